Background: an optimization exercise with open tools, aiming at small area and a short achievable clock period. Do not read the settings as production practice.
RTL that was checked went through simulation tests only; none was proved equivalent to the original.
Runs are listed by start time; runs that overlapped did not see each other's results, and the first one shown may already differ from the original design.
Not every run is shown, and edits may drop behaviour that the tests do not exercise.
No functional check of the RTL was part of run 5.
Power figures rest on the tool's default switching activity, not on a simulated workload.

--- config.mk ---
export PLATFORM = sky130hd
export DESIGN_NAME = snake_engine
export DESIGN_NICKNAME = snake_engine
export VERILOG_FILES = /design/flow/design.v
export SDC_FILE = /design/flow/constraint.sdc
export NUM_CORES = 4
export LEC_CHECK = 0
export CAP_MARGIN = 20
export CELL_PAD_IN_SITES_DETAIL_PLACEMENT = 1
export CELL_PAD_IN_SITES_GLOBAL_PLACEMENT = 2
export CORE_MARGIN = 2
export CORE_UTILIZATION = 25
export GPL_ROUTABILITY_DRIVEN = 1
export PLACE_DENSITY = 0.45
export SLEW_MARGIN = 20
--- constraint.sdc ---
create_clock -name core_clock -period 10.5 [get_ports {clk}]
set_input_delay 2.1000 -clock core_clock [delete_from_list [all_inputs] [get_ports {clk}]]
set_output_delay 2.1000 -clock core_clock [all_outputs]
set_load 0.01 [all_outputs]
--- design.v ---
module snake_engine #(
  parameter  int SIZE_X   = 10,
  parameter  int SIZE_Y   = 10,
  parameter  int WRAP     = 0,
  parameter  int INIT_LEN = 4,
  parameter  int SCORE_W  = 8,
  localparam int N        = SIZE_X * SIZE_Y,
  localparam int SBITS    = $clog2(N)
) (
  input  logic               clk,
  input  logic               rst,
  input  logic               start,
  input  logic               step,
  input  logic [1:0]         snake_dir,
  input  logic [SBITS-1:0]   seed,
  output logic [3*N-1:0]     field,
  output logic [SBITS-1:0]   apple_pos,
  output logic               busy,
  output logic               game_over,
  output logic               won,
  output logic [SCORE_W-1:0] score
);
  localparam int CW      = 7;
  localparam int LW      = 16;
  localparam int APPLE_I = (SIZE_Y / 2) * SIZE_X + SIZE_X / 2;
  typedef enum logic [2:0] {S_IDLE, S_RUN, S_PLACE, S_DEAD, S_WIN} state_t;
  state_t           r_state, w_next;
  logic [2:0]       r_field [N];
  logic [CW-1:0]    r_hx, r_hy, r_tx, r_ty;
  logic [1:0]       r_dir;
  logic [LW-1:0]    r_lfsr;
  logic [SBITS-1:0] r_ptr, r_cnt, r_apple_pos;
  logic             r_busy, r_game_over, r_won;
  logic [1:0]       w_dir, w_tail_dir;
  logic [CW-1:0]    w_nx, w_ny, w_ntx, w_nty;
  logic [SBITS-1:0] w_head_idx, w_new_idx, w_tail_idx, w_ptr_inc;
  logic [2:0]       w_target, w_tail_code, w_code;
  logic             w_oob, w_eat, w_body, w_dead, w_move, w_commit, w_slot_free, w_fb;
  function automatic logic [SBITS-1:0] cell_idx(input logic [CW-1:0] x, input logic [CW-1:0] y);
    cell_idx = SBITS'(32'(y) * 32'(SIZE_X) + 32'(x));
  endfunction
  function automatic logic [CW-1:0] nxt_x(input logic [CW-1:0] x, input logic [1:0] d);
    logic [CW-1:0] v;
    case (d)
      2'd1:    v = (x == CW'(SIZE_X - 1)) ? CW'(0) : x + CW'(1);
      2'd3:    v = (x == CW'(0)) ? CW'(SIZE_X - 1) : x - CW'(1);
      default: v = x;
    endcase
    nxt_x = v;
  endfunction
  function automatic logic [CW-1:0] nxt_y(input logic [CW-1:0] y, input logic [1:0] d);
    logic [CW-1:0] v;
    case (d)
      2'd0:    v = (y == CW'(0)) ? CW'(SIZE_Y - 1) : y - CW'(1);
      2'd2:    v = (y == CW'(SIZE_Y - 1)) ? CW'(0) : y + CW'(1);
      default: v = y;
    endcase
    nxt_y = v;
  endfunction
  function automatic logic [2:0] init_cell(input int i);
    logic [2:0] c;
    if ((i / SIZE_X) == 1 && (i % SIZE_X) >= 1 && (i % SIZE_X) <= INIT_LEN) begin
      c = 3'd2;
    end else if (i == APPLE_I) begin
      c = 3'd5;
    end else begin
      c = 3'd0;
    end
    init_cell = c;
  endfunction
  assign w_dir       = (snake_dir == (r_dir ^ 2'b10)) ? r_dir : snake_dir;
  assign w_nx        = nxt_x(r_hx, w_dir);
  assign w_ny        = nxt_y(r_hy, w_dir);
  assign w_oob       = (WRAP == 0) &&
                       ((w_dir == 2'd0 && r_hy == CW'(0)) ||
                        (w_dir == 2'd1 && r_hx == CW'(SIZE_X - 1)) ||
                        (w_dir == 2'd2 && r_hy == CW'(SIZE_Y - 1)) ||
                        (w_dir == 2'd3 && r_hx == CW'(0)));
  assign w_head_idx  = cell_idx(r_hx, r_hy);
  assign w_new_idx   = cell_idx(w_nx, w_ny);
  assign w_tail_idx  = cell_idx(r_tx, r_ty);
  assign w_target    = r_field[w_new_idx];
  assign w_eat       = (w_target == 3'd5);
  assign w_body      = (w_target >= 3'd1) && (w_target <= 3'd4);
  assign w_dead      = w_oob || (w_body && (w_new_idx != w_tail_idx));
  assign w_tail_code = r_field[w_tail_idx];
  assign w_tail_dir  = 2'(w_tail_code - 3'd1);
  assign w_ntx       = nxt_x(r_tx, w_tail_dir);
  assign w_nty       = nxt_y(r_ty, w_tail_dir);
  assign w_code      = {1'b0, w_dir} + 3'd1;
  assign w_move      = (r_state == S_RUN) && step && !start;
  assign w_commit    = w_move && !w_dead;
  assign w_slot_free = (r_field[r_ptr] == 3'd0);
  assign w_ptr_inc   = (r_ptr == SBITS'(N - 1)) ? SBITS'(0) : r_ptr + SBITS'(1);
  assign w_fb        = r_lfsr[15] ^ r_lfsr[13] ^ r_lfsr[12] ^ r_lfsr[10];
  always_comb begin
    w_next = r_state;
    if (start) begin
      w_next = S_RUN;
    end else begin
      case (r_state)
        S_RUN: begin
          if (step) begin
            if (w_dead)     w_next = S_DEAD;
            else if (w_eat) w_next = S_PLACE;
            else            w_next = S_RUN;
          end else begin
            w_next = S_RUN;
          end
        end
        S_PLACE: begin
          if (w_slot_free)                   w_next = S_RUN;
          else if (r_cnt == SBITS'(N - 1))   w_next = S_WIN;
          else                               w_next = S_PLACE;
        end
        default: w_next = r_state;
      endcase
    end
  end
  always_ff @(posedge clk or posedge rst) begin
    if (rst) begin
      r_state     <= S_IDLE;
      r_busy      <= 1'b0;
      r_game_over <= 1'b0;
      r_won       <= 1'b0;
    end else begin
      r_state     <= w_next;
      r_busy      <= (w_next == S_PLACE);
      r_game_over <= (w_next == S_DEAD);
      r_won       <= (w_next == S_WIN);
    end
  end
  always_ff @(posedge clk or posedge rst) begin
    if (rst) begin
      r_hx        <= CW'(0);
      r_hy        <= CW'(0);
      r_tx        <= CW'(0);
      r_ty        <= CW'(0);
      r_dir       <= 2'd0;
      r_lfsr      <= LW'(1);
      r_ptr       <= SBITS'(0);
      r_cnt       <= SBITS'(0);
      r_apple_pos <= SBITS'(0);
    end else if (start) begin
      r_hx        <= CW'(INIT_LEN);
      r_hy        <= CW'(1);
      r_tx        <= CW'(1);
      r_ty        <= CW'(1);
      r_dir       <= 2'd1;
      r_lfsr      <= (seed == SBITS'(0)) ? LW'(1) : LW'(seed);
      r_apple_pos <= SBITS'(APPLE_I);
    end else begin
      r_lfsr <= {r_lfsr[LW-2:0], w_fb};
      if (w_commit) begin
        r_dir <= w_dir;
        r_hx  <= w_nx;
        r_hy  <= w_ny;
        if (w_eat) begin
          r_ptr <= SBITS'(32'(r_lfsr) % 32'(N));
          r_cnt <= SBITS'(0);
        end else begin
          r_tx <= w_ntx;
          r_ty <= w_nty;
        end
      end else if (r_state == S_PLACE) begin
        if (w_slot_free) begin
          r_apple_pos <= r_ptr;
        end else begin
          r_ptr <= w_ptr_inc;
          r_cnt <= r_cnt + SBITS'(1);
        end
      end
    end
  end
  always_ff @(posedge clk or posedge rst) begin
    if (rst) begin
      for (int i = 0; i < N; i++) r_field[i] <= 3'd0;
    end else if (start) begin
      for (int i = 0; i < N; i++) r_field[i] <= init_cell(i);
    end else if (w_commit) begin
      r_field[w_head_idx] <= w_code;
      if (!w_eat) begin
        r_field[w_tail_idx] <= 3'd0;
      end
      r_field[w_new_idx] <= w_code;
    end else if (r_state == S_PLACE && w_slot_free) begin
      r_field[r_ptr] <= 3'd5;
    end
  end
  for (genvar gi = 0; gi < N; gi++) begin : g_field
    assign field[gi*3 +: 3] = r_field[gi];
  end
  assign apple_pos = r_apple_pos;
  assign busy      = r_busy;
  assign game_over = r_game_over;
  assign won       = r_won;
  logic [SCORE_W-1:0] r_score;
  always_ff @(posedge clk or posedge rst) begin
    if (rst) begin
      r_score <= SCORE_W'(0);
    end else if (start) begin
      r_score <= SCORE_W'(0);
    end else if (w_commit && w_eat && (r_score != {SCORE_W{1'b1}})) begin
      r_score <= r_score + SCORE_W'(1);
    end
  end
  assign score = r_score;
endmodule
--- run.sh ---
#!/bin/bash
# synth_recipe.tcl (not shown) runs the flow's synth.tcl, then flattens the netlist and writes it again
# the make line also repeats each setting of config.mk as NAME=value (left out here)
make -C /OpenROAD-flow-scripts/flow DESIGN_CONFIG=/design/flow/config.mk WORK_HOME=/design/flow/orfs CLKGATE_MAP_FILE= SYNTH_SCRIPT=/design/flow/synth_recipe.tcl finish
==> impl_metrics.json, run 1 <==
{
  "yosys_register_bits": 381,
  "post-route-min-period_ns": 10.18,
  "clock_latency_ns": 0.69,
  "hpwlAfterDp_um": 227200,
  "rsz0062_at_grt": "false",
  "die_area_um2": 131100,
  "die_h_um": 362.0,
  "gr-usage-all-layers": 0.4440,
  "num_io_pins": 331,
  "drv_slew": 0,
  "outcome": "timing/DRC/antenna clean",
  "r2r_slack_ns": 1.39,
  "max_stage_delay_ns": 0.64,
  "worstHoldStart": "r_hy[6]",
  "grt-ovfl-total": 0,
  "n_fill_cell": 15330,
  "layout.nets": 5156,
  "avgSynthCellArea_um2": 7.235,
  "final.setup.tns_ns": 0,
  "finalCritPeriodShare": 0.9692,
  "tightest_slew_ns": 1.250,
  "numCtsBuffers": 51,
  "ant_nets": 0,
  "postCtsHoldBufs": 0,
  "syn_inst": 4429,
  "cts.htree.levels": 2,
  "slowest_stage": "a222oi_1",
  "dpl_cell_area_um2": 41550,
  "cts_setup_buffers": 0,
  "seqCellArea_um2": 9535,
  "hold_class": "flip-flop to flip-flop",
  "drive_gt1_frac": 0.1615,
  "synth.distinct_cells": 111,
  "hold_viol_final": 0,
  "drt-initial-drc-count": 5972,
  "crit_fanout": 50,
  "cpMostUsedCell": "buf_4",
  "wl_per_cell_um": 43.84,
  "utilization": 0.3413,
  "rr_worst_depth": 35,
  "critPathKind": "primary input to flip-flop",
  "yosysTopAreaCell": "dfrtp_1",
  "ys_warn_count": 2,
  "wirelength_um": 299000,
  "grt_pass1_wl_um": 398900,
  "grt_util_met2": 0.6414,
  "initial_core_util": 0.2516,
  "clock_skew_ns": 0.04409,
  "fp-row-count": 131,
  "io_buffers": 330,
  "holdPathEnd": "r_hy[6]",
  "ir_worst_vdd_mv": 0.3969,
  "syn_area_um2": 32040,
  "worstPathRequired_ns": 11.07,
  "total_power_mw": 20.27,
  "r2r_start": "r_hy[1]",
  "max-cap-violations": 0,
  "r2r-end": "r_field[72][1]",
  "critPathArrivalTime_ns": 10.74,
  "place_congestion": 1.121,
  "p_leak_nw": 16.88,
  "met1_usage": 0.5581,
  "design_area_um2": 43470,
  "fmax_mhz": 98.26,
  "coreArea_um2": 127400,
  "synth_edf_count": 0,
  "dpl_worst_slack_ns": -0.2157,
  "area_growth_pct": 35.66,
  "viasPerCell": 6.578,
  "die_w_um": 362.0,
  "p_per_area_nw_per_um2": 466.2,
  "synth-main-ff-cell": "dfrtp_1",
  "antenna_found_initial": 49,
  "crit_path_start_kind": "primary input",
  "cts_tree": "built",
  "ctsResizeCount": 0,
  "cts_root_buf": "clkbuf_16",
  "grt_pass1_vias": 43017,
  "synth_nets": 4498,
  "ys_async_sr_fraction": 1.000,
  "vias": 44869,
  "relSlewSlack": 0.1641,
  "seq_area_frac_synth": 0.2976,
  "clock-sinks": 381,
  "grt.busiest_layer": "met2",
  "timing.final.ws_setup_ns": 0.3229,
  "final_common_cell": "o21ai_0",
  "clk_pin_slew_ns": 0.06,
  "endpoint_kind": "flip-flop",
  "grt_max_degree": 140,
  "multiInputGateArea_um2": 21050,
  "grtUsageMet3": 0.1259,
  "clockBufferDepth": 3,
  "drt-pass1-iter-count": 9,
  "synth_top_area_share": 0.2967,
  "setup_viol": 0,
  "worstHoldPathCells": 1,
  "drcViolationCount": 0,
  "final_cell_mix": "699 x o21ai_0, 677 x nand2_1, 582 x buf_4",
  "synth_area_leaders": "dfrtp_1 30%, o21ai_0 11%, nand2_1 7.9%"
}
==> cell type report <==
| type | count | share of cell area |
|---|---|---|
| inverter | 125 | 0.01091 |
| tap | 1662 | 0.04784 |
| antenna | 32 | 0.001842 |
| sequential | 381 | 0.2194 |
| clock buffer | 78 | 0.03563 |
| clock inverter | 15 | 0.006246 |
| timing repair buffer | 949 | 0.1939 |
| multi-input combinational | 3579 | 0.4843 |
==> cell families after synthesis <==
logic type | Yosys count | synth area share
AO/OA/AOI/OAI | 1962 | 0.3888
XOR/XNOR | 79 | 0.02183
adder cells (fa/ha/maj) | 59 | 0.02421
buffers and inverters | 469 | 0.05595
flip-flops | 381 | 0.2976
multiplexers | 40 | 0.01300
AND/OR/NAND/NOR | 1439 | 0.1986
==> worst max-delay path by stage <==
stage                 startpoint              to  cells past startpoint
floorplan           snake_dir[0]        r_ptr[4]                     33
global placement    snake_dir[1]  r_field[42][0]                     36
detailed placement  snake_dir[1]         r_tx[3]                     38
CTS                 snake_dir[1]         r_tx[0]                     37
global route        snake_dir[1]        r_ptr[3]                     38
finish              snake_dir[1]  r_field[72][1]                     36
==> worst max-delay path, delay by kind of cell <==
family	cells	cell delay, ns
simple gates	7	2.01
compound gates	9	2.05
mux	1	0.26
fa+ha+maj	5	1.48
buf+inv	11	1.81
xor+xnor	3	0.86
==> cells in the mapped netlist (8+ instances only) <==
cell and n:
and2_1 23, ha_1 50, a211o_1 20, nor2b_1 24
nor2_1 329, o21ai_1 17, o31ai_1 17, mux2i_1 30
a32oi_1 59, dfrtp_1 380, a22o_1 39, or3_1 17
nand2_1 678, mux2_2 9, nor3_1 84, xnor2_1 52
o21a_1 34, xor2_1 26, a221oi_1 67, o221ai_1 30
a221o_1 12, a21o_1 19, a21oi_1 418, a222oi_1 46
o21ai_0 702, a311oi_1 11, o21bai_1 8, clkbuf_1 320
o22ai_1 38, a211oi_1 20, inv_1 124, o211ai_1 22
buf_2 8, and3_1 20, buf_1 12, nand3_1 100
a22oi_1 215, a31oi_1 75, nand4_1 34, nand2b_1 43
nor4_1 28
==> per-stage QoR <==
stage                     instances  hold slack [ns]
after floorplan                4429           0.4806
after global placement         6694           0.5009
after detailed placement       6694           0.5209
after CTS                      6787           0.5357
after global routing           6796           0.5681
final                          6821           0.5354
==> flip-flops by register name, summed over array words and instances (netlist names) <==
name         cells
r_game_over      1
r_busy           1
r_ptr            7
r_hy             7
r_won            1
r_hx             7
r_field        300
r_tx             7
r_dir            2
r_score          8
r_apple_pos      7
r_cnt            7
r_ty             7
r_state          3
r_lfsr          16
==> power by group <==
part	internal, mW	switching (mW)	leakage (nW)
combinational	5.13	9.85	11.1
clock	1.18	0.773	0.893
sequential	1.91	1.42	4.92
total	8.23	12.0	16.9
==> layer usage <==
layer  part of all wire  up-vias
met2               0.41     3068
met4              0.091       30
met5            0.00081        -
met3               0.10      967
li1                   -    17925
met1               0.40    22879
==> run 2: changes to the inputs <==
==> design.v (replaced) <==
module snake_engine (
  input  logic         clk,
  input  logic         rst,
  input  logic         start,
  input  logic         step,
  input  logic [1:0]   snake_dir,
  input  logic [6:0]   seed,
  output logic [299:0] field,
  output logic [6:0]   apple_pos,
  output logic         busy,
  output logic         game_over,
  output logic         won,
  output logic [7:0]   score
);
  logic        r_run, r_place, r_dead, r_win;
  logic [99:0] c0, c1, c2;                  
  logic [3:0]  hx, hy;                      
  logic [3:0]  tx, ty;                      
  logic [1:0]  r_dir;
  logic [3:0]  ax, ay;                      
  logic [15:0] r_lfsr;
  logic [6:0]  r_mod;                       
  logic [6:0]  r_score;                     
  function automatic logic [9:0] dec10(input logic [3:0] v);
    logic [9:0] o;
    for (int k = 0; k < 10; k++) o[k] = (v == 4'(k));
    dec10 = o;
  endfunction
  logic [9:0] hx1, hy1, tx1, ty1;
  assign hx1 = dec10(hx);
  assign hy1 = dec10(hy);
  assign tx1 = dec10(tx);
  assign ty1 = dec10(ty);
  logic [99:0] occ;
  logic [1:0] tcode;
  always_comb begin
    tcode = 2'd0;
    for (int i = 0; i < 100; i++)
      if (tx1[i % 10] && ty1[i / 10]) tcode = tcode | {c1[i], c0[i]};
  end
  logic [9:0] rowo, colo;
  always_comb begin
    rowo = 10'd0;
    colo = 10'd0;
    for (int i = 0; i < 100; i++) begin
      if (hy1[i / 10]) rowo[i % 10] = rowo[i % 10] | occ[i];
      if (hx1[i % 10]) colo[i / 10] = colo[i / 10] | occ[i];
    end
  end
  logic [3:0] nocc;
  always_comb begin
    nocc = 4'd0;
    for (int k = 0; k < 10; k++) begin
      if (k > 0 && hy1[k]) nocc[0] = nocc[0] | colo[k - 1];
      if (k < 9 && hx1[k]) nocc[1] = nocc[1] | rowo[k + 1];
      if (k < 9 && hy1[k]) nocc[2] = nocc[2] | colo[k + 1];
      if (k > 0 && hx1[k]) nocc[3] = nocc[3] | rowo[k - 1];
    end
  end
  logic [3:0] hxp, hxm, hyp, hym;
  assign hxp = hx + 4'd1;
  assign hxm = hx - 4'd1;
  assign hyp = hy + 4'd1;
  assign hym = hy - 4'd1;
  logic [3:0] oob, eat_d, tail_d, dead_d;
  assign oob    = {hx == 4'd0, hy == 4'd9, hx == 4'd9, hy == 4'd0};
  assign eat_d  = {ay == hy  && ax == hxm, ay == hyp && ax == hx,
                   ay == hy  && ax == hxp, ay == hym && ax == hx};
  assign tail_d = {ty == hy  && tx == hxm, ty == hyp && tx == hx,
                   ty == hy  && tx == hxp, ty == hym && tx == hx};
  assign dead_d = oob | (nocc & ~eat_d & ~tail_d);
  logic [1:0] w_dir;
  logic [3:0] dsel;
  logic       w_dead, w_eat, w_commit, w_grow, w_norm;
  logic [2:0] w_code;
  assign w_dir    = (snake_dir == (r_dir ^ 2'b10)) ? r_dir : snake_dir;
  assign dsel     = 4'b0001 << w_dir;
  assign w_dead   = |(dsel & dead_d);
  assign w_eat    = |(dsel & eat_d);
  assign w_commit = r_run && step && !start && !w_dead;
  assign w_grow   = w_commit && w_eat;
  assign w_norm   = w_commit && !w_eat;
  assign w_code   = {1'b0, w_dir} + 3'd1;
  logic [9:0] nx1, ny1;
  assign nx1 = dsel[1] ? {hx1[8:0], 1'b0} : dsel[3] ? {1'b0, hx1[9:1]} : hx1;
  assign ny1 = dsel[2] ? {hy1[8:0], 1'b0} : dsel[0] ? {1'b0, hy1[9:1]} : hy1;
  logic       p_free, p_full, p_last, p_on;
  assign p_free = ~|(rowo & hx1);
  assign p_full = (r_score == 7'd96);
  assign p_last = (hx == 4'd9) && (hy == 4'd9);
  assign p_on   = r_place && !start;
  logic [9:0] ux, uy, kx, ky, px1;
  assign ux  = (hx1 | nx1) & {10{w_commit}};
  assign uy  = hy1 | ny1;
  assign kx  = tx1 | {10{start}};                    
  assign ky  = (ty1 & {10{w_norm}}) | {10{start}};
  assign px1 = hy1 & {10{p_on}};
  function automatic logic [2:0] init_cell(input int i);
    logic [2:0] c;
    if ((i / 10) == 1 && (i % 10) >= 1 && (i % 10) <= 4) c = 3'd2;
    else if (i == 55)                                     c = 3'd5;
    else                                                  c = 3'd0;
    init_cell = c;
  endfunction
  logic [99:0] n0, n1, n2;
  for (genvar i = 0; i < 100; i++) begin : g_cell
    localparam int X = i % 10;
    localparam int Y = i / 10;
    snake_cell #(.INIT(init_cell(i))) u_cell (
      .ux(ux[X]), .uy(uy[Y]), .kx(kx[X]), .ky(ky[Y]), .px(hx1[X]), .py(px1[Y]),
      .start(start), .code(w_code),
      .c({c2[i], c1[i], c0[i]}), .nxt({n2[i], n1[i], n0[i]}), .occ(occ[i]));
    always_ff @(posedge clk or posedge rst) begin
      if (rst) begin
        c0[i] <= 1'b0;
        c1[i] <= 1'b0;
        c2[i] <= 1'b0;
      end else begin
        c0[i] <= n0[i];
        c1[i] <= n1[i];
        c2[i] <= n2[i];
      end
    end
    assign field[i*3 +: 3] = {c2[i], c1[i], c0[i]};
  end
  logic       fb;
  logic [8:0] mv, mv1;
  logic [6:0] mod_nxt, seed1;
  assign fb      = r_lfsr[15] ^ r_lfsr[13] ^ r_lfsr[12] ^ r_lfsr[10];
  assign mv      = {1'b0, r_mod, fb} + (r_lfsr[15] ? 9'd64 : 9'd0);
  assign mv1     = (mv >= 9'd200) ? mv - 9'd200 : mv;
  assign mod_nxt = (mv1 >= 9'd100) ? 7'(mv1 - 9'd100) : 7'(mv1);
  assign seed1   = (seed == 7'd0) ? 7'd1 : seed;
  logic [3:0] ntx, nty;
  always_comb begin
    ntx = tx;
    nty = ty;
    case (tcode)
      2'd1:    nty = ty - 4'd1;
      2'd2:    ntx = tx + 4'd1;
      2'd3:    nty = ty + 4'd1;
      default: ntx = tx - 4'd1;
    endcase
  end
  always_ff @(posedge clk or posedge rst) begin
    if (rst) begin
      r_run   <= 1'b0;
      r_place <= 1'b0;
      r_dead  <= 1'b0;
      r_win   <= 1'b0;
      r_lfsr  <= 16'd1;
      r_mod   <= 7'd1;
      ax      <= 4'd0;
      ay      <= 4'd0;
      r_score <= 7'd0;
    end else if (start) begin
      r_run   <= 1'b1;
      r_place <= 1'b0;
      r_dead  <= 1'b0;
      r_win   <= 1'b0;
      r_lfsr  <= {9'd0, seed1};
      r_mod   <= seed1;
      ax      <= 4'd5;
      ay      <= 4'd5;
      r_score <= 7'd0;
    end else begin
      r_lfsr <= {r_lfsr[14:0], fb};
      r_mod  <= mod_nxt;
      if (r_run && step) begin
        if (w_dead) begin
          r_run  <= 1'b0;
          r_dead <= 1'b1;
        end else if (w_eat) begin
          r_run   <= 1'b0;
          r_place <= 1'b1;
          r_score <= r_score + 7'd1;
        end
      end
      if (r_place) begin
        if (p_free) begin
          r_place <= 1'b0;
          r_run   <= 1'b1;
          ax      <= hx;
          ay      <= hy;
        end else if (p_full && p_last) begin
          r_place <= 1'b0;
          r_win   <= 1'b1;
        end
      end
    end
  end
  always_ff @(posedge clk) begin
    if (start) begin
      hx    <= 4'd4;
      hy    <= 4'd1;
      tx    <= 4'd1;
      ty    <= 4'd1;
      r_dir <= 2'd1;
    end else begin
      if (w_commit) r_dir <= w_dir;
      if (w_norm) begin
        hx <= dsel[1] ? hxp : dsel[3] ? hxm : hx;
        hy <= dsel[2] ? hyp : dsel[0] ? hym : hy;
        tx <= ntx;
        ty <= nty;
      end else if (w_grow) begin
        if (r_score == 7'd95) begin
          hx <= 4'd0;
          hy <= 4'd0;
        end else begin
          hx <= 4'(r_mod % 7'd10);
          hy <= 4'(r_mod / 7'd10);
        end
      end else if (r_place) begin
        if (p_free) begin
          hx <= ax;
          hy <= ay;
        end else if (hx == 4'd9) begin
          hx <= 4'd0;
          hy <= (hy == 4'd9) ? 4'd0 : hy + 4'd1;
        end else begin
          hx <= hx + 4'd1;
        end
      end
    end
  end
  assign apple_pos = 7'(ay * 7'd10) + 7'(ax);
  assign busy      = r_place;
  assign game_over = r_dead;
  assign won       = r_win;
  assign score     = {1'b0, r_score};
endmodule
module snake_cell #(
  parameter logic [2:0] INIT = 3'd0
) (
  input  logic       ux, uy,      
  input  logic       kx, ky,      
  input  logic       px, py,      
  input  logic       start,
  input  logic [2:0] code,
  input  logic [2:0] c,
  output logic [2:0] nxt,
  output logic       occ
);
  logic set_a, clr, set_p, keep;
  assign occ    = |c;
  assign set_a  = ux & uy;
  assign clr    = kx & ky;
  assign set_p  = px & py & ~occ;
  assign keep   = ~(set_a | clr | set_p);
  assign nxt[0] = (c[0] & keep) | (set_a & code[0]) | set_p | (start & INIT[0]);
  assign nxt[1] = (c[1] & keep) | (set_a & code[1])         | (start & INIT[1]);
  assign nxt[2] = (c[2] & keep) | (set_a & code[2]) | set_p | (start & INIT[2]);
endmodule
--- a/config.mk
+++ b/config.mk
@@ -7,3 +7,3 @@
 export LEC_CHECK = 0
-export CAP_MARGIN = 20
+export CAP_MARGIN = 30
 export CELL_PAD_IN_SITES_DETAIL_PLACEMENT = 1
@@ -14,2 +14,2 @@
 export PLACE_DENSITY = 0.45
-export SLEW_MARGIN = 20
+export SLEW_MARGIN = 30
==> impl_metrics.json, run 2 <==
{
  "outcome": "timing/DRC/antenna clean",
  "worstPathRequired_ns": 11.02,
  "coreArea_um2": 91390,
  "design_area_um2": 29520,
  "cts_root_buf": "clkbuf_16",
  "cts.htree.levels": 2,
  "met1_usage": 0.4574,
  "hold_class": "flip-flop to flip-flop",
  "drv_slew": 0,
  "syn_area_um2": 22990,
  "clock_skew_ns": 0.03535,
  "gr-usage-all-layers": 0.3386,
  "final_cell_mix": "339 x dfrtp_1, 327 x clkdlybuf4s50_1, 203 x nor3_1",
  "post-route-min-period_ns": 6.576,
  "worstHoldPathCells": 1,
  "avgSynthCellArea_um2": 9.008,
  "area_growth_pct": 28.42,
  "ctsResizeCount": 0,
  "fp-row-count": 111,
  "die_area_um2": 94400,
  "p_per_area_nw_per_um2": 200.7,
  "synth_nets": 2603,
  "clock_latency_ns": 0.64,
  "cts_tree": "built",
  "path_cells": "inv_1 > ha_1 > nand3b_1 > o22ai_1 > a2111oi_1 > a31oi_1 > nor4_1 > nand4_1 > a21oi_2 > buf_4 > nand4_1 > buf_4 > or2_2 > a311o_1",
  "initial_core_util": 0.2516,
  "fmax_mhz": 152.1,
  "cts_setup_buffers": 0,
  "synth_area_leaders": "dfrtp_1 37%, a311o_1 5.4%, a31o_2 4.8%",
  "viasPerCell": 6.385,
  "wl_per_cell_um": 40.52,
  "relSlewSlack": 0.2554,
  "ys_warn_count": 5,
  "grt_max_degree": 123,
  "grt-ovfl-total": 0,
  "rsz0062_at_grt": "false",
  "drt-initial-drc-count": 2805,
  "grt.busiest_layer": "met2",
  "hpwlAfterDp_um": 120700,
  "endpoint_kind": "flip-flop",
  "grtUsageMet3": 0.06662,
  "dpl_cell_area_um2": 27910,
  "grt_util_met2": 0.5226,
  "synthTopCellsByCount": "339 x dfrtp_1, 212 x nor3_1, 148 x clkbuf_1, 146 x nor2_1, 126 x a31o_2",
  "crit_fanout": 32,
  "drt-pass1-iter-count": 5,
  "clk_pin_slew_ns": 0.07,
  "layout.nets": 2881,
  "total_power_mw": 5.925,
  "syn_inst": 2552,
  "num_io_pins": 331,
  "vias": 25943,
  "critPathKind": "flip-flop to flip-flop",
  "grt_pass1_wl_um": 223500,
  "rr_worst_depth": 14,
  "place_congestion": 0.9505,
  "max_stage_delay_ns": 0.85,
  "slowest_stage": "a2111oi_1",
  "dpl_worst_slack_ns": 3.518,
  "utilization": 0.3231,
  "grt_pass1_vias": 25929,
  "p_leak_nw": 11.30,
  "setup_viol": 0,
  "synth_top_area_share": 0.3690,
  "cp_num_buf_inv": 3,
  "ir_worst_vdd_mv": 0.1242,
  "final.setup.tns_ns": 0,
  "critPathArrivalTime_ns": 7.09,
  "clockBufferDepth": 3,
  "max-cap-violations": 0,
  "wirelength_um": 164600,
  "tightest_slew_ns": 1.108,
  "yosys_register_bits": 358,
  "numCtsBuffers": 49,
  "crit_family": "compound AO/OA/AOI/OAI gates",
  "synth_most_common_cell": "dfrtp_1",
  "ys_async_sr_fraction": 0.9497,
  "antenna_found_initial": 5,
  "synth-main-ff-cell": "dfrtp_1",
  "die_w_um": 307.2,
  "synth_edf_count": 0,
  "clock-sinks": 358,
  "final_common_cell": "dfrtp_1",
  "io_buffers": 329,
  "hold_viol_final": 0,
  "seq_area_frac_synth": 0.3858,
  "die_h_um": 307.2,
  "drive_gt1_frac": 0.1471,
  "synth.distinct_cells": 85,
  "largestRegisters": "c0 (100), c1 (100), c2 (100)",
  "postCtsHoldBufs": 0,
  "yosysTopAreaCell": "dfrtp_1",
  "finalCritPeriodShare": 0.6262,
  "ant_nets": 0,
  "cp.depth": 14,
  "crit_path_start_kind": "flip-flop",
  "drcViolationCount": 0,
  "timing.final.ws_setup_ns": 3.924
}
==> run 2: stage by stage <==
step                      std cells  hold WS [ns]
after floorplan                2552        0.4385
after global placement         3962        0.4404
after detailed placement       3965        0.4537
after CTS                      4054        0.4721
after global routing           4054        0.4942
final                          4063        0.4641
==> run 2: worst paths after layout <==
path / end / slack, ns / from
setup / recovery: c0[50] / 3.92 / hy[0]
hold reg to reg: r_lfsr[8] / 0.46 / r_lfsr[7]
max in group asynchronous: c1[92] / 7.05 / rst
setup reg to reg: c0[50] / 3.92 / hy[0]
hold / removal: r_lfsr[8] / 0.46 / r_lfsr[7]
min in group asynchronous: c1[3] / 2.04 / rst
==> run 2: where the power goes <==
part           internal (mW)  total [mW]  switching (mW)
Clock                  0.979        1.70           0.718
Sequential              1.44        1.57           0.130
Combinational          0.754        2.66            1.90
Total                   3.18        5.93            2.75
==> run 2: final cells by class <==
type	instances	area, um^2
fillers	10383	61860
multi-input cells	1909	13080
well taps	1186	1484
clock buffers	79	1470
diodes	9	22.52
repair buffers	461	4302
inverters	51	195.2
clock inverters	10	103.9
flip-flops and latches	358	8870
==> run 2: kinds of logic (layout without fill, tap and decap cells) <==
group | count (synthesis) | in the layout | synth area share
fa+ha+maj | 38 | 38 | 0.02133
buf+inv | 285 | 601 | 0.05464
other cells | 1 | 10 | 0.0001631
compound gates | 900 | 900 | 0.2932
xor+xnor | 67 | 67 | 0.02553
flops | 358 | 358 | 0.3858
mux | 26 | 26 | 0.01176
simple gates | 877 | 877 | 0.2075
==> run 2: per-layer routing <==
layer | vias to the layer above | routed length [um]
met3 | 325 | 12550
met2 | 1446 | 73410
li1 | 10513 | -
met4 | 6 | 7772
met5 | - | 39
met1 | 13653 | 70870
==> run 2: worst reg2reg max path, delay by kind of cell (launching register included) <==
family                   cells  cell delay, ns
buffers and inverters        3            0.93
AND/OR/NAND/NOR              5            2.26
AO/OA/AOI/OAI                5            2.35
flip-flops                   1            0.59
adder cells (fa/ha/maj)      1            0.34
==> run 3: changes to the inputs <==
--- a/config.mk
+++ b/config.mk
@@ -12,4 +12,6 @@
 export CORE_UTILIZATION = 25
+export CTS_BUF_LIST = sky130_fd_sc_hd__clkbuf_4 sky130_fd_sc_hd__clkbuf_8
 export GPL_ROUTABILITY_DRIVEN = 1
 export PLACE_DENSITY = 0.45
+export SETUP_SLACK_MARGIN = 5
 export SLEW_MARGIN = 30
==> impl_metrics.json, run 3 <==
{
  "seq_area_frac_synth": 0.3858,
  "ys_warn_count": 5,
  "synth_edf_count": 0,
  "ir_worst_vdd_mv": 0.1012,
  "fmax_mhz": 185.3,
  "dpl_cell_area_um2": 27910,
  "critPathArrivalTime_ns": 6.01,
  "worstHoldStart": "r_lfsr[7]",
  "clockBufferDepth": 3,
  "timing.final.ws_setup_ns": 5.102,
  "synth_most_common_cell": "dfrtp_1",
  "post-route-min-period_ns": 5.398,
  "multiInputGateArea_um2": 13170,
  "cts_root_buf": "clkbuf_8",
  "clock_skew_ns": 0.04021,
  "crit_fanout": 36,
  "power.internal_mw": 3.180,
  "setup_viol": 0,
  "p_sw_frac": 0.4699,
  "hpwlAfterDp_um": 120700,
  "largestRegisters": "c0 (100), c1 (100), c2 (100)",
  "rsz0062_at_grt": "false",
  "grt_max_degree": 123,
  "gr-usage-all-layers": 0.3416,
  "wl_per_cell_um": 40.33,
  "pwr-share-comb": 0.457,
  "hold_viol_final": 0,
  "numCtsBuffers": 78,
  "ys_async_sr_fraction": 0.9497,
  "p_per_area_nw_per_um2": 200.9,
  "num_io_pins": 331,
  "grt_pass1_wl_um": 224900,
  "die_h_um": 307.2,
  "grt-ovfl-total": 0,
  "worstPathRequired_ns": 11.11,
  "coreArea_um2": 91390,
  "vias": 26350,
  "endpoint_kind": "flip-flop",
  "ant_nets": 0,
  "area_growth_pct": 29.87,
  "synth_top_area_share": 0.3690,
  "io_buffers": 329,
  "die_area_um2": 94400,
  "fp-row-count": 111,
  "outcome": "timing/DRC/antenna clean",
  "grt_pass1_vias": 26356,
  "cts_tree": "built",
  "synth_area_leaders": "dfrtp_1 37%, a311o_1 5.4%, a31o_2 4.8%",
  "place_congestion": 0.9505,
  "finalCritPeriodShare": 0.5141,
  "synthTopCellsByCount": "339 x dfrtp_1, 212 x nor3_1, 148 x clkbuf_1, 146 x nor2_1, 126 x a31o_2",
  "critPathKind": "flip-flop to flip-flop",
  "syn_area_um2": 22990,
  "p_leak_nw": 11.51,
  "initial_core_util": 0.2516,
  "max-cap-violations": 0,
  "yosys_register_bits": 358,
  "dpl_worst_slack_ns": 3.518,
  "pwr-share-clk": 0.280,
  "clock_latency_ns": 0.75,
  "yosysTopAreaCell": "dfrtp_1",
  "synth_nets": 2603,
  "design_area_um2": 29860,
  "drv_slew": 0,
  "syn_inst": 2552,
  "die_w_um": 307.2,
  "layout.nets": 2930,
  "power.switching_mw": 2.818,
  "seqCellArea_um2": 8871,
  "viasPerCell": 6.388,
  "drcViolationCount": 0,
  "hold_class": "flip-flop to flip-flop",
  "n_fill_cell": 10410,
  "drt-initial-drc-count": 3139,
  "r2r_start": "hx[1]",
  "tightest_slew_ns": 1.111,
  "crit_path_start_kind": "flip-flop",
  "avgSynthCellArea_um2": 9.008,
  "final.setup.tns_ns": 0,
  "synth.distinct_cells": 85,
  "clk_pin_slew_ns": 0.06,
  "wirelength_um": 166400,
  "drive_gt1_frac": 0.1768,
  "drt-pass1-iter-count": 6,
  "final_common_cell": "dfrtp_1",
  "seq_power_share": 0.262,
  "crit_start": "hx[1]",
  "synth-main-ff-cell": "dfrtp_1",
  "antenna_found_initial": 8,
  "final_cell_mix": "339 x dfrtp_1, 327 x clkdlybuf4s50_1, 203 x nor3_1",
  "relSlewSlack": 0.2596,
  "clock-sinks": 358,
  "cts.htree.levels": 3
}
-- run 3: cell counts after synthesis --
Identical to the previous run, type by type.
-- run 3: power by group through the flow --
| stage | registers, mW | clock network (mW) | logic, mW |
|---|---|---|---|
| floorplan | 1.53 | 0 | 1.50 |
| global placement | 1.59 | 0 | 2.56 |
| detailed placement | 1.60 | 0 | 2.59 |
| CTS | 1.57 | 1.73 | 2.63 |
| global route | 1.58 | 1.78 | 2.84 |
| finish | 1.57 | 1.68 | 2.74 |
-- run 3: final cells by class --
cell class | instances | share of cell area
antenna | 3 | 0.0002514
clock buffer | 126 | 0.05221
clock inverter | 11 | 0.002850
inverter | 51 | 0.006537
multi-input combinational | 1910 | 0.4410
sequential | 358 | 0.2971
tap | 1186 | 0.04970
timing repair buffer | 480 | 0.1503
-- run 3: what timing repair did --
action / in CTS / in global routing
resized for setup: 13 / 12
hold endpoints to repair: 0 / 0
endpoints found under the setup margin: 304 / 285
pin swaps: 4 / 4
cloned: 0 / 1
hold buffers: 0 / 0
setup buffers: 14 / 5
-- run 3: kinds of logic after synthesis --
kind of cell / share of synthesized area
DFF: 0.3858
buffers and inverters: 0.05464
adders and majority gates: 0.02133
and+or+nand+nor: 0.2075
AOI/OAI and AO/OA: 0.2932
xor gates and xnor gates: 0.02553
other: 0.0001631
muxes: 0.01176
-- run 3: worst paths after layout --
check                             to  slack (ns)  cells after the start
max in group asynchronous     c1[32]        7.16                      4
setup / recovery              c0[68]        5.10                     14
hold / removal             r_lfsr[8]        0.46                      1
hold reg to reg            r_lfsr[8]        0.46                      1
min in group asynchronous      c1[3]        1.95                      3
setup reg to reg              c0[68]        5.10                     14
-- run 3: metrics by stage --
step | power (mW) | utilization | hold slack (ns) | instances
after global routing | 6.201 | 0.3267 | 0.4933 | 4124
after global placement | 4.156 | 0.3045 | 0.4404 | 3962
after CTS | 5.929 | 0.3253 | 0.4721 | 4116
after floorplan | 3.028 | - | 0.4385 | 2552
final | 5.998 | 0.3267 | 0.4638 | 4125
after detailed placement | 4.181 | 0.3054 | 0.4537 | 3965
-- run 3: per-layer routing --
| layer | vias up | wire length [um] | track usage |
|---|---|---|---|
| met3 | 381 | 13410 | 0.07391 |
| met5 | - | 27 | 0 |
| met4 | 4 | 8968 | 0.1576 |
| met2 | 1505 | 72940 | 0.5233 |
| met1 | 13841 | 71040 | 0.4584 |
| li1 | 10619 | - | - |
-- run 3: critical path, cell delays in order (launching register included) --
cell and delay, ns:
dfxtp_1 0.54, inv_1 0.15, ha_1 0.34, or3b_2 0.59, o22ai_1 0.22, a2111oi_4 0.41
a21oi_1 0.14, nor4_1 0.43, nand4_1 0.29, a32oi_2 0.30, buf_6 0.33, nand4_1 0.33
buf_4 0.38, or2_2 0.40, a311o_1 0.36
==> run 4: changes to the inputs <==
--- a/config.mk
+++ b/config.mk
@@ -11,7 +11,5 @@
 export CORE_MARGIN = 2
-export CORE_UTILIZATION = 25
-export CTS_BUF_LIST = sky130_fd_sc_hd__clkbuf_4 sky130_fd_sc_hd__clkbuf_8
+export CORE_UTILIZATION = 45
 export GPL_ROUTABILITY_DRIVEN = 1
-export PLACE_DENSITY = 0.45
-export SETUP_SLACK_MARGIN = 5
+export PLACE_DENSITY = 0.6
 export SLEW_MARGIN = 30
==> impl_metrics.json, run 4 <==
{
  "final_cell_mix": "339 x dfrtp_1, 327 x clkdlybuf4s50_1, 204 x nor3_1",
  "drt-initial-drc-count": 4522,
  "grt.busiest_layer": "met2",
  "p_per_area_nw_per_um2": 199.8,
  "area_growth_pct": 23.81,
  "hpwlAfterDp_um": 96440,
  "gr-usage-all-layers": 0.4993,
  "fin_hold_ws_ns": 0.4643,
  "crit_path_start_kind": "primary input",
  "largestRegisters": "c0 (100), c1 (100), c2 (100)",
  "cts_tree": "built",
  "die_w_um": 230.0,
  "met1_usage": 0.6190,
  "grtUsageMet3": 0.2175,
  "fp-row-count": 82,
  "synth_nets": 2603,
  "syn_area_um2": 22990,
  "crit_family": "compound AO/OA/AOI/OAI gates",
  "vias": 27079,
  "grt-ovfl-total": 0,
  "clk_pin_slew_ns": 0.06,
  "outcome": "timing/DRC/antenna clean",
  "synthTopCellsByCount": "339 x dfrtp_1, 212 x nor3_1, 148 x clkbuf_1, 146 x nor2_1, 126 x a31o_2",
  "tightest_slew_ns": 1.274,
  "critPathArrivalTime_ns": 6.98,
  "ant_nets": 0,
  "timing.final.ws_setup_ns": 4.006,
  "grt_pass1_wl_um": 193100,
  "final_common_cell": "dfrtp_1",
  "total_power_mw": 5.688,
  "wirelength_um": 136300,
  "relSlewSlack": 0.1439,
  "post-route-min-period_ns": 6.494,
  "rsz0062_at_grt": "false",
  "clock_latency_ns": 0.61,
  "worstHoldStart": "r_lfsr[9]",
  "grt_util_met2": 0.7003,
  "drive_gt1_frac": 0.1339,
  "synth.distinct_cells": 85,
  "cpMostUsedCell": "inv_1",
  "slowest_stage": "buf_4",
  "max_stage_delay_ns": 0.66,
  "layout.nets": 2837,
  "seq_area_frac_synth": 0.3858,
  "clock_skew_ns": 0.03115,
  "worstPathRequired_ns": 10.99,
  "ir_worst_vdd_mv": 0.1418,
  "p_leak_nw": 11.04,
  "critPathKind": "primary input to flip-flop",
  "numCtsBuffers": 43,
  "ctsResizeCount": 0,
  "wl_per_cell_um": 39.04,
  "synth_edf_count": 0,
  "yosysTopAreaCell": "dfrtp_1",
  "drv_slew": 0,
  "ys_async_sr_fraction": 0.9497,
  "path_cells": "buf_2 > xor2_1 > mux2i_1 > inv_1 > ha_1 > inv_1 > a2bb2oi_1 > o22a_1 > nand4_1 > a21o_1 > nor3_4 > buf_4 > a31oi_1 > a311o_1",
  "cts.htree.levels": 2,
  "fmax_mhz": 154.0,
  "design_area_um2": 28460,
  "finalCritPeriodShare": 0.6184,
  "cp_num_buf_inv": 4,
  "synth_most_common_cell": "dfrtp_1",
  "dpl_worst_slack_ns": 3.791,
  "coreArea_um2": 50270,
  "cts_setup_buffers": 0,
  "antenna_found_initial": 3,
  "ys_warn_count": 5,
  "die_area_um2": 52910,
  "io_buffers": 329,
  "hold_class": "flip-flop to flip-flop",
  "r2r_start": "hy[0]",
  "final.setup.tns_ns": 0,
  "synth-main-ff-cell": "dfrtp_1",
  "initial_core_util": 0.4573,
  "dpl_cell_area_um2": 26910,
  "endpoint_kind": "flip-flop",
  "synth_area_leaders": "dfrtp_1 37%, a311o_1 5.4%, a31o_2 4.8%",
  "clockBufferDepth": 3,
  "num_io_pins": 331,
  "drcViolationCount": 0,
  "grt_max_degree": 71,
  "setup_viol": 0,
  "hold_viol_final": 0,
  "viasPerCell": 7.755,
  "place_congestion": 1.064,
  "clock-sinks": 358,
  "max-cap-violations": 0,
  "synth_top_area_share": 0.3690,
  "avgSynthCellArea_um2": 9.008,
  "die_h_um": 230.0,
  "drt-pass1-iter-count": 9,
  "syn_inst": 2552,
  "crit_fanout": 54,
  "cts_root_buf": "clkbuf_16",
  "crit_start": "snake_dir[0]",
  "yosys_register_bits": 358,
  "grt_pass1_vias": 26994,
  "postCtsHoldBufs": 0
}
-- run 4: cell type report --
class | count | area [um^2]
Tap cell | 672 | 840.8
Antenna cell | 4 | 10.01
Timing Repair Buffer | 423 | 4025
Clock buffer | 61 | 1256
Multi-Input combinational cell | 1909 | 13070
Sequential cell | 358 | 8871
Clock inverter | 14 | 191.4
Inverter | 51 | 196.4
Fill cell | 5615 | 21810
-- run 4: stage by stage --
stage / std cells / utilization
4_1_cts: 3483 / 0.5640
6_report: 3492 / 0.5662
2_1_floorplan: 2552 / -
3_3_place_gp: 3408 / 0.5342
3_5_place_dp: 3408 / 0.5352
5_1_grt: 3488 / 0.5660
-- run 4: layer usage --
metal,wire length [um],vias to the layer above,share of wire
met1,48360,13463,0.35
li1,-,10393,-
met2,54990,2487,0.40
met5,0,-,0
met4,11390,0,0.084
met3,21590,736,0.16
-- run 4: worst register-to-register path: stages (launching register included) --
cell and delay, ns:
dfxtp_1 0.58, inv_1 0.20, ha_1 0.32, nand3b_1 0.58, o22ai_1 0.22, a2111oi_1 0.77
a31oi_1 0.20, nor4_1 0.29, nand4_1 0.36, a21oi_4 0.71, and4_1 0.73, buf_4 0.40
nand2b_1 0.17, a311o_1 0.39
-- run 4: path summary, 6_finish.rpt --
kind	cells past startpoint	end	slack, ns
hold / removal	1	r_lfsr[10]	0.46
max in group asynchronous	4	c0[79]	6.41
min in group asynchronous	2	c0[54]	1.91
setup reg to reg	13	c0[75]	4.50
hold reg to reg	1	r_lfsr[10]	0.46
setup / recovery	14	c0[27]	4.01
-- run 4: power by group --
group          switching (mW)  internal (mW)
clock                   0.651          0.931
combinational            1.80          0.728
sequential              0.132           1.44
-- run 4: logic make-up (layout without fill, tap and decap cells) --
family	after synthesis	count (layout)	synth area share
AO/OA/AOI/OAI	900	900	0.2932
AND/OR/NAND/NOR	877	877	0.2075
flip-flops	358	358	0.3858
buffers and inverters	285	549	0.05464
XOR/XNOR	67	67	0.02553
adder cells (fa/ha/maj)	38	38	0.02133
multiplexers	26	26	0.01176
other	1	5	0.0001631
==> run 5: changes to the inputs <==
--- a/design.v
+++ b/design.v
@@ -16,3 +16,3 @@
   logic [99:0] c0, c1, c2;                  
-  logic [3:0]  hx, hy;                      
+  logic [9:0]  hx1, hy1;                    
   logic [3:0]  tx, ty;                      
@@ -28,7 +28,13 @@
   endfunction
-  logic [9:0] hx1, hy1, tx1, ty1;
-  assign hx1 = dec10(hx);
-  assign hy1 = dec10(hy);
+  function automatic logic [3:0] enc10(input logic [9:0] v);
+    logic [3:0] o;
+    o = 4'd0;
+    for (int k = 0; k < 10; k++) if (v[k]) o = o | 4'(k);
+    enc10 = o;
+  endfunction
+  logic [9:0] tx1, ty1, ax1, ay1;
   assign tx1 = dec10(tx);
   assign ty1 = dec10(ty);
+  assign ax1 = dec10(ax);
+  assign ay1 = dec10(ay);
   logic [99:0] occ;
@@ -49,39 +55,56 @@
   end
-  logic [3:0] nocc;
-  always_comb begin
-    nocc = 4'd0;
-    for (int k = 0; k < 10; k++) begin
-      if (k > 0 && hy1[k]) nocc[0] = nocc[0] | colo[k - 1];
-      if (k < 9 && hx1[k]) nocc[1] = nocc[1] | rowo[k + 1];
-      if (k < 9 && hy1[k]) nocc[2] = nocc[2] | colo[k + 1];
-      if (k > 0 && hx1[k]) nocc[3] = nocc[3] | rowo[k - 1];
-    end
-  end
-  logic [3:0] hxp, hxm, hyp, hym;
-  assign hxp = hx + 4'd1;
-  assign hxm = hx - 4'd1;
-  assign hyp = hy + 4'd1;
-  assign hym = hy - 4'd1;
-  logic [3:0] oob, eat_d, tail_d, dead_d;
-  assign oob    = {hx == 4'd0, hy == 4'd9, hx == 4'd9, hy == 4'd0};
-  assign eat_d  = {ay == hy  && ax == hxm, ay == hyp && ax == hx,
-                   ay == hy  && ax == hxp, ay == hym && ax == hx};
-  assign tail_d = {ty == hy  && tx == hxm, ty == hyp && tx == hx,
-                   ty == hy  && tx == hxp, ty == hym && tx == hx};
+  logic [9:0] hxp, hxm, hyp, hym;
+  assign hxp = {hx1[8:0], 1'b0};
+  assign hxm = {1'b0, hx1[9:1]};
+  assign hyp = {hy1[8:0], 1'b0};
+  assign hym = {1'b0, hy1[9:1]};
+  logic       ty_eq, tx_eq, ay_eq, ax_eq;
+  logic [3:0] nocc, eat_d, tail_d, oob, dead_d;
+  assign ty_eq  = |(ty1 & hy1);
+  assign tx_eq  = |(tx1 & hx1);
+  assign ay_eq  = |(ay1 & hy1);
+  assign ax_eq  = |(ax1 & hx1);
+  assign nocc   = {|(rowo & hxm), |(colo & hyp), |(rowo & hxp), |(colo & hym)};
+  assign eat_d  = {ay_eq & |(ax1 & hxm), ax_eq & |(ay1 & hyp),
+                   ay_eq & |(ax1 & hxp), ax_eq & |(ay1 & hym)};
+  assign tail_d = {ty_eq & |(tx1 & hxm), tx_eq & |(ty1 & hyp),
+                   ty_eq & |(tx1 & hxp), tx_eq & |(ty1 & hym)};
+  assign oob    = {hx1[0], hy1[9], hx1[9], hy1[0]};
   assign dead_d = oob | (nocc & ~eat_d & ~tail_d);
+  logic [3:0] rev, mv_dead, mv_eat, cm, cm_norm, cm_grow;
+  logic [1:0] eff [4];
+  logic [2:0] code_d [4];
+  logic [9:0] ux_d [4], uy_d [4], nx_d [4], ny_d [4];
+  always_comb begin
+    for (int d = 0; d < 4; d++) begin
+      rev[d]     = (r_dir == 2'(d ^ 2));
+      eff[d]     = rev[d] ? r_dir : 2'(d);
+      mv_dead[d] = dead_d[eff[d]];
+      mv_eat[d]  = eat_d[eff[d]];
+      cm[d]      = r_run & ~mv_dead[d];
+      cm_norm[d] = cm[d] & ~mv_eat[d];
+      cm_grow[d] = cm[d] & mv_eat[d];
+      code_d[d]  = {1'b0, eff[d]} + 3'd1;
+      nx_d[d]    = (eff[d] == 2'd1) ? hxp : (eff[d] == 2'd3) ? hxm : hx1;
+      ny_d[d]    = (eff[d] == 2'd2) ? hyp : (eff[d] == 2'd0) ? hym : hy1;
+      ux_d[d]    = (hx1 | nx_d[d]) & {10{cm[d]}};
+      uy_d[d]    = hy1 | ny_d[d];
+    end
+  end
+  logic       go;
+  logic       w_commit, w_norm, w_grow, w_dead;
   logic [1:0] w_dir;
-  logic [3:0] dsel;
-  logic       w_dead, w_eat, w_commit, w_grow, w_norm;
   logic [2:0] w_code;
-  assign w_dir    = (snake_dir == (r_dir ^ 2'b10)) ? r_dir : snake_dir;
-  assign dsel     = 4'b0001 << w_dir;
-  assign w_dead   = |(dsel & dead_d);
-  assign w_eat    = |(dsel & eat_d);
-  assign w_commit = r_run && step && !start && !w_dead;
-  assign w_grow   = w_commit && w_eat;
-  assign w_norm   = w_commit && !w_eat;
-  assign w_code   = {1'b0, w_dir} + 3'd1;
-  logic [9:0] nx1, ny1;
-  assign nx1 = dsel[1] ? {hx1[8:0], 1'b0} : dsel[3] ? {1'b0, hx1[9:1]} : hx1;
-  assign ny1 = dsel[2] ? {hy1[8:0], 1'b0} : dsel[0] ? {1'b0, hy1[9:1]} : hy1;
+  logic [9:0] ux, uy, nx1, ny1;
+  assign go       = step & ~start;
+  assign w_commit = go & cm[snake_dir];
+  assign w_norm   = go & cm_norm[snake_dir];
+  assign w_grow   = go & cm_grow[snake_dir];
+  assign w_dead   = go & r_run & mv_dead[snake_dir];
+  assign w_dir    = eff[snake_dir];
+  assign w_code   = code_d[snake_dir];
+  assign ux       = ux_d[snake_dir] & {10{go}};
+  assign uy       = uy_d[snake_dir];
+  assign nx1      = nx_d[snake_dir];
+  assign ny1      = ny_d[snake_dir];
   logic       p_free, p_full, p_last, p_on;
@@ -89,10 +112,11 @@
   assign p_full = (r_score == 7'd96);
-  assign p_last = (hx == 4'd9) && (hy == 4'd9);
-  assign p_on   = r_place && !start;
-  logic [9:0] ux, uy, kx, ky, px1;
-  assign ux  = (hx1 | nx1) & {10{w_commit}};
-  assign uy  = hy1 | ny1;
-  assign kx  = tx1 | {10{start}};                    
-  assign ky  = (ty1 & {10{w_norm}}) | {10{start}};
-  assign px1 = hy1 & {10{p_on}};
+  assign p_last = hx1[9] & hy1[9];
+  assign p_on   = r_place & ~start;
+  logic [9:0] ux_n, uy_n, kx_n, ky_n, px_n, py_n;
+  assign ux_n = ~ux;
+  assign uy_n = ~uy;
+  assign kx_n = ~(tx1 | {10{start}});                
+  assign ky_n = ~((ty1 & {10{w_norm}}) | {10{start}});
+  assign px_n = ~hx1;
+  assign py_n = ~(hy1 & {10{p_on}});
   function automatic logic [2:0] init_cell(input int i);
@@ -109,3 +133,3 @@
     snake_cell #(.INIT(init_cell(i))) u_cell (
-      .ux(ux[X]), .uy(uy[Y]), .kx(kx[X]), .ky(ky[Y]), .px(hx1[X]), .py(px1[Y]),
+      .ux_n(ux_n[X]), .uy_n(uy_n[Y]), .kx_n(kx_n[X]), .ky_n(ky_n[Y]), .px_n(px_n[X]), .py_n(py_n[Y]),
       .start(start), .code(w_code),
@@ -168,11 +192,9 @@
       r_mod  <= mod_nxt;
-      if (r_run && step) begin
-        if (w_dead) begin
-          r_run  <= 1'b0;
-          r_dead <= 1'b1;
-        end else if (w_eat) begin
-          r_run   <= 1'b0;
-          r_place <= 1'b1;
-          r_score <= r_score + 7'd1;
-        end
+      if (w_dead) begin
+        r_run  <= 1'b0;
+        r_dead <= 1'b1;
+      end else if (w_grow) begin
+        r_run   <= 1'b0;
+        r_place <= 1'b1;
+        r_score <= r_score + 7'd1;
       end
@@ -182,4 +204,4 @@
           r_run   <= 1'b1;
-          ax      <= hx;
-          ay      <= hy;
+          ax      <= enc10(hx1);
+          ay      <= enc10(hy1);
         end else if (p_full && p_last) begin
@@ -193,4 +215,4 @@
     if (start) begin
-      hx    <= 4'd4;
-      hy    <= 4'd1;
+      hx1   <= 10'b0000010000;
+      hy1   <= 10'b0000000010;
       tx    <= 4'd1;
@@ -201,13 +223,13 @@
       if (w_norm) begin
-        hx <= dsel[1] ? hxp : dsel[3] ? hxm : hx;
-        hy <= dsel[2] ? hyp : dsel[0] ? hym : hy;
-        tx <= ntx;
-        ty <= nty;
+        hx1 <= nx1;
+        hy1 <= ny1;
+        tx  <= ntx;
+        ty  <= nty;
       end else if (w_grow) begin
         if (r_score == 7'd95) begin
-          hx <= 4'd0;
-          hy <= 4'd0;
+          hx1 <= 10'b0000000001;
+          hy1 <= 10'b0000000001;
         end else begin
-          hx <= 4'(r_mod % 7'd10);
-          hy <= 4'(r_mod / 7'd10);
+          hx1 <= dec10(4'(r_mod % 7'd10));
+          hy1 <= dec10(4'(r_mod / 7'd10));
         end
@@ -215,9 +237,9 @@
         if (p_free) begin
-          hx <= ax;
-          hy <= ay;
-        end else if (hx == 4'd9) begin
-          hx <= 4'd0;
-          hy <= (hy == 4'd9) ? 4'd0 : hy + 4'd1;
+          hx1 <= ax1;
+          hy1 <= ay1;
+        end else if (hx1[9]) begin
+          hx1 <= 10'b0000000001;
+          hy1 <= {hy1[8:0], hy1[9]};
         end else begin
-          hx <= hx + 4'd1;
+          hx1 <= hxp;
         end
@@ -235,5 +257,5 @@
 ) (
-  input  logic       ux, uy,      
-  input  logic       kx, ky,      
-  input  logic       px, py,      
+  input  logic       ux_n, uy_n,      
+  input  logic       kx_n, ky_n,      
+  input  logic       px_n, py_n,      
   input  logic       start,
@@ -246,5 +268,5 @@
   assign occ    = |c;
-  assign set_a  = ux & uy;
-  assign clr    = kx & ky;
-  assign set_p  = px & py & ~occ;
+  assign set_a  = ~(ux_n | uy_n);
+  assign clr    = ~(kx_n | ky_n);
+  assign set_p  = ~(px_n | py_n | occ);
   assign keep   = ~(set_a | clr | set_p);
--- a/config.mk
+++ b/config.mk
@@ -11,5 +11,7 @@
 export CORE_MARGIN = 2
-export CORE_UTILIZATION = 45
+export CORE_UTILIZATION = 25
+export CTS_BUF_LIST = sky130_fd_sc_hd__clkbuf_4 sky130_fd_sc_hd__clkbuf_8
 export GPL_ROUTABILITY_DRIVEN = 1
-export PLACE_DENSITY = 0.6
+export PLACE_DENSITY = 0.45
+export SETUP_SLACK_MARGIN = 5
 export SLEW_MARGIN = 30
==> impl_metrics.json, run 5 <==
{
  "initial_core_util": 0.2524,
  "hpwlAfterDp_um": 149100,
  "syn_inst": 2984,
  "max_stage_delay_ns": 0.88,
  "slowest_stage": "o31ai_2",
  "r2r_slack_ns": 5.05,
  "place_congestion": 1.012,
  "wl_per_cell_um": 45.13,
  "cts_root_buf": "clkbuf_8",
  "synth_edf_count": 0,
  "cpMostUsedCell": "o2111ai_1",
  "crit_family": "compound AO/OA/AOI/OAI gates",
  "io_buffers": 329,
  "ir_worst_vdd_mv": 0.1037,
  "synth.distinct_cells": 88,
  "worstHoldStart": "r_lfsr[6]",
  "wirelength_um": 208500,
  "yosysTopAreaCell": "dfrtp_1",
  "r2r-end": "c0[52]",
  "grt_max_degree": 137,
  "coreArea_um2": 100100,
  "synth_most_common_cell": "dfrtp_1",
  "vias": 31248,
  "multiInputGateArea_um2": 15220,
  "hold_class": "flip-flop to flip-flop",
  "post-route-min-period_ns": 5.447,
  "largestRegisters": "c0 (100), c1 (100), c2 (100)",
  "clk_pin_slew_ns": 0.06,
  "layout.nets": 3284,
  "crit_fanout": 45,
  "die_w_um": 322.0,
  "die_area_um2": 103700,
  "synth_nets": 3024,
  "postCtsHoldBufs": 0,
  "grt-ovfl-total": 0,
  "die_h_um": 322.0,
  "max-cap-violations": 0,
  "critPathArrivalTime_ns": 6.10,
  "hold_viol_final": 0,
  "clock_skew_ns": 0.04102,
  "synth-main-ff-cell": "dfrtp_1",
  "r2r_start": "c1[11]",
  "tightest_slew_ns": 1.101,
  "rsz0062_at_grt": "false",
  "drcViolationCount": 0,
  "holdPathEnd": "r_lfsr[7]",
  "relSlewSlack": 0.2637,
  "synth_top_area_share": 0.3356,
  "worstHoldPathCells": 1,
  "crit_path_start_kind": "flip-flop",
  "setup_viol": 0,
  "cts.htree.levels": 3,
  "path_cells": "o31ai_2 > o2111ai_1 > o31ai_1 > o2111ai_1 > nor4_1 > a211o_1 > o211ai_1 > a311oi_4 > buf_12 > nand2_2 > o221a_1 > a221o_1",
  "clock_latency_ns": 0.78,
  "clock-sinks": 370,
  "antenna_found_initial": 27,
  "drv_slew": 0,
  "yosys_register_bits": 370,
  "grt_pass1_vias": 30941,
  "rr_worst_depth": 12,
  "viasPerCell": 6.765,
  "final_common_cell": "dfrtp_1",
  "gr-usage-all-layers": 0.3942,
  "fp-row-count": 116,
  "area_growth_pct": 28.25,
  "grt_pass1_wl_um": 279500,
  "outcome": "timing/DRC/antenna clean",
  "ys_warn_count": 7,
  "synthTopCellsByCount": "339 x dfrtp_1, 246 x nand2_1, 237 x clkbuf_1, 168 x o211ai_1, 162 x nor2_1",
  "final.setup.tns_ns": 0,
  "synth_area_leaders": "dfrtp_1 34%, o211ai_1 5.0%, o31ai_1 4.8%",
  "drt-pass1-iter-count": 6,
  "worstPathRequired_ns": 11.16,
  "ant_nets": 0,
  "n_fill_cell": 11533,
  "num_io_pins": 331,
  "clockBufferDepth": 3,
  "p_leak_nw": 12.73,
  "cp_num_buf_inv": 1,
  "endpoint_kind": "flip-flop",
  "dpl_cell_area_um2": 30360,
  "final_cell_mix": "336 x dfrtp_1, 327 x clkdlybuf4s50_1, 233 x nand2_1",
  "cts_tree": "built",
  "design_area_um2": 32420,
  "seq_area_frac_synth": 0.3604,
  "ys_async_sr_fraction": 0.9189,
  "fmax_mhz": 183.6,
  "drt-initial-drc-count": 3699,
  "syn_area_um2": 25280,
  "critPathKind": "flip-flop to flip-flop",
  "p_per_area_nw_per_um2": 182.7,
  "numCtsBuffers": 81,
  "drive_gt1_frac": 0.1340,
  "finalCritPeriodShare": 0.5188,
  "seqCellArea_um2": 9117,
  "avgSynthCellArea_um2": 8.470
}
==> run 5: changes by cell type after synthesis, sizes merged, moves of 53 or more <==
cell / previous run / this run
o211ai: 10 / 168
a311o: 123 / 24
o2111ai: 0 / 56
nor3: 215 / 138
nand2b: 69 / 12
o221ai: 14 / 67
nand2: 87 / 247
a31o: 126 / 43
clkbuf: 148 / 237
o31ai: 11 / 161
==> run 5: per-stage QoR <==
step / setup slack [ns] / instances / power, mW / utilization / hold WS (ns)
final: 5.053 / 4619 / 5.921 / 0.3237 / 0.4676
after CTS: 5.002 / 4600 / 5.837 / 0.3214 / 0.4740
after global routing: 4.998 / 4606 / 6.085 / 0.3234 / 0.4938
after detailed placement: 4.015 / 4453 / 4.002 / 0.3031 / 0.4584
after floorplan: 3.854 / 2984 / 2.880 / - / 0.4385
after global placement: 4.133 / 4452 / 3.976 / 0.3019 / 0.4412
==> run 5: how the worst max path moves through the flow <==
stage / cells after the start / slack, ns / start / endpoint
2_1_floorplan: 1 / 3.85 / rst / ax[0]
3_3_place_gp: 10 / 4.13 / snake_dir[1] / c2[6]
3_5_place_dp: 10 / 4.02 / snake_dir[1] / c0[56]
4_1_cts: 12 / 5.00 / c0[91] / c2[82]
5_1_grt: 7 / 5.00 / ay[1] / apple_pos[6]
6_report: 12 / 5.05 / c1[11] / c0[52]
==> run 5: power breakdown <==
group,switching (mW),internal (mW),total [mW]
Clock,0.805,1.01,1.81
Combinational,1.81,0.629,2.44
Sequential,0.186,1.49,1.67
==> run 5: routing by layer <==
| metal | wire length (um) | share of wire | GRT usage |
|---|---|---|---|
| met1 | 82420 | 0.40 | 0.4850 |
| met4 | 16010 | 0.077 | 0.2698 |
| met2 | 91560 | 0.44 | 0.5975 |
| met3 | 18410 | 0.088 | 0.1090 |
| met5 | 61 | 0.00029 | 0 |
==> run 5: cells by family after synthesis <==
kind of cell | Yosys count | share of synthesized area
buffers and inverters | 377 | 0.05727
AOI/OAI and AO/OA | 1212 | 0.3581
muxes | 52 | 0.02168
adders and majority gates | 27 | 0.01396
DFF | 370 | 0.3604
xor gates and xnor gates | 31 | 0.01074
other | 1 | 0.0001484
and+or+nand+nor | 914 | 0.1777
==> run 5: final cells by class <==
type | instances | share of cell area
Clock buffer | 134 | 0.05188
Clock inverter | 11 | 0.002393
Multi-Input combinational cell | 2237 | 0.4696
Sequential cell | 370 | 0.2813
Tap cell | 1298 | 0.05010
Inverter | 99 | 0.01166
Timing Repair Buffer | 455 | 0.1320
Antenna cell | 15 | 0.001158
==> run 5: repair_timing <==
item / in CTS / in global routing
gates resized for setup: 14 / 24
setup buffers: 2 / 2
endpoints found under the setup margin: 247 / 236
pin swaps: 1 / 1
==> run 6: changes to the inputs <==
==> design.v: back to that of run 2 <==
==> flow/run.sh (new file) <==
#!/bin/bash
# The standard layout, with each port buffered by the smallest buffer cell.
set -euo pipefail
bash standard.sh "BUFFER_PORTS_ARGS=-buffer_cell sky130_fd_sc_hd__buf_1" finish > standard_flow.log 2>&1
==> standard.sh (new file) <==
#!/bin/bash
# synth_recipe.tcl (not shown) runs the flow's synth.tcl, then flattens the netlist and writes it again
# the make line also repeats each setting of config.mk as NAME=value (left out here)
make -C /OpenROAD-flow-scripts/flow DESIGN_CONFIG=/design/flow/config.mk WORK_HOME=/design/flow/orfs CLKGATE_MAP_FILE= SYNTH_SCRIPT=/design/flow/synth_recipe.tcl "${@:-finish}"
removed: run.sh
==> impl_metrics.json, run 6 <==
{
  "avgSynthCellArea_um2": 9.008,
  "cpMostUsedCell": "buf_4",
  "coreArea_um2": 91390,
  "synth-main-ff-cell": "dfrtp_1",
  "gr-usage-all-layers": 0.3430,
  "die_area_um2": 94400,
  "p_per_area_nw_per_um2": 217.4,
  "p_leak_nw": 10.84,
  "pwr-share-comb": 0.447,
  "final_cell_mix": "339 x dfrtp_1, 327 x buf_1, 204 x nor3_1",
  "synth.area.mux_share": 0.01176,
  "path_cells": "inv_1 > ha_1 > or3b_2 > o22ai_1 > nor3_1 > a21oi_1 > nor4_1 > nand4_1 > a32oi_2 > buf_4 > and4_2 > buf_4 > nand2b_1 > a311o_1",
  "clock_latency_ns": 0.76,
  "io_buffers": 329,
  "clockBufferDepth": 3,
  "p_sw_frac": 0.4685,
  "synth_top_area_share": 0.3690,
  "grt-ovfl-total": 0,
  "n_fill_cell": 10647,
  "grt_pass1_vias": 26450,
  "multiInputGateArea_um2": 13150,
  "grt_pass1_wl_um": 225800,
  "cts_tree": "built",
  "die_w_um": 307.2,
  "yosys.area_share.adder": 0.02133,
  "final_common_cell": "dfrtp_1",
  "fp-row-count": 111,
  "numCtsBuffers": 80,
  "clock-sinks": 358,
  "wl_per_cell_um": 40.28,
  "ir_worst_vdd_mv": 0.1052,
  "power.switching_mw": 2.846,
  "num_io_pins": 331,
  "max_stage_delay_ns": 0.59,
  "drv_slew": 0,
  "slowest_stage": "or3b_2",
  "clk_pin_slew_ns": 0.05,
  "largestRegisters": "c0 (100), c1 (100), c2 (100)",
  "cp_num_buf_inv": 3,
  "ys_async_sr_fraction": 0.9497,
  "post-route-min-period_ns": 5.401,
  "rsz0062_at_grt": "true",
  "cts_root_buf": "clkbuf_8",
  "place_congestion": 0.9417,
  "synth_xor_xnor_area_share": 0.02553,
  "critPathArrivalTime_ns": 6.00,
  "relSlewSlack": 0.2351,
  "fmax_mhz": 185.1,
  "syn_area_um2": 22990,
  "synthSimpleGateAreaFrac": 0.2075,
  "wirelength_um": 166300,
  "synth.distinct_cells": 85,
  "crit_path_start_kind": "flip-flop",
  "viasPerCell": 6.320,
  "synthTopCellsByCount": "339 x dfrtp_1, 212 x nor3_1, 148 x clkbuf_1, 146 x nor2_1, 126 x a31o_2",
  "dpl_worst_slack_ns": 3.511,
  "place_inst": 3952,
  "timing.final.ws_setup_ns": 5.099,
  "ant_nets": 0,
  "final.setup.tns_ns": 0,
  "crit_family": "simple AND/OR/NAND/NOR gates",
  "ys_warn_count": 5,
  "synth_area_leaders": "dfrtp_1 37%, a311o_1 5.4%, a31o_2 4.8%",
  "cts.htree.levels": 3,
  "finalCritPeriodShare": 0.5144,
  "power.internal_mw": 3.230,
  "layout.nets": 2931,
  "seqCellArea_um2": 8871,
  "synth_nets": 2603,
  "pwr-share-clk": 0.295,
  "fin_hold_ws_ns": 0.4616,
  "yosys_register_bits": 358,
  "endpoint_kind": "flip-flop",
  "yosysTopAreaCell": "dfrtp_1",
  "hpwlAfterDp_um": 119400,
  "clock_skew_ns": 0.06043,
  "drt-initial-drc-count": 2897,
  "seq_area_frac_synth": 0.3858,
  "area_growth_pct": 21.60,
  "synth_compound_area_frac": 0.2932,
  "instances_no_fill": 4128,
  "setup_viol": 0,
  "synth_edf_count": 0,
  "crit_fanout": 30,
  "critPathKind": "flip-flop to flip-flop",
  "hold_class": "flip-flop to flip-flop",
  "vias": 26089,
  "worstPathRequired_ns": 11.10,
  "outcome": "timing/DRC/antenna clean",
  "initial_core_util": 0.2516,
  "syn_inst": 2552,
  "max-cap-violations": 0,
  "synth_most_common_cell": "dfrtp_1",
  "die_h_um": 307.2,
  "grt_max_degree": 153,
  "seq_power_share": 0.259,
  "tightest_slew_ns": 1.139,
  "drcViolationCount": 0,
  "postCtsHoldBufs": 0,
  "drive_gt1_frac": 0.1783,
  "drt-pass1-iter-count": 6,
  "synth_comb_area_leader": "compound AO/OA/AOI/OAI gates",
  "hold_viol_final": 0,
  "antenna_found_initial": 7
}
## run 6: worst reg2reg max path, delay by kind of cell, from the launching register on
kind | cells | cell delay (ns)
adder cells (fa/ha/maj) | 1 | 0.32
AND/OR/NAND/NOR | 6 | 2.46
flip-flops | 1 | 0.56
AO/OA/AOI/OAI | 4 | 0.96
buffers and inverters | 3 | 0.98
## run 6: timing repair
action / 4_1_cts / 5_1_grt
cloned: 1 / 1
setup buffers: 15 / 12
resized for setup: 14 / 10
setup endpoints to repair: 305 / 298
pin swaps: 4 / 5
hold endpoints to repair: 0 / 0
## run 6: cells by family after synthesis
logic type | after synthesis
AOI/OAI and AO/OA | 900
and+or+nand+nor | 877
DFF | 358
buffers and inverters | 285
xor gates and xnor gates | 67
adders and majority gates | 38
muxes | 26
other | 1
## run 6: power groups by stage
stage	combinational, mW	clock [mW]	sequential, mW
after CTS	2.59	1.83	1.57
after global placement	2.51	0	1.60
after detailed placement	2.52	0	1.60
final	2.71	1.79	1.57
after floorplan	1.50	0	1.53
after global routing	2.81	1.89	1.58
## run 6: worst paths after layout
kind                                   end       start  cells after the start  slack (ns)
worst min-delay path            r_lfsr[15]  r_lfsr[14]                      1        0.46
worst max-delay path                c0[23]       hx[1]                     14        5.10
worst min register to register  r_lfsr[15]  r_lfsr[14]                      1        0.46
worst max register to register      c0[23]       hx[1]                     14        5.10
max in group asynchronous           c1[30]         rst                      5        7.34
min in group asynchronous            c2[5]         rst                      3        1.54
## run 6: through the flow
stage | util | cell area, um^2 | power (mW)
5_1_grt | 0.3059 | 27950 | 6.283
2_1_floorplan | - | 22990 | 3.028
3_3_place_gp | 0.2810 | 25680 | 4.101
3_5_place_dp | 0.2820 | 25770 | 4.117
6_report | 0.3059 | 27950 | 6.076
4_1_cts | 0.3030 | 27690 | 5.989
## run 6: final cells by class
cell class | count | share of cell area
timing repair buffer | 479 | 0.08956
antenna | 3 | 0.0002686
sequential | 358 | 0.3173
clock buffer | 127 | 0.05626
tap | 1186 | 0.05308
clock inverter | 14 | 0.005953
multi-input combinational | 1910 | 0.4706
inverter | 51 | 0.006982
## run 6: layer usage
layer	up-vias	global-route usage	routed length, um
met5	-	0	25
met4	4	0.1474	8059
met3	328	0.07198	12610
met2	1333	0.5296	73660
met1	13807	0.4623	71910
li1	10617	-	-

separate check: timing with driven ports:
In the flow no input, the clock included, has a driving cell. The finished layouts below were timed again as built, in two steps. Step 1 sets driving cells, clkbuf_16 on the clock port and buf_2 on the other inputs (assumed; they add their load-dependent delay and slew). Step 2 also shifts input and output timing later by t, the mid clock arrival at the registers, as if the neighbouring blocks saw the same clock. a / b / c = no drivers / after step 1 / after step 2; a / b = the first two.
run	shift t [ns]	slack for setup (ns)	hold WS [ns]	clock arrival spread, ns	cell pins on the clock port's net
run 1	0.750	0.323 / 0.386 / -0.363	0.535 / 0.535 / 0.535	0.046 / 0.047	1
run 2	0.696	3.924 / 3.924 / 3.459	0.464 / 0.464 / 0.464	0.036 / 0.035	1
run 3	0.796	5.102 / 5.102 / 4.389	0.464 / 0.464 / 0.464	0.040 / 0.040	1
run 4	0.665	4.006 / 4.053 / 3.388	0.464 / 0.464 / 0.464	0.033 / 0.033	1
run 5	0.822	5.053 / 5.053 / 4.298	0.468 / 0.468 / 0.468	0.041 / 0.041	1
run 6	0.797	5.099 / 5.099 / 4.418	0.462 / 0.462 / 0.462	0.060 / 0.060	1
With both steps, setup timing fails in run 1, where it was met with ideal ports. The setup slack of run 5, which loses most, moves by 0.000 ns with the drivers and by -0.755 ns with both steps.
